Source: an optimization exercise on an open RTL-to-GDS flow (aim: small area). Production flows keep margins and buffers that such runs may drop.
Where RTL was checked, it was by simulation tests only, not by an equivalence proof against the original.
Order is by start time. A run may have started before the one above it ended, and the first run may already hold edits.
Not every run is shown, and edits may drop behaviour that the tests do not exercise.
No functional check of the RTL was part of runs 1 to 7.
No driver is modelled on the clock port, so clocking that relies on it looks cheaper here than on a real chip.
Power is estimated from default activity; no workload was simulated.

==> design.v <==
package rvviTracePkg;
  localparam int xlen = 32;
  localparam int insnWidth = 32;
  localparam int orderWidth = 64;
  localparam int numGprs = 32;
  localparam int regAddrWidth = 5;
  typedef enum logic [1:0] {
    userMode       = 2'd0,
    supervisorMode = 2'd1,
    machineMode    = 2'd3
  } privMode_t;
endpackage
package rvviCsrPkg;
  typedef enum logic [2:0] {
    slotMstatus  = 3'd0,
    slotMisa     = 3'd1,
    slotMie      = 3'd2,
    slotMtvec    = 3'd3,
    slotMscratch = 3'd4,
    slotMepc     = 3'd5,
    slotMcause   = 3'd6,
    slotMip      = 3'd7
  } csrSlot_t;
  localparam int numCsrs = 8;
  localparam logic [numCsrs*12-1:0] csrAddrTable = {
    12'h344,   
    12'h342,   
    12'h341,   
    12'h340,   
    12'h305,   
    12'h304,   
    12'h301,   
    12'h300    
  };
  localparam logic [numCsrs*32-1:0] csrResetTable = {
    32'h0000_0000,   
    32'h0000_0000,   
    32'h0000_0000,   
    32'h0000_0000,   
    32'h0000_0000,   
    32'h0000_0000,   
    32'h4000_1104,   
    32'h0000_0000    
  };
endpackage
`timescale 1ns/1ns
module retireStage (
  input  logic                                  rvvi,
  input  logic                                  rstN,
  input  logic                                  retireValid,
  input  logic [rvviTracePkg::orderWidth-1:0]   order,
  input  logic [rvviTracePkg::insnWidth-1:0]    insn,
  input  logic                                  trap,
  input  logic                                  intr,
  input  rvviTracePkg::privMode_t               mode,
  input  logic [rvviTracePkg::xlen-1:0]         pcRdata,
  output logic                                  rvviValid,
  output logic [rvviTracePkg::orderWidth-1:0]   rvviOrder,
  output logic [rvviTracePkg::insnWidth-1:0]    rvviInsn,
  output logic                                  rvviTrap,
  output logic                                  rvviIntr,
  output rvviTracePkg::privMode_t               rvviMode,
  output logic [rvviTracePkg::xlen-1:0]         rvviPc
);
  always_ff @(posedge rvvi) begin
    if (!rstN) begin
      rvviValid <= 1'b0;
    end else begin
      rvviValid <= retireValid;
    end
  end
  always_ff @(posedge rvvi) begin
    if (!rstN) begin
      rvviOrder <= '0;
      rvviInsn  <= '0;
      rvviTrap  <= 1'b0;
      rvviIntr  <= 1'b0;
      rvviMode  <= rvviTracePkg::machineMode;
      rvviPc    <= '0;
    end else if (retireValid) begin
      rvviOrder <= order;
      rvviInsn  <= insn;
      rvviTrap  <= trap;
      rvviIntr  <= intr;
      rvviMode  <= mode;
      rvviPc    <= pcRdata;
    end
  end
endmodule
`timescale 1ns/1ns
module csrMerge (
  input  logic                                                           rvvi,
  input  logic                                                           rstN,
  input  logic                                                           retireValid,
  input  logic [rvviCsrPkg::numCsrs-1:0][rvviTracePkg::xlen-1:0]          csrRdata,
  input  logic [rvviCsrPkg::numCsrs-1:0][rvviTracePkg::xlen-1:0]          csrRmask,
  input  logic [rvviCsrPkg::numCsrs-1:0][rvviTracePkg::xlen-1:0]          csrWdata,
  input  logic [rvviCsrPkg::numCsrs-1:0][rvviTracePkg::xlen-1:0]          csrWmask,
  output logic [rvviCsrPkg::numCsrs-1:0][rvviTracePkg::xlen-1:0]          csrValue,
  output logic [rvviCsrPkg::numCsrs-1:0]                                 csrWb
);
  logic [rvviCsrPkg::numCsrs-1:0][rvviTracePkg::xlen-1:0] mergedValue;
  logic [rvviCsrPkg::numCsrs-1:0] valueChanged;
  always_comb begin
    for (int slot = 0; slot < rvviCsrPkg::numCsrs; slot++) begin
      mergedValue[slot] = (csrWdata[slot] & csrWmask[slot])
                        | (csrRdata[slot] & ~csrWmask[slot]);
    end
  end
  always_comb begin
    for (int slot = 0; slot < rvviCsrPkg::numCsrs; slot++) begin
      valueChanged[slot] = (mergedValue[slot] != csrValue[slot]);
    end
  end
  always_ff @(posedge rvvi) begin
    if (!rstN) begin
      csrValue <= rvviCsrPkg::csrResetTable;
    end else if (retireValid) begin
      csrValue <= mergedValue;
    end
  end
  always_ff @(posedge rvvi) begin
    if (!rstN) begin
      csrWb <= '0;
    end else if (retireValid) begin
      csrWb <= valueChanged;
    end else begin
      csrWb <= '0;
    end
  end
endmodule
`timescale 1ns/1ns
module gprWriteback (
  input  logic                                  rvvi,
  input  logic                                  rstN,
  input  logic                                  retireValid,
  input  logic                                  trap,
  input  logic [rvviTracePkg::regAddrWidth-1:0] rdAddr,
  input  logic [rvviTracePkg::xlen-1:0]         rdWdata,
  output logic [rvviTracePkg::numGprs-1:0]      gprWb,
  output logic [rvviTracePkg::xlen-1:0]         gprWdata
);
  logic [rvviTracePkg::numGprs-1:0] rdOneHot;
  logic writeEnable;
  assign writeEnable = retireValid && !trap && (rdAddr != '0);
  always_comb begin
    rdOneHot = '0;
    for (int reg_i = 1; reg_i < rvviTracePkg::numGprs; reg_i++) begin
      rdOneHot[reg_i] = (rdAddr == rvviTracePkg::regAddrWidth'(reg_i));
    end
  end
  always_ff @(posedge rvvi) begin
    if (!rstN) begin
      gprWb <= '0;
    end else if (writeEnable) begin
      gprWb <= rdOneHot;
    end else begin
      gprWb <= '0;
    end
  end
  always_ff @(posedge rvvi) begin
    if (retireValid) begin
      gprWdata <= rdWdata;
    end
  end
endmodule
`timescale 1ns/1ns
module rvfiToRvvi (
  input  logic                                                  rvvi,
  input  logic                                                  rstN,
  input  logic                                                  retireValid,
  input  logic [rvviTracePkg::orderWidth-1:0]                   order,
  input  logic [rvviTracePkg::insnWidth-1:0]                    insn,
  input  logic                                                  trap,
  input  logic                                                  intr,
  input  rvviTracePkg::privMode_t                               mode,
  input  logic [rvviTracePkg::xlen-1:0]                         pcRdata,
  input  logic [rvviTracePkg::regAddrWidth-1:0]                 rdAddr,
  input  logic [rvviTracePkg::xlen-1:0]                         rdWdata,
  input  logic [rvviCsrPkg::numCsrs-1:0][rvviTracePkg::xlen-1:0] csrRdata,
  input  logic [rvviCsrPkg::numCsrs-1:0][rvviTracePkg::xlen-1:0] csrRmask,
  input  logic [rvviCsrPkg::numCsrs-1:0][rvviTracePkg::xlen-1:0] csrWdata,
  input  logic [rvviCsrPkg::numCsrs-1:0][rvviTracePkg::xlen-1:0] csrWmask,
  output logic                                                  rvviValid,
  output logic [rvviTracePkg::orderWidth-1:0]                   rvviOrder,
  output logic [rvviTracePkg::insnWidth-1:0]                    rvviInsn,
  output logic                                                  rvviTrap,
  output logic                                                  rvviIntr,
  output rvviTracePkg::privMode_t                               rvviMode,
  output logic [rvviTracePkg::xlen-1:0]                         rvviPc,
  output logic [rvviCsrPkg::numCsrs-1:0][rvviTracePkg::xlen-1:0] csrValue,
  output logic [rvviCsrPkg::numCsrs-1:0]                        csrWb,
  output logic [rvviTracePkg::numGprs-1:0]                      gprWb,
  output logic [rvviTracePkg::xlen-1:0]                         gprWdata
);
  retireStage i_retireStage (
    .rvvi        (rvvi),
    .rstN        (rstN),
    .retireValid (retireValid),
    .order       (order),
    .insn        (insn),
    .trap        (trap),
    .intr        (intr),
    .mode        (mode),
    .pcRdata     (pcRdata),
    .rvviValid   (rvviValid),
    .rvviOrder   (rvviOrder),
    .rvviInsn    (rvviInsn),
    .rvviTrap    (rvviTrap),
    .rvviIntr    (rvviIntr),
    .rvviMode    (rvviMode),
    .rvviPc      (rvviPc)
  );
  csrMerge i_csrMerge (
    .rvvi        (rvvi),
    .rstN        (rstN),
    .retireValid (retireValid),
    .csrRdata    (csrRdata),
    .csrRmask    (csrRmask),
    .csrWdata    (csrWdata),
    .csrWmask    (csrWmask),
    .csrValue    (csrValue),
    .csrWb       (csrWb)
  );
  gprWriteback i_gprWriteback (
    .rvvi        (rvvi),
    .rstN        (rstN),
    .retireValid (retireValid),
    .trap        (trap),
    .rdAddr      (rdAddr),
    .rdWdata     (rdWdata),
    .gprWb       (gprWb),
    .gprWdata    (gprWdata)
  );
endmodule
==> run.sh <==
#!/bin/bash
# synth_recipe.tcl (not shown) runs the flow's synth.tcl, then flattens the netlist and writes it again
# the make line also repeats each setting of config.mk as NAME=value (left out here)
make -C /OpenROAD-flow-scripts/flow DESIGN_CONFIG=/design/flow/config.mk WORK_HOME=/design/flow/orfs CLKGATE_MAP_FILE= SYNTH_SCRIPT=/design/flow/synth_recipe.tcl finish
==> config.mk <==
export PLATFORM = sky130hd
export DESIGN_NAME = rvfiToRvvi
export DESIGN_NICKNAME = rvfiToRvvi
export VERILOG_FILES = /design/flow/design.v
export SDC_FILE = /design/flow/constraint.sdc
export NUM_CORES = 4
export LEC_CHECK = 0
export CAP_MARGIN = 20
export CORE_AREA = 10 10 640 640
export DIE_AREA = 0 0 650 650
export SLEW_MARGIN = 20
==> constraint.sdc <==
create_clock -name core_clock -period 10.0 [get_ports {rvvi}]
set_input_delay 2.0000 -clock core_clock [delete_from_list [all_inputs] [get_ports {rvvi}]]
set_output_delay 2.0000 -clock core_clock [all_outputs]
set_load 0.01 [all_outputs]
==> notes.md, run 1 <==
status=finished clean; Required @ worst endpoint=8000 ps; DRC=0; vias post-DR=23360; Most used DFF post-synth=dfxtp_1; H-tree levels=3; Hold Path Origin=i_retireStage.rvviMode[0]$_SDFFE_PN1P_; CP startpoint=i_csrMerge.csrValue[147]$_SDFFE_PN0P_; die height=650 µm; top cell type's share of synthesized area=40.1%; post-synthesis register bit count=460; Worst Path Max Fanout=3; Finish-stage setup viols=0; die area=0.423 mm²; Crit-path slowest cell=clkdlybuf4s50_1; vias in the first global route=21583; syn avg cell area=10.6 µm²; GRT overflow=0; I/O Buffers=1399; Worst path max stage delay=1080 ps; post-synthesis net count=3207; WS Path Type=reg2out; max_cap viols=0; Worst Path Arrival=2280 ps; crit share post-route=42.8%; Core Region=0.396 mm²; first-pass GRT wire length=360000 µm; root buf cell=clkbuf_16; Final Hold Fails=0; min-delay worst type=reg2reg; leakage=0.0177 µW; drt first-iter violations=1444; FP Rows=231; sequential fraction of the synthesis area=44.6%; largest net degree at the start of global routing=204; largest area contributor in the netlist=dfxtp_1; Peak VDD IR=0.119 mV; TritonCTS clock tree=done; Final Total Pwr=6310 µW; Cell variety after synth=24; number of synthesized flops with an enable pin=32; final net count=4579; actual slew at the worst max-slew pin=1130 ps; Num Clock Sinks=460; IO Count=1657; worst skew pair latency=820 ps; hold_buf cts=0; Setup Skew=52.3 ps; fmax=233 MHz; Util after Layout=11.2%; post-DP HPWL=286000 µm; Commonest cells post-synth=dfxtp_1, mux2i_1, nand2_1, xor2_1, o211a_1; layout cell share with drive strength beyond 1=4.25%; Mapped Area=0.0214 mm²; Layout area overhead=107%; CP delay by family, top=buffers and inverters; count leader, synth=dfxtp_1; Via density=2.68; type of destination of the critical path=primary output; ranking of synthesized cells by area=dfxtp_1, mux2i_1, o211a_1; yosys warns=3; number of CTS-inserted buffers=77; Min Clock Period, post-route=4280 ps; CP startpoint kind=register; GPL Wtd Cong=0.867; post-route antenna net violation count=0; post-CTS setup buffers=0; clk slew on worst S/H paths=60 ps; CP bufs+invs=1; setup TNS=0 ps; drt total wl=312000 µm; PwrDens=143 mW/mm²; Relative slew margins=24.3%; GRT Overall Usage=14.1%; fin. max-slew vios=0; FILL cells=45309; Detailed Routing Iterations Pass 1=5; initial core utilization=5.40%; ys async rst share=0%; number of antenna violations at the first check in global routing=450; crit path cell chain=clkdlybuf4s50_1; drt wl/cell=35.8 µm; worst reg2reg path startpoint=i_csrMerge.csrValue[252]$_SDFFE_PN0P_; Post-CTS Resized=0; Syn Inst Count=2011; RSZ-0062 raised after global routing=false; CTS max path bufs=4; Die W=650 µm
==> state kept, by name (all words and copies together) (netlist names), 2 cells and up <==
signal and count:
i_retireStage.rvviOrder 64, i_gprWriteback.gprWb 31, i_retireStage.rvviPc 32, i_csrMerge.csrValue 256, i_retireStage.rvviInsn 32, i_retireStage.rvviMode 2, i_csrMerge.csrWb 8, i_gprWriteback.gprWdata 32
==> worst paths after layout <==
path | slack, ps | to | cells after the start
setup reg to reg | 7700 | i_csrMerge.csrWb[7]$_SDFF_PN0_ | 4
hold / removal | 480 | i_retireStage.rvviMode[0]$_SDFFE_PN1P_ | 2
hold reg to reg | 480 | i_retireStage.rvviMode[0]$_SDFFE_PN1P_ | 2
setup / recovery | 5720 | csrValue[147] | 1
==> stage by stage <==
stage,std cells,setup WS (ps),hold WS (ps),instance area (µm²)
floorplan,2011,7060,513,21400
global placement,8546,4980,462,41500
detailed placement,8546,4990,466,41500
CTS,8681,5490,484,44000
global route,8691,5620,511,44000
finish,8726,5720,476,44100
==> logic make-up after synthesis <==
logic type / share of synthesized area (%)
other cells: 0.0176
xor+xnor: 10.5
buf+inv: 2.79
flops: 44.6
simple gates: 11.8
compound gates: 12.1
mux: 18.2
==> power by group <==
part / total [µW] / internal, µW / switching [µW] / leakage, µW
logic: 1410 / 733 / 681 / 0.0126
clock network: 2820 / 1630 / 1190 / 0.00125
registers: 2070 / 1980 / 93.5 / 0.00386
==> layout make-up <==
cell class              count  area, µm²  area share [%]
inverters                   1       3.75         0.00851
multi-input cells        1430      11300            25.5
flip-flops and latches    460       9530            21.6
repair buffers           1413      14200            32.1
well taps                5242       6560            14.9
clock inverters            28        297           0.672
diodes                     45        113           0.255
clock buffers             107       2220            5.03
==> worst reg2reg max path, delay by kind of cell (launching register included) <==
kind	cells	cell delay [ps]
simple gates	2	1030
compound gates	1	110
flops	1	390
xor+xnor	1	630
==> routing by layer <==
layer	global-route usage [%]	share of wire, %	vias to the layer above
met2	26.1	50	1856
met3	10.2	16	904
met1	12.5	31	10469
met5	0	0.38	-
met4	2.05	2.6	180
li1	-	-	9951
==> cell usage in the layout (no fill, tap or decap), types with 8 or more instances in the layout <==
cell type and instances:
clkbuf_8 18, clkbuf_1 12, clkbuf_16 77, nand2_1 269, diode_2 45, nand4_1 64, dfxtp_1 428, a21oi_1 8
mux2i_1 387, nor2b_1 132, clkdlybuf4s50_1 1397, clkinv_2 11, edfxtp_1 32, buf_4 11, nor2_1 32, xor2_1 255
nor4_1 15, o211a_1 252
==> run 2: changes to the inputs <==
--- a/design.v
+++ b/design.v
@@ -65,24 +65,11 @@
   always_ff @(posedge rvvi) begin
-    if (!rstN) begin
-      rvviValid <= 1'b0;
-    end else begin
-      rvviValid <= retireValid;
-    end
-  end
-  always_ff @(posedge rvvi) begin
-    if (!rstN) begin
-      rvviOrder <= '0;
-      rvviInsn  <= '0;
-      rvviTrap  <= 1'b0;
-      rvviIntr  <= 1'b0;
-      rvviMode  <= rvviTracePkg::machineMode;
-      rvviPc    <= '0;
-    end else if (retireValid) begin
-      rvviOrder <= order;
-      rvviInsn  <= insn;
-      rvviTrap  <= trap;
-      rvviIntr  <= intr;
-      rvviMode  <= mode;
-      rvviPc    <= pcRdata;
-    end
+    rvviValid <= retireValid & rstN;
+  end
+  always_ff @(posedge rvvi) begin
+    rvviOrder <= order;
+    rvviInsn  <= insn;
+    rvviTrap  <= trap;
+    rvviIntr  <= intr;
+    rvviMode  <= mode;
+    rvviPc    <= pcRdata;
   end
@@ -102,3 +89,8 @@
   logic [rvviCsrPkg::numCsrs-1:0][rvviTracePkg::xlen-1:0] mergedValue;
+  logic [rvviCsrPkg::numCsrs-1:0][rvviTracePkg::xlen-1:0] nextValue;
   logic [rvviCsrPkg::numCsrs-1:0] valueChanged;
+  logic loadSel;
+  logic holdSel;
+  assign loadSel = retireValid & rstN;
+  assign holdSel = ~retireValid & rstN;
   always_comb begin
@@ -107,24 +99,14 @@
                         | (csrRdata[slot] & ~csrWmask[slot]);
+      valueChanged[slot] = (mergedValue[slot] != csrValue[slot]);
+      nextValue[slot] = ({rvviTracePkg::xlen{loadSel}} & mergedValue[slot])
+                      | ({rvviTracePkg::xlen{holdSel}} & csrValue[slot])
+                      | ({rvviTracePkg::xlen{~rstN}}
+                         & rvviCsrPkg::csrResetTable[32*slot +: 32]);
     end
   end
-  always_comb begin
-    for (int slot = 0; slot < rvviCsrPkg::numCsrs; slot++) begin
-      valueChanged[slot] = (mergedValue[slot] != csrValue[slot]);
-    end
-  end
-  always_ff @(posedge rvvi) begin
-    if (!rstN) begin
-      csrValue <= rvviCsrPkg::csrResetTable;
-    end else if (retireValid) begin
-      csrValue <= mergedValue;
-    end
-  end
-  always_ff @(posedge rvvi) begin
-    if (!rstN) begin
-      csrWb <= '0;
-    end else if (retireValid) begin
-      csrWb <= valueChanged;
-    end else begin
-      csrWb <= '0;
-    end
+  always_ff @(posedge rvvi) begin
+    csrValue <= nextValue;
+  end
+  always_ff @(posedge rvvi) begin
+    csrWb <= {rvviCsrPkg::numCsrs{loadSel}} & valueChanged;
   end
@@ -142,9 +124,12 @@
 );
-  logic [rvviTracePkg::numGprs-1:0] rdOneHot;
+  logic [rvviTracePkg::regAddrWidth-1:0] wbAddr;
   logic writeEnable;
-  assign writeEnable = retireValid && !trap && (rdAddr != '0);
+  assign writeEnable = retireValid & ~trap & rstN;
+  always_ff @(posedge rvvi) begin
+    wbAddr <= writeEnable ? rdAddr : '0;
+  end
   always_comb begin
-    rdOneHot = '0;
+    gprWb = '0;
     for (int reg_i = 1; reg_i < rvviTracePkg::numGprs; reg_i++) begin
-      rdOneHot[reg_i] = (rdAddr == rvviTracePkg::regAddrWidth'(reg_i));
+      gprWb[reg_i] = (wbAddr == rvviTracePkg::regAddrWidth'(reg_i));
     end
@@ -152,14 +137,3 @@
   always_ff @(posedge rvvi) begin
-    if (!rstN) begin
-      gprWb <= '0;
-    end else if (writeEnable) begin
-      gprWb <= rdOneHot;
-    end else begin
-      gprWb <= '0;
-    end
-  end
-  always_ff @(posedge rvvi) begin
-    if (retireValid) begin
-      gprWdata <= rdWdata;
-    end
+    gprWdata <= rdWdata;
   end
==> notes.md, run 2 <==
status=finished clean; sequential fraction of the synthesis area=47.7% (+3.1 points); Placement Cell Area=0.0386 mm² (-7.1%); Cell variety after synth=22 (-8.3%); die height=650 µm (unchanged); first-pass GRT wire length=361000 µm (+0.15%); GPL Wtd Cong=0.799 (-7.8%); number of synthesized flops with an enable pin=0 (-100%); Peak VDD IR=0.213 mV (+79%); number of CTS-inserted buffers=74 (-3.9%); PwrDens=146 mW/mm² (+2.0%); Mapped Area=0.0182 mm² (-15%); DRC=0 (unchanged); largest net degree at the start of global routing=183 (-10%); drt total wl=318000 µm (+1.8%); die area=0.423 mm² (unchanged); Via density=2.55 (-4.8%); setup TNS=0 ps (unchanged); clk slew on worst S/H paths=60 ps (about the same); FP Rows=231 (unchanged); post-synthesis net count=2893 (-9.8%); leakage=0.0167 µW (-5.7%); max reg flops=256 (unchanged); Util after Layout=10.4% (-0.74 points); worst skew pair latency=830 ps (about the same); Core Region=0.396 mm² (unchanged); Final Instance Area=0.0412 mm² (-6.7%); post-synthesis xor/xnor area fraction=12.3% (+1.8 points); Relative slew margins=30.5% (+6.2 points); I/O Buffers=1399 (unchanged); Num Clock Sinks=434 (-5.7%); post-CTS setup buffers=0 (unchanged); drt first-iter violations=1328 (-8.0%); CTS max path bufs=4 (unchanged); vias in the first global route=20050 (-7.1%); root buf cell=clkbuf_16; Die W=650 µm (unchanged); Crit-path slowest cell=clkdlybuf4s50_1; Final Total Pwr=6010 µW (-4.8%); TritonCTS clock tree=done; drt wl/cell=37.6 µm (+5.1%); Required @ worst endpoint=8000 ps (about the same); largest area contributor in the netlist=dfxtp_1; post-route antenna net violation count=0 (unchanged); count leader, synth=dfxtp_1; crit path cell chain=or3_1 -> nor2_1 -> clkdlybuf4s50_1; actual slew at the worst max-slew pin=1040 ps (-92.9 ps); largest family of logic cells by synthesized area=compound AO/OA/AOI/OAI gates; Final Hold Fails=0 (unchanged); layout cell share with drive strength beyond 1=4.61% (+0.36 points); vias post-DR=21554 (-7.7%); top cell type's share of synthesized area=47.7% (+7.6 points); Finish-stage setup viols=0 (unchanged); Min Clock Period, post-route=4460 ps (+175 ps); ranking of synthesized cells by area=dfxtp_1, mux2i_1, o211a_1; final net count=4290 (-6.3%); Syn Inst Count=1697 (-16%); max_cap viols=0 (unchanged); adder-cell area share of the yosys netlist=0% (unchanged); GRT Overall Usage=14.4% (+0.30 points); most frequent cells in the layout=clkdlybuf4s50_1, dfxtp_1, nand2_1; ys async rst share=0% (unchanged); Setup Skew=65.4 ps (+13.1 ps); Detailed Routing Iterations Pass 1=5 (unchanged); Worst path max stage delay=570 ps (-510 ps); H-tree levels=3 (unchanged); yosys warns=3 (unchanged); number of antenna violations at the first check in global routing=515 (+14%); syn avg cell area=10.7 µm² (+1.0%); Worst Path Max Fanout=16 (+13); fmax=224 MHz (-3.9%); crit share post-route=44.6% (+1.8 points); fin. max-slew vios=0 (unchanged); IO Count=1657 (unchanged); post-DP HPWL=294000 µm (+3.0%); Simple-Gate Fraction of Synth Area=9.47% (-2.3 points); type of destination of the critical path=primary output; RSZ-0062 raised after global routing=false; Most used DFF post-synth=dfxtp_1; initial core utilization=4.60% (-0.80 points); GRT overflow=0 (unchanged); Top Registers=i_csrMerge.csrValue x256, i_retireStage.rvviOrder x64; post-synthesis register bit count=434 (-5.7%); post-synthesis compound-gate area fraction=14.2% (+2.1 points); WS Path Type=reg2out; Layout area overhead=126%; post-synthesis mux area share=14.1% (-4.1 points); most common cell after layout, fill and taps aside=clkdlybuf4s50_1; Worst Path Arrival=2460 ps (+180 ps); min-delay worst type=reg2reg; hold_buf cts=0 (unchanged); CP startpoint kind=register; Post-CTS Resized=0 (unchanged); Commonest cells post-synth=dfxtp_1, nand2_1, mux2i_1, xor2_1, o211a_1; Largest Register=i_csrMerge.csrValue
run 2: cell count changes after synthesis, sizes merged, moves of 5 or more:
cell    previous run  this run
and2               0         5
buf               86        41
clkbuf            34        51
dfxtp            428       434
edfxtp            32         0
mux2i            388       256
nand2            270       265
nor2              32        24
nor2b            132         0
nor3               1        10
run 2: cell families after synthesis:
family	after synthesis
buffers and inverters	93
AOI/OAI and AO/OA	264
and+or+nand+nor	393
muxes	256
DFF	434
other	1
xor gates and xnor gates	256
run 2: metrics by stage:
stage / std cells / hold slack (ps) / setup WS, ps
6_report: 8455 / 538 / 5540
5_1_grt: 8415 / 559 / 5390
4_1_cts: 8388 / 542 / 5400
3_5_place_dp: 8260 / 528 / 4810
3_3_place_gp: 8260 / 521 / 4800
2_1_floorplan: 1697 / 566 / 6970
run 2: per-layer routing:
layer	vias up	track usage [%]	wire, µm
li1	8930	-	-
met3	950	10.6	50900
met5	-	0	1190
met2	1910	26.3	160000
met4	178	4.99	14600
met1	9586	11.9	91800
run 2: critical path: cells and delay by family, from the launching register on:
family | cells | cell delay, ps
and+or+nand+nor | 2 | 630
DFF | 1 | 460
buffers and inverters | 1 | 570
run 2: power breakdown:
group          internal (µW)  switching (µW)  leakage, µW
sequential              1850            84.9      0.00363
combinational            683             634       0.0118
clock                   1620            1140      0.00120
run 2: cell type report:
class	count	area [µm²]
fillers	45498	354000
repair buffers	1413	14200
clock buffers	88	2000
well taps	5242	6560
inverters	1	3.75
multi-input cells	1170	9150
flip-flops and latches	434	8690
diodes	67	168
clock inverters	40	464
run 2: path summary, 6_finish.rpt:
kind | start | endpoint | slack [ps] | depth (start not counted)
setup reg to reg | i_csrMerge.csrValue[42]$_DFF_P_ | i_csrMerge.csrWb[1]$_DFF_P_ | 7790 | 4
hold reg to reg | i_csrMerge.csrValue[218]$_DFF_P_ | i_csrMerge.csrValue[218]$_DFF_P_ | 540 | 1
hold / removal | i_csrMerge.csrValue[218]$_DFF_P_ | i_csrMerge.csrValue[218]$_DFF_P_ | 540 | 1
setup / recovery | i_gprWriteback.wbAddr[0]$_SDFF_PN0_ | gprWb[16] | 5540 | 3
==> run 3: changes to the inputs <==
==> flow/run.sh (new file) <==
#!/bin/bash
# Standard layout, with the port buffers made from the smallest buffer cell.
set -euo pipefail
bash standard.sh "BUFFER_PORTS_ARGS=-buffer_cell sky130_fd_sc_hd__buf_1" finish > standard.log 2>&1
==> standard.sh (new file) <==
#!/bin/bash
# synth_recipe.tcl (not shown) runs the flow's synth.tcl, then flattens the netlist and writes it again
# the make line also repeats each setting of config.mk as NAME=value (left out here)
make -C /OpenROAD-flow-scripts/flow DESIGN_CONFIG=/design/flow/config.mk WORK_HOME=/design/flow/orfs CLKGATE_MAP_FILE= SYNTH_SCRIPT=/design/flow/synth_recipe.tcl "${@:-finish}"
--- a/config.mk
+++ b/config.mk
@@ -8,4 +8,4 @@
 export CAP_MARGIN = 20
-export CORE_AREA = 10 10 640 640
-export DIE_AREA = 0 0 650 650
+export CORE_AREA = 10 10 290 290
+export DIE_AREA = 0 0 300 300
 export SLEW_MARGIN = 20
removed: run.sh
==> notes.md, run 3 <==
status=aborted with a tool error; Last stage=I/O pin placement (3_2_place_iop); Err=[ERROR PPL-0024] Number of IO pins (1657) exceeds maximum number of available positions (1082). Increase the die perimeter from 1200.00um to 2253.52um.; initial core utilization=23.5% (+19 points); largest area contributor in the netlist=dfxtp_1; die height=300 µm (-54%); ys async rst share=0% (unchanged); sequential fraction of the synthesis area=47.7% (unchanged); Cell variety after synth=22 (unchanged); Most used DFF post-synth=dfxtp_1; count leader, synth=dfxtp_1; yosys warns=3 (unchanged); syn avg cell area=10.7 µm² (unchanged); Die W=300 µm (-54%); post-synthesis register bit count=434 (unchanged); number of synthesized flops with an enable pin=0 (unchanged); Mapped Area=0.0182 mm² (unchanged); ranking of synthesized cells by area=dfxtp_1, mux2i_1, o211a_1; Syn Inst Count=1697 (unchanged); FP Rows=102 (-56%); top cell type's share of synthesized area=47.7% (unchanged); Commonest cells post-synth=dfxtp_1, nand2_1, mux2i_1, xor2_1, o211a_1; post-synthesis net count=2893 (unchanged)
[run 3: cell families after synthesis]
group           synth area share (%)
compound gates                  14.2
xor+xnor                        12.3
buf+inv                         2.19
flops                           47.7
mux                             14.1
other cells                   0.0206
simple gates                    9.47
==> run 4: changes to the inputs <==
--- a/config.mk
+++ b/config.mk
@@ -8,4 +8,4 @@
 export CAP_MARGIN = 20
-export CORE_AREA = 10 10 290 290
-export DIE_AREA = 0 0 300 300
+export CORE_AREA = 10 10 570 570
+export DIE_AREA = 0 0 580 580
 export SLEW_MARGIN = 20
==> notes.md, run 4 <==
sequential fraction of the synthesis area=47.7% (unchanged); largest net degree at the start of global routing=165; leakage=0.0130 µW; CTS max path bufs=4; crit path cell chain=nand3b_1 -> nor2_1 -> buf_1; worst reg2reg path startpoint=i_csrMerge.csrValue[22]$_DFF_P_; post-synthesis xor/xnor area fraction=12.3% (unchanged); syn avg cell area=10.7 µm² (unchanged); Layout area overhead=71.7%; Syn Inst Count=1697 (unchanged); WS Path Type=reg2out; placed insts=7160; switching power=1760 µW; RR Endpoint=i_csrMerge.csrWb[0]$_DFF_P_; clk slew on worst S/H paths=50 ps; first-pass GRT wire length=331000 µm; max_cap viols=0; adder-cell area share of the yosys netlist=0% (unchanged); Finish-stage setup viols=0; drt total wl=287000 µm; setup TNS=0 ps; Worst Path Max Fanout=16; Core Region=0.312 mm²; layout cell share with drive strength beyond 1=4.26%; largest family of logic cells by synthesized area=compound AO/OA/AOI/OAI gates; final hold slack=537 ps; number of antenna violations at the first check in global routing=513; hold path depth=1; CP bufs+invs=1; root buf cell=clkbuf_16; Setup Skew=67.7 ps; Critical Path Stages=3; fmax=245 MHz; Cell variety after synth=22 (unchanged); CP startpoint kind=register; most common cell after layout, fill and taps aside=buf_1; Final Hold Fails=0; Sw Share=31.2%; CP delay by family, top=flip-flops; Sequential Power Share=34.3%; status=finished clean; I/O Buffers=1399; Peak VDD IR=0.111 mV; Num Clock Sinks=434; post-synthesis net count=2893 (unchanged); final net count=4292; vias post-DR=21591; worst skew pair latency=800 ps; number of CTS-inserted buffers=74; GRT Overall Usage=16.3%; Relative slew margins=19.4%; Commonest cells post-synth=dfxtp_1, nand2_1, mux2i_1, xor2_1, o211a_1; ys async rst share=0% (unchanged); post-route antenna net violation count=0; Util after Layout=10.0%; Die W=580 µm (+93%); initial core utilization=5.83% (-18 points); post-DP HPWL=267000 µm; Crit-path slowest cell=dfxtp_1; GPL Wtd Cong=0.939; Worst R2R Path Depth=4; drt wl/cell=38.7 µm; GRT overflow=0; Worst Path Arrival=2090 ps; TritonCTS clock tree=done; Finished Layout Cells=7425; Hold Path Origin=i_csrMerge.csrValue[211]$_DFF_P_; Worst path max stage delay=640 ps; Top Registers=i_csrMerge.csrValue x256, i_retireStage.rvviOrder x64; type of destination of the critical path=primary output; post-synthesis mux area share=14.1% (unchanged); fin. max-slew vios=0; post-synthesis compound-gate area fraction=14.2% (unchanged); Int Power=3880 µW; post-synthesis register bit count=434 (unchanged); Min Clock Period, post-route=4090 ps; hold_buf cts=0; die height=580 µm (+93%); die area=0.336 mm²; crit share post-route=40.9%; FP Rows=205 (+100%); Final Instance Area=0.0313 mm²; Required @ worst endpoint=8000 ps; DRC=0; drt first-iter violations=1301; vias in the first global route=20130; post-CTS setup buffers=0; H-tree levels=3; max reg flops=256; Mapped Area=0.0182 mm² (unchanged); largest area contributor in the netlist=dfxtp_1; count leader, synth=dfxtp_1; RSZ-0062 raised after global routing=false; multi-input logic area=0.00913 mm²; most frequent cells in the layout=buf_1, dfxtp_1, nand2_1; ranking of synthesized cells by area=dfxtp_1, mux2i_1, o211a_1; number of synthesized flops with an enable pin=0 (unchanged); Placement Cell Area=0.0284 mm²; Hold EP=i_csrMerge.csrValue[211]$_DFF_P_; internal reg-to-reg setup slack=7930 ps; Clock Power Share=49.8%; Post-CTS Resized=0; yosys warns=3 (unchanged); actual slew at the worst max-slew pin=1200 ps; Via density=2.91; IO Count=1657; Largest Register=i_csrMerge.csrValue; Simple-Gate Fraction of Synth Area=9.47% (unchanged); min-delay worst type=reg2reg; top cell type's share of synthesized area=47.7% (unchanged); sequential cell area=0.00869 mm²; Detailed Routing Iterations Pass 1=6; FILL cells=36505; Comb pwr share=15.9%; Most used DFF post-synth=dfxtp_1; PwrDens=180 mW/mm²
## run 4: how the worst max path moves through the flow
stage	slack, ps	to	startpoint
5_1_grt	5690	gprWb[27]	i_gprWriteback.wbAddr[0]$_SDFF_PN0_
6_report	5910	gprWb[29]	i_gprWriteback.wbAddr[0]$_SDFF_PN0_
4_1_cts	5800	gprWb[27]	i_gprWriteback.wbAddr[0]$_SDFF_PN0_
3_3_place_gp	5620	i_csrMerge.csrValue[60]$_DFF_P_	retireValid
3_5_place_dp	5630	i_csrMerge.csrValue[55]$_DFF_P_	retireValid
2_1_floorplan	6970	gprWb[12]	i_gprWriteback.wbAddr[4]$_SDFF_PN0_
## run 4: cell families after synthesis
group           after synthesis
simple gates                393
other cells                   1
mux                         256
compound gates              264
buf+inv                      93
xor+xnor                    256
flops                       434
## run 4: through the flow
step | worst slack (ps) | total power (µW)
detailed placement | 5630 | 2900
global route | 5690 | 5900
finish | 5910 | 5630
floorplan | 6970 | 2330
CTS | 5800 | 5810
global placement | 5620 | 2890
## run 4: cell type report
type / instances / share of cell area, %
multi-input cells: 1170 / 29.2
flip-flops and latches: 434 / 27.8
repair buffers: 1415 / 17.2
well taps: 4140 / 16.6
clock buffers: 95 / 6.54
clock inverters: 31 / 1.51
diodes: 139 / 1.11
inverters: 1 / 0.0120
## run 4: power by group through the flow
stage / registers [µW] / clock network [µW] / logic (µW)
global route: 1940 / 2980 / 970
CTS: 1930 / 2950 / 934
floorplan: 2010 / 0 / 322
global placement: 1960 / 0 / 925
detailed placement: 1970 / 0 / 929
finish: 1930 / 2810 / 897
## run 4: metal layers
| layer | global-route usage (%) | share of wire [%] |
|---|---|---|
| met3 | 16.2 | 21 |
| met4 | 4.17 | 3.7 |
| met2 | 26.9 | 45 |
| met1 | 13.7 | 29 |
| met5 | 0 | 0.75 |
==> run 5: changes to the inputs <==
==> flow/run.sh (replaced) <==
#!/bin/bash
# Standard layout, with the port buffers made from the smallest buffer cell
# and a clock tree of smaller buffers without dummy loads.
set -euo pipefail
bash standard.sh "BUFFER_PORTS_ARGS=-buffer_cell sky130_fd_sc_hd__buf_1" \
  "CTS_ARGS=-sink_clustering_enable -repair_clock_nets -dont_use_dummy_load -buf_list sky130_fd_sc_hd__clkbuf_8" \
  finish > standard.log 2>&1
==> notes.md, run 5 <==
Final Total Pwr=4660 µW (-17%); Core Region=0.312 mm² (unchanged); root buf cell=clkbuf_8; Clock Power Share=39.3% (-11 points); post-DP HPWL=267000 µm (unchanged); die height=580 µm (unchanged); top cell type's share of synthesized area=47.7% (unchanged); Required @ worst endpoint=8000 ps (about the same); Int Power=3040 µW (-22%); drt total wl=287000 µm (about the same); Min Clock Period, post-route=4260 ps (+172 ps); Finish-stage setup viols=0 (unchanged); GRT met1 Usage=13.7% (about the same); Die W=580 µm (unchanged); multi-input logic area=0.00913 mm² (unchanged); number of synthesized flops with an enable pin=0 (unchanged); fin. max-slew vios=0 (unchanged); vias in the first global route=20202 (+0.36%); GRT overflow=0 (unchanged); Syn Inst Count=1697 (unchanged); Worst Path Max Fanout=16 (unchanged); drt first-iter violations=1354 (+4.1%); FP Rows=205 (unchanged); Cell variety after synth=22 (unchanged); most frequent cells in the layout=buf_1, dfxtp_1, nand2_1; number of CTS-inserted buffers=102 (+38%); Via density=2.89 (-0.52%); fmax=235 MHz (-4.0%); switching power=1620 µW (-7.9%); Relative slew margins=27.7% (+8.3 points); post-synthesis net count=2893 (unchanged); H-tree levels=3 (unchanged); Sw Share=34.8% (+3.6 points); Num Clock Sinks=434 (unchanged); drt wl/cell=38.9 µm (+0.54%); met2 Resource Use GR=26.9% (about the same); clk slew on worst S/H paths=60 ps (about the same); Largest Register=i_csrMerge.csrValue; initial core utilization=5.83% (unchanged); largest net degree at the start of global routing=165 (unchanged); IO Count=1657 (unchanged); GRT Overall Usage=16.3% (about the same); I/O Buffers=1399 (unchanged); PwrDens=155 mW/mm² (-14%); worst skew pair latency=970 ps (+170 ps); Detailed Routing Iterations Pass 1=5 (-1); type of destination of the critical path=primary output; status=finished clean; Sequential Power Share=41.5% (+7.2 points); RSZ-0062 raised after global routing=false; Peak VDD IR=0.0954 mV (-14%); number of antenna violations at the first check in global routing=515 (+0.39%); Commonest cells post-synth=dfxtp_1, nand2_1, mux2i_1, xor2_1, o211a_1; hold_buf cts=0 (unchanged); ys async rst share=0% (unchanged); Comb pwr share=19.2% (+3.3 points); final net count=4320 (+0.65%); crit share post-route=42.6% (+1.7 points); FILL cells=36590 (+0.23%); post-synthesis register bit count=434 (unchanged); sequential fraction of the synthesis area=47.7% (unchanged); Setup Skew=64.4 ps (-3.33 ps); Post-CTS Resized=0 (unchanged); GRT Max-Usage Layer=met2; Final WS setup=5740 ps (-172 ps); leakage=0.0125 µW (-3.8%); Final Hold Fails=0 (unchanged); Mapped Area=0.0182 mm² (unchanged); syn avg cell area=10.7 µm² (unchanged); Most used DFF post-synth=dfxtp_1; most common cell after layout, fill and taps aside=buf_1; GRT met3 Usage=16.2% (+0.057 points); pre-CTS setup slack=5630 ps (unchanged); largest area contributor in the netlist=dfxtp_1; post-CTS setup buffers=0 (unchanged); Layout area overhead=65.5%; CTS max path bufs=4 (unchanged); actual slew at the worst max-slew pin=1070 ps (-123 ps); vias post-DR=21375 (-1.0%); WS Path Type=reg2out; post-route antenna net violation count=0 (unchanged); ranking of synthesized cells by area=dfxtp_1, mux2i_1, o211a_1; CP startpoint kind=register; setup TNS=0 ps (unchanged); min-delay worst type=reg2reg; Top Registers=i_csrMerge.csrValue x256, i_retireStage.rvviOrder x64; die area=0.336 mm² (unchanged); GPL Wtd Cong=0.939 (unchanged); layout cell share with drive strength beyond 1=3.94% (-0.32 points); max reg flops=256 (unchanged); max_cap viols=0 (unchanged); DRC=0 (unchanged); count leader, synth=dfxtp_1; sequential cell area=0.00869 mm² (unchanged); first-pass GRT wire length=331000 µm (about the same); TritonCTS clock tree=done; Worst Path Arrival=2260 ps (+170 ps); yosys warns=3 (unchanged)
run 5: final timing paths:
kind | start | to | slack, ps | cells after the start
hold / removal | i_csrMerge.csrValue[211]$_DFF_P_ | i_csrMerge.csrValue[211]$_DFF_P_ | 540 | 1
hold reg to reg | i_csrMerge.csrValue[211]$_DFF_P_ | i_csrMerge.csrValue[211]$_DFF_P_ | 540 | 1
setup / recovery | i_gprWriteback.wbAddr[0]$_SDFF_PN0_ | gprWb[29] | 5740 | 3
setup reg to reg | i_csrMerge.csrValue[22]$_DFF_P_ | i_csrMerge.csrWb[0]$_DFF_P_ | 7960 | 4
run 5: layout make-up:
class / count / share of cell area [%]
well taps: 4140 / 17.2
flip-flops and latches: 434 / 28.9
repair buffers: 1415 / 17.9
inverters: 1 / 0.0125
diodes: 127 / 1.06
multi-input cells: 1170 / 30.3
clock buffers: 102 / 4.66
run 5: logic make-up (layout without fill, tap and decap cells):
group	after synthesis	after routing	synth area share (%)
buffers and inverters	93	1518	2.19
xor gates and xnor gates	256	256	12.3
other	1	128	0.0206
muxes	256	256	14.1
and+or+nand+nor	393	393	9.47
DFF	434	434	47.7
AOI/OAI and AO/OA	264	264	14.2
run 5: layer usage:
metal	wire (µm)	part of all wire, %
met1	83300	29
met2	129000	45
met3	61900	22
met4	11000	3.8
met5	2130	0.74
run 5: power by group through the flow:
stage	Sequential, µW	Combinational (µW)	Clock, µW
after floorplan	2010	322	0
after global placement	1960	925	0
after detailed placement	1970	929	0
after CTS	1930	934	1970
after global routing	1950	969	2010
final	1930	896	1830
run 5: worst max-delay path, stage by stage, from the launching register on:
cell and delay [ps]:
dfxtp_1 640, nand3b_1 290, nor2_1 170, buf_1 280
run 5: per-stage QoR:
| step | util [%] | instance area [µm²] | hold slack, ps | cells |
|---|---|---|---|---|
| global placement | 9.10 | 28400 | 520 | 7160 |
| global route | 9.57 | 29900 | 556 | 7297 |
| CTS | 9.55 | 29800 | 538 | 7262 |
| detailed placement | 9.10 | 28400 | 526 | 7160 |
| finish | 9.65 | 30100 | 536 | 7389 |
| floorplan | - | 18200 | 566 | 1697 |
==> run 6: changes to the inputs <==
==> flow/run.sh (replaced) <==
#!/bin/bash
# Standard layout, with the port buffers made from the smallest buffer cell
# and a clock tree of smaller buffers without dummy loads.
set -euo pipefail
bash standard.sh "BUFFER_PORTS_ARGS=-buffer_cell sky130_fd_sc_hd__buf_1" \
  "CTS_ARGS=-sink_clustering_enable -repair_clock_nets -dont_use_dummy_load -buf_list sky130_fd_sc_hd__clkbuf_4 -sink_clustering_size 20" \
  finish > standard.log 2>&1
==> notes.md, run 6 <==
top routing layer in use=met5; post-route antenna net violation count=0 (unchanged); initial core utilization=5.83% (unchanged); Largest Register=i_csrMerge.csrValue; sequential cell area=0.00869 mm² (unchanged); fin. max-slew vios=0 (unchanged); worst reg2reg path startpoint=i_csrMerge.csrValue[129]$_DFF_P_; first-pass GRT wire length=332000 µm (+0.46%); Most used DFF post-synth=dfxtp_1; crit share post-route=44.6% (+2.0 points); layout cell share with drive strength beyond 1=5.63% (+1.7 points); Placement Cell Area=0.0284 mm² (unchanged); ranking of synthesized cells by area=dfxtp_1, mux2i_1, o211a_1; Worst Path Max Fanout=16 (unchanged); count leader, synth=dfxtp_1; WS Path Type=reg2out; GRT Overall Usage=16.3% (+0.054 points); syn avg cell area=10.7 µm² (unchanged); type of destination of the critical path=primary output; Hold Path Origin=i_csrMerge.csrValue[42]$_DFF_P_; post-synthesis compound-gate area fraction=14.2% (unchanged); Required @ worst endpoint=8000 ps (about the same); Post-CTS Resized=0 (unchanged); CP bufs+invs=1 (unchanged); FILL cells=36680 (+0.25%); drt wl/cell=38.7 µm (-0.64%); worst skew pair latency=1300 ps (+330 ps); CP startpoint kind=register; Via density=2.95 (+2.0%); GRT overflow=0 (unchanged); drt first-iter violations=1297 (-4.2%); max reg flops=256 (unchanged); Crit-path slowest cell=dfxtp_1; post-synthesis xor/xnor area fraction=12.3% (unchanged); status=finished clean; Finish-stage setup viols=0 (unchanged); Min Clock Period, post-route=4460 ps (+202 ps); FP Rows=205 (unchanged); Die W=580 µm (unchanged); largest area contributor in the netlist=dfxtp_1; DRC=0 (unchanged); Final Total Pwr=4510 µW (-3.1%); actual slew at the worst max-slew pin=1150 ps (+70.7 ps); most frequent cells in the layout=buf_1, dfxtp_1, nand2_1; Top Registers=i_csrMerge.csrValue x256, i_retireStage.rvviOrder x64; most common cell after layout, fill and taps aside=buf_1; yosys warns=3 (unchanged); I/O Buffers=1399 (unchanged); largest net degree at the start of global routing=165 (unchanged); Worst path max stage delay=640 ps (about the same); met2 wire len=129000 µm (+0.25%); CP delay by family, top=flip-flops; vias post-DR=22021 (+3.0%); met3 WL=61300 µm (-0.87%); root buf cell=clkbuf_4; RSZ-0062 raised after global routing=false; top cell type's share of synthesized area=47.7% (unchanged); Commonest cells post-synth=dfxtp_1, nand2_1, mux2i_1, xor2_1, o211a_1; number of antenna violations at the first check in global routing=521 (+1.2%); post-CTS setup buffers=0 (unchanged); adder-cell area share of the yosys netlist=0% (unchanged); largest family of logic cells by synthesized area=compound AO/OA/AOI/OAI gates; Detailed Routing Iterations Pass 1=5 (unchanged); CTS max path bufs=4 (unchanged); H-tree levels=4 (+1); Cell variety after synth=22 (unchanged); drt total wl=289000 µm (+0.37%); multi-input logic area=0.00913 mm² (unchanged); IO Count=1657 (unchanged); post-DP HPWL=267000 µm (unchanged); Util after Layout=9.59% (-0.055 points); sequential fraction of the synthesis area=47.7% (unchanged); Core Region=0.312 mm² (unchanged); Layout area overhead=64.5%; number of CTS-inserted buffers=158 (+55%); GPL Wtd Cong=0.939 (unchanged); PwrDens=151 mW/mm² (-2.5%); Relative slew margins=23.7% (-4.1 points); Setup Skew=165 ps (+101 ps); met1 wire length=84100 µm (+0.96%); final hold slack=539 ps (+2.56 ps); max_cap viols=0 (unchanged); Worst Path Arrival=2460 ps (+200 ps); min-delay worst type=reg2reg; die height=580 µm (unchanged); Final Instance Area=0.0299 mm² (-0.56%); vias in the first global route=20598 (+2.0%); CP startpoint=i_gprWriteback.wbAddr[0]$_SDFF_PN0_; setup TNS=0 ps (unchanged); number of synthesized flops with an enable pin=0 (unchanged); post-synthesis mux area share=14.1% (unchanged); Final Hold Fails=0 (unchanged); post-synthesis net count=2893 (unchanged); TritonCTS clock tree=done; Num Clock Sinks=434 (unchanged); crit path cell chain=nand3b_1 -> nor2_1 -> buf_1; Simple-Gate Fraction of Synth Area=9.47% (unchanged); leakage=0.0125 µW (about the same); clk slew on worst S/H paths=50 ps (about the same); ys async rst share=0% (unchanged); fmax=224 MHz (-4.5%); post-synthesis register bit count=434 (unchanged); hold_buf cts=0 (unchanged); Peak VDD IR=0.0650 mV (-32%); die area=0.336 mm² (unchanged); final net count=4376 (+1.3%); Mapped Area=0.0182 mm² (unchanged); Syn Inst Count=1697 (unchanged)
==> run 6: cell count changes in the layout (fill, tap and decap cells not counted), sizes merged <==
| cell | before | now |
|---|---|---|
| clkbuf | 104 | 160 |
| diode | 127 | 146 |
==> run 6: path summary, 6_finish.rpt <==
check,to,slack (ps),cells after the start
worst max-delay path,gprWb[29],5540,3
worst min-delay path,i_csrMerge.csrValue[42]$_DFF_P_,540,1
worst max register to register,i_csrMerge.csrWb[4]$_DFF_P_,7850,5
worst min register to register,i_csrMerge.csrValue[42]$_DFF_P_,540,1
==> run 6: report_power, final <==
group          internal, µW  total [µW]  switching [µW]
registers              1850        1930            85.0
logic                   306         897             591
clock network           706        1690             980
total                  2860        4510            1660
==> run 6: layer usage <==
metal	global-route usage, %	vias up
li1	-	9185
met1	13.5	9544
met2	26.9	1973
met3	16.6	969
met4	4.49	350
met5	0	-
==> run 6: logic make-up after synthesis <==
kind of cell           count (synthesis)
AO/OA/AOI/OAI                        264
XOR/XNOR                             256
buffers and inverters                 93
flip-flops                           434
multiplexers                         256
other                                  1
AND/OR/NAND/NOR                      393
==> run 6: area by class of cell <==
type                            count  area share (%)
Tap cell                         4140            17.3
Multi-Input combinational cell   1170            30.5
Inverter                            1          0.0125
Antenna cell                      146            1.22
Timing Repair Buffer             1415            18.0
Sequential cell                   434            29.0
Clock buffer                      158            3.96
==> run 6: worst reg2reg max path, stage by stage, from the launching register on <==
cell,delay [ps]
dfxtp_1,370
xor2_1,650
nand4_1,220
nor4_2,410
buf_4,230
a21oi_1,80
==> run 6: metrics by stage <==
step / setup slack [ps] / std cells
global placement: 5620 / 7160
CTS: 5250 / 7318
detailed placement: 5630 / 7160
floorplan: 6970 / 1697
global route: 5220 / 7361
finish: 5540 / 7464
==> run 7: changes to the inputs <==
==> flow/run.sh (replaced) <==
#!/bin/bash
# Standard layout with: port buffers of the smallest buffer cell, pins one
# track apart, a clock tree of small buffers without dummy loads, and cells
# downsized where timing allows after placement and after clock tree synthesis.
set -euo pipefail
F=$PWD/flow
bash standard.sh "BUFFER_PORTS_ARGS=-buffer_cell sky130_fd_sc_hd__buf_1" \
  "CTS_ARGS=-sink_clustering_enable -repair_clock_nets -dont_use_dummy_load -buf_list sky130_fd_sc_hd__clkbuf_4 -sink_clustering_size 20" \
  "POST_RESIZE_TCL=$F/recover.tcl" "POST_CTS_TCL=$F/recover_cts.tcl" \
  finish > standard.log 2>&1
==> flow/recover.tcl (new file) <==
# Downsize cells on paths with slack to spare
estimate_parasitics -placement
repair_timing -recover_power 100 -verbose
==> flow/recover_cts.tcl (new file) <==
# Downsize cells on paths with slack to spare, then legalize again
estimate_parasitics -placement
repair_timing -recover_power 100 -verbose
detailed_placement
check_placement -verbose
==> notes.md, run 7 <==
die height=580 µm (unchanged); status=finished clean; number of synthesized flops with an enable pin=0 (unchanged); number of antenna violations at the first check in global routing=520 (-0.19%); largest family of logic cells by synthesized area=compound AO/OA/AOI/OAI gates; IO Count=1657 (unchanged); count leader, synth=dfxtp_1; Detailed Routing Iterations Pass 1=6 (+1); CP bufs+invs=1 (unchanged); die area=0.336 mm² (unchanged); syn avg cell area=10.7 µm² (unchanged); Syn Inst Count=1697 (unchanged); Core Region=0.312 mm² (unchanged); drt total wl=288000 µm (-0.15%); worst reg2reg path startpoint=i_csrMerge.csrValue[22]$_DFF_P_; GRT overflow=0 (unchanged); I/O Buffers=1399 (unchanged); Finish-stage setup viols=0 (unchanged); leakage=0.0125 µW (+0.46%); pre-CTS setup slack=2900 ps (-2730 ps); GRT Overall Usage=16.3% (-0.030 points); Mapped Area=0.0182 mm² (unchanged); Layout area overhead=65.0%; Hold Path Origin=i_csrMerge.csrValue[200]$_DFF_P_; Worst Path Max Fanout=8 (-8); max_cap viols=0 (unchanged); CP startpoint kind=register; Cell variety after synth=22 (unchanged); setup TNS=0 ps (unchanged); Required @ worst endpoint=8000 ps (about the same); crit share post-route=44.4% (-0.20 points); Num Clock Sinks=434 (unchanged); first-pass GRT wire length=332000 µm (-0.10%); min-delay worst type=reg2reg; most common cell after layout, fill and taps aside=buf_1; Via density=2.92 (-0.88%); Simple-Gate Fraction of Synth Area=9.47% (unchanged); sequential fraction of the synthesis area=47.7% (unchanged); actual slew at the worst max-slew pin=1080 ps (-67.1 ps); post-synthesis compound-gate area fraction=14.2% (unchanged); Crit-path slowest cell=clkbuf_1; Hold EP=i_csrMerge.csrValue[200]$_DFF_P_; clk slew on worst S/H paths=50 ps (about the same); Most used DFF post-synth=dfxtp_1; Final Instance Area=0.0300 mm² (+0.32%); Setup Skew=176 ps (+10.5 ps); Top Registers=i_csrMerge.csrValue x256, i_retireStage.rvviOrder x64; post-synthesis xor/xnor area fraction=12.3% (unchanged); fmax=225 MHz (+0.46%); post-route antenna net violation count=0 (unchanged); Peak VDD IR=0.0625 mV (-3.8%); largest net degree at the start of global routing=165 (unchanged); hold path depth=1 (unchanged); RSZ-0062 raised after global routing=false; Commonest cells post-synth=dfxtp_1, nand2_1, mux2i_1, xor2_1, o211a_1; top cell type's share of synthesized area=47.7% (unchanged); CP delay by family, top=simple AND/OR/NAND/NOR gates; Final WS setup=5560 ps (+20.3 ps); Worst Path Arrival=2440 ps (-20 ps); drt first-iter violations=1276 (-1.6%); largest area contributor in the netlist=dfxtp_1; yosys warns=3 (unchanged); vias in the first global route=20580 (-0.087%); GPL Wtd Cong=0.939 (unchanged); initial core utilization=5.83% (unchanged); final net count=4380 (+0.091%); max reg flops=256 (unchanged); ranking of synthesized cells by area=dfxtp_1, mux2i_1, o211a_1; internal reg-to-reg setup slack=7850 ps (about the same); Die W=580 µm (unchanged); post-synthesis register bit count=434 (unchanged); Relative slew margins=28.4% (+4.8 points); TritonCTS clock tree=done; Placement Cell Area=0.0284 mm² (about the same); Util after Layout=9.62% (+0.030 points); post-synthesis net count=2893 (unchanged); most frequent cells in the layout=buf_1, dfxtp_1, nand2_1; post-synthesis mux area share=14.1% (unchanged); fin. max-slew vios=0 (unchanged); vias post-DR=21786 (-1.1%); WS Path Type=reg2out; post-DP HPWL=267000 µm (about the same); Final Total Pwr=4480 µW (-0.79%); adder-cell area share of the yosys netlist=0% (unchanged); layout cell share with drive strength beyond 1=5.69% (+0.056 points); Largest Register=i_csrMerge.csrValue; Worst path max stage delay=360 ps (-280 ps); type of destination of the critical path=primary output; Final Hold Fails=0 (unchanged); RR Endpoint=i_csrMerge.csrWb[0]$_DFF_P_; FP Rows=205 (unchanged); Min Clock Period, post-route=4440 ps (-20.3 ps); crit path cell chain=nand2b_1 -> nor3_1 -> clkbuf_1; PwrDens=149 mW/mm² (-1.1%); DRC=0 (unchanged); drt wl/cell=38.7 µm (about the same); ys async rst share=0% (unchanged); Worst R2R Path Depth=4 (-1); worst skew pair latency=1170 ps (-130 ps)
[run 7: changes by cell type in the layout (fill, tap and decap cells not counted), moves of 2 or more]
cell	delta
and2_1	-4
and2_0	+4
buf_12	+3
buf_16	+4
buf_1	-238
diode_2	-18
buf_4	-7
clkbuf_1	+239
clkbuf_2	+2
[run 7: cell families (layout without fill, tap and decap cells)]
family / Yosys count / in the layout
AND/OR/NAND/NOR: 393 / 393
flip-flops: 434 / 434
multiplexers: 256 / 256
XOR/XNOR: 256 / 256
AO/OA/AOI/OAI: 264 / 264
buffers and inverters: 93 / 1578
other: 1 / 129
[run 7: layout make-up]
type	count	area, µm²
inverters	1	3.75
fillers	36623	282000
diodes	128	320
clock buffers	154	1160
flip-flops and latches	434	8690
multi-input cells	1170	9130
well taps	4140	5180
repair buffers	1423	5560
[run 7: routing by layer]
| metal | vias to the layer above | part of all wire [%] | track usage, % | wire length [µm] |
|---|---|---|---|---|
| met2 | 1938 | 45 | 26.7 | 129000 |
| li1 | 9179 | - | - | - |
| met3 | 977 | 22 | 16.8 | 62600 |
| met1 | 9350 | 29 | 13.3 | 82300 |
| met5 | - | 0.78 | 0 | 2240 |
| met4 | 342 | 4.1 | 5.05 | 11800 |
[run 7: worst max path at each step]
stage	start	endpoint	slack (ps)	cells after the start
after floorplan	i_gprWriteback.wbAddr[4]$_SDFF_PN0_	gprWb[12]	6970	3
after global placement	retireValid	i_csrMerge.csrValue[60]$_DFF_P_	5620	5
after detailed placement	retireValid	i_csrMerge.csrValue[83]$_DFF_P_	2900	5
after global routing	i_gprWriteback.wbAddr[3]$_SDFF_PN0_	gprWb[22]	5290	3
final	i_gprWriteback.wbAddr[3]$_SDFF_PN0_	gprWb[22]	5560	3
[run 7: stage by stage]
stage	std cells	hold slack (ps)
2_1_floorplan	1697	566
3_3_place_gp	7160	520
3_5_place_dp	7160	526
5_1_grt	7357	557
6_report	7450	539
[run 7: power breakdown]
| group | internal (µW) | total [µW] | leakage (µW) | switching [µW] |
|---|---|---|---|---|
| registers | 1850 | 1930 | 0.00363 | 85.0 |
| logic | 312 | 903 | 0.00819 | 592 |
| clock network | 690 | 1640 | 0.000709 | 954 |
| total | 2850 | 4480 | 0.0125 | 1630 |
==> run 8: changes to the inputs <==
--- a/design.v
+++ b/design.v
@@ -77,2 +77,17 @@
 `timescale 1ns/1ns
+module csrBitNext (
+  input  logic rdata,
+  input  logic wdata,
+  input  logic wmask,
+  input  logic value,
+  input  logic loadSel,
+  input  logic holdSel,
+  output logic nextValue,
+  output logic changed
+);
+  logic merged;
+  assign merged    = wmask ? wdata : rdata;
+  assign nextValue = (loadSel & merged) | (holdSel & value);
+  assign changed   = merged ^ value;
+endmodule
 module csrMerge (
@@ -88,5 +103,4 @@
 );
-  logic [rvviCsrPkg::numCsrs-1:0][rvviTracePkg::xlen-1:0] mergedValue;
   logic [rvviCsrPkg::numCsrs-1:0][rvviTracePkg::xlen-1:0] nextValue;
-  logic [rvviCsrPkg::numCsrs-1:0] valueChanged;
+  logic [rvviCsrPkg::numCsrs-1:0][rvviTracePkg::xlen-1:0] bitChanged;
   logic loadSel;
@@ -95,18 +109,24 @@
   assign holdSel = ~retireValid & rstN;
-  always_comb begin
+  for (genvar slot = 0; slot < rvviCsrPkg::numCsrs; slot++) begin : gSlot
+    for (genvar b = 0; b < rvviTracePkg::xlen; b++) begin : gBit
+      csrBitNext i_bit (
+        .rdata     (csrRdata[slot][b]),
+        .wdata     (csrWdata[slot][b]),
+        .wmask     (csrWmask[slot][b]),
+        .value     (csrValue[slot][b]),
+        .loadSel   (loadSel),
+        .holdSel   (holdSel),
+        .nextValue (nextValue[slot][b]),
+        .changed   (bitChanged[slot][b])
+      );
+    end
+  end
+  always_ff @(posedge rvvi) begin
+    csrValue <= nextValue | ({rvviCsrPkg::numCsrs*rvviTracePkg::xlen{~rstN}}
+                             & rvviCsrPkg::csrResetTable);
+  end
+  always_ff @(posedge rvvi) begin
     for (int slot = 0; slot < rvviCsrPkg::numCsrs; slot++) begin
-      mergedValue[slot] = (csrWdata[slot] & csrWmask[slot])
-                        | (csrRdata[slot] & ~csrWmask[slot]);
-      valueChanged[slot] = (mergedValue[slot] != csrValue[slot]);
-      nextValue[slot] = ({rvviTracePkg::xlen{loadSel}} & mergedValue[slot])
-                      | ({rvviTracePkg::xlen{holdSel}} & csrValue[slot])
-                      | ({rvviTracePkg::xlen{~rstN}}
-                         & rvviCsrPkg::csrResetTable[32*slot +: 32]);
+      csrWb[slot] <= loadSel & (|bitChanged[slot]);
     end
-  end
-  always_ff @(posedge rvvi) begin
-    csrValue <= nextValue;
-  end
-  always_ff @(posedge rvvi) begin
-    csrWb <= {rvviCsrPkg::numCsrs{loadSel}} & valueChanged;
   end
==> flow/run.sh (replaced) <==
#!/bin/bash
# Standard layout with: port buffers of the smallest buffer cell, synthesis
# cells downsized after floorplan, and a clock tree of small buffers without
# dummy loads.
set -euo pipefail
F=$PWD/flow
bash standard.sh "BUFFER_PORTS_ARGS=-buffer_cell sky130_fd_sc_hd__buf_1" \
  "CTS_ARGS=-sink_clustering_enable -repair_clock_nets -dont_use_dummy_load -buf_list sky130_fd_sc_hd__clkbuf_4 -sink_clustering_size 20" \
  "POST_FLOORPLAN_TCL=$F/downsize.tcl" \
  finish > standard.log 2>&1
==> flow/downsize.tcl (new file) <==
# Give every combinational cell that synthesis upsized its smallest size;
# repair_design fixes any slew or capacitance this leaves during placement.
set n 0
foreach inst [get_cells *] {
  set m [get_property $inst ref_name]
  if {[regexp {^(sky130_fd_sc_hd__[a-z0-9]+)_([0-9]+)$} $m -> base size] && $size > 1
      && ![string match "*df*" $base] && ![string match "*clk*" $base]} {
    set small [get_lib_cells -quiet ${base}_1]
    if {$small eq ""} { set small [get_lib_cells -quiet ${base}_0] }
    if {$small ne ""} {
      replace_cell $inst $small
      incr n
    }
  }
}
puts "downsize: replaced $n cells"
--- a/config.mk
+++ b/config.mk
@@ -11 +11,2 @@
 export SLEW_MARGIN = 20
+export SYNTH_HIERARCHICAL = 1
removed: flow/recover.tcl
removed: flow/recover_cts.tcl
==> notes.md, run 8 <==
yosys warns=9 (+6); largest area contributor in the netlist=dfxtp_1; hold_buf cts=0; Top Registers=i_csrMerge.csrValue x256, i_retireStage.rvviOrder x64; Largest Register=i_csrMerge.csrValue; Min Clock Period, post-route=4520 ps (+75.9 ps); PwrDens=152 mW/mm² (+1.7%); GPL Wtd Cong=0.957 (+2.0%); die area=0.336 mm² (unchanged); layout cell share with drive strength beyond 1=5.51% (-0.18 points); TritonCTS clock tree=done; post-synthesis register bit count=434 (unchanged); min-delay worst type=reg2reg; drt first-iter violations=912 (-29%); Hold Path Origin=i_csrMerge.csrValue[8]$_DFF_P_; Mapped Area=0.0181 mm² (-0.65%); Peak VDD IR=0.0749 mV (+20%); post-DP HPWL=237000 µm (-11%); Crit-path slowest cell=or3b_1; fmax=221 MHz (-1.7%); clk slew on worst S/H paths=60 ps (about the same); ranking of synthesized cells by area=dfxtp_1, mux2_4, a22o_1; die height=580 µm (unchanged); root buf cell=clkbuf_4; Final Total Pwr=4360 µW (-2.7%); Die W=580 µm (unchanged); fin. max-slew vios=0 (unchanged); worst skew pair latency=1160 ps (about the same); Detailed Routing Iterations Pass 1=4 (-2); Setup Skew=75.0 ps (-101 ps); FP Rows=205 (unchanged); Worst path max stage delay=500 ps (+140 ps); I/O Buffers=1399 (unchanged); CP startpoint kind=register; met1 wire length=70000 µm (-15%); sequential fraction of the synthesis area=48.0% (+0.31 points); syn avg cell area=13.4 µm² (+25%); status=finished clean; WS Path Type=reg2out; post-route antenna net violation count=0 (unchanged); crit path cell chain=or3b_1 -> nor2_1 -> buf_1; RSZ-0062 raised after global routing=false; Layout area overhead=59.0%; Worst Path Max Fanout=8 (unchanged); FILL cells=36564 (-0.16%); Num Clock Sinks=434 (unchanged); largest net degree at the start of global routing=126 (-24%); most common cell after layout, fill and taps aside=buf_1; first-pass GRT wire length=297000 µm (-11%); top routing layer in use=met5; actual slew at the worst max-slew pin=1080 ps (+6.02 ps); count leader, synth=dfxtp_1; max reg flops=256 (unchanged); Required @ worst endpoint=8000 ps (about the same); type of destination of the critical path=primary output; leakage=0.00964 µW (-23%); Post-CTS Resized=0; most frequent cells in the layout=buf_1, dfxtp_1, mux2_1, a22o_1, xor2_1; Cell variety after synth=23 (+4.5%); post-CTS setup buffers=0; crit share post-route=45.2% (+0.76 points); CTS max path bufs=4; number of synthesized flops with an enable pin=0 (unchanged); Via density=2.77 (-5.2%); worst reg2reg path startpoint=i_csrMerge.csrValue[7]$_DFF_P_; top cell type's share of synthesized area=48.0% (+0.31 points); met3 WL=52900 µm (-15%); setup TNS=0 ps (unchanged); GRT overflow=0 (unchanged); Finish-stage setup viols=0 (unchanged); Final Hold Fails=0 (unchanged); CP startpoint=i_gprWriteback.wbAddr[2]$_SDFF_PN0_; Worst Path Arrival=2520 ps (+80 ps); DRC=0 (unchanged); max_cap viols=0 (unchanged); number of antenna violations at the first check in global routing=369 (-29%); number of CTS-inserted buffers=149; Most used DFF post-synth=dfxtp_1; ys async rst share=0% (unchanged); Relative slew margins=27.7% (-0.71 points); Commonest cells post-synth=dfxtp_1, a22o_1, mux2_4, xor2_1; vias post-DR=19742 (-9.4%); drt wl/cell=35.9 µm (-7.1%); final net count=4101 (-6.4%); H-tree levels=4; Core Region=0.312 mm² (unchanged); met2 wire len=117000 µm (-9.3%); post-synthesis net count=2548 (-12%); IO Count=1657 (unchanged); drt total wl=256000 µm (-11%); vias in the first global route=19325 (-6.1%); Syn Inst Count=1352 (-20%); GRT Overall Usage=14.5% (-1.8 points); initial core utilization=5.79% (-0.038 points)
-- run 8: metal layers --
| layer | vias up | track usage, % |
|---|---|---|
| met3 | 861 | 14.2 |
| met2 | 1834 | 24.3 |
| li1 | 8260 | - |
| met5 | - | 0 |
| met1 | 8591 | 11.2 |
| met4 | 196 | 5.89 |
-- run 8: final cells by class --
type	count	area [µm²]	area share, %
inverter	1	11.3	0.0392
clock buffer	149	1120	3.89
sequential	434	8690	30.2
tap	4140	5180	18.0
antenna	80	200	0.696
multi-input combinational	913	8230	28.6
timing repair buffer	1406	5330	18.5
-- run 8: through the flow --
step / hold slack, ps / cells / utilization (%) / instance area [µm²] / setup WS (ps)
global placement: 504 / 6894 / 8.79 / 27400 / 5050
floorplan: 562 / 1352 / - / 18100 / 2480
global route: 541 / 7080 / 9.18 / 28700 / 5310
CTS: 525 / 7043 / 9.15 / 28600 / 5230
detailed placement: 506 / 6894 / 8.79 / 27400 / 5070
finish: 524 / 7123 / 9.21 / 28800 / 5480
-- run 8: path summary, 6_finish.rpt --
check             slack [ps]  cells past startpoint                             end
setup / recovery        5480                      3                       gprWb[22]
hold / removal           520                      1  i_csrMerge.csrValue[8]$_DFF_P_
setup reg to reg        7640                      4     i_csrMerge.csrWb[0]$_DFF_P_
hold reg to reg          520                      1  i_csrMerge.csrValue[8]$_DFF_P_
-- run 8: cells by family (layout without fill, tap and decap cells) --
| logic type | Yosys count | in the layout | share of synthesized area [%] |
|---|---|---|---|
| buf+inv | 5 | 1556 | 0.125 |
| mux | 256 | 256 | 21.3 |
| compound gates | 264 | 264 | 12.7 |
| simple gates | 136 | 136 | 5.42 |
| other cells | 1 | 81 | 0.0207 |
| xor+xnor | 256 | 256 | 12.4 |
| flops | 434 | 434 | 48.0 |
-- run 8: modules after synthesis (local to each module, per instance), a selection --
module	cells	flip-flops and latches	area (µm²)	copies in the design
retireStage	134	133	2670	1
csrBitNext	3	0	32.5	256
gprWriteback	91	37	1000	1
csrMerge	359	264	6080	1
-- run 8: worst max-delay path: cells and delay by family, from the launching register on --
kind / cells / cell delay, ps
buffers and inverters: 1 / 230
DFF: 1 / 430
and+or+nand+nor: 2 / 700
-- run 8: power breakdown --
| part | internal, µW | switching, µW |
|---|---|---|
| logic | 292 | 554 |
| registers | 1840 | 77.1 |
| clock network | 669 | 927 |
==> run 9: changes to the inputs <==
--- a/flow/run.sh
+++ b/flow/run.sh
@@ -7,3 +7,3 @@
 bash standard.sh "BUFFER_PORTS_ARGS=-buffer_cell sky130_fd_sc_hd__buf_1" \
-  "CTS_ARGS=-sink_clustering_enable -repair_clock_nets -dont_use_dummy_load -buf_list sky130_fd_sc_hd__clkbuf_4 -sink_clustering_size 20" \
+  "CTS_ARGS=-sink_clustering_enable -repair_clock_nets -dont_use_dummy_load -buf_list sky130_fd_sc_hd__clkbuf_4 -sink_clustering_size 8 -sink_clustering_max_diameter 50" \
   "POST_FLOORPLAN_TCL=$F/downsize.tcl" \
==> notes.md, run 9 <==
die height=580 µm (unchanged); Relative slew margins=29.0% (+1.3 points); TritonCTS clock tree=done; drt total wl=254000 µm (-0.63%); top cell type's share of synthesized area=48.0% (unchanged); worst reg2reg path startpoint=i_csrMerge.csrValue[7]$_DFF_P_; Cell variety after synth=23 (unchanged); sequential cell area=0.00869 mm² (unchanged); most frequent cells in the layout=buf_1, dfxtp_1, mux2_1, a22o_1, xor2_1; I/O Buffers=1399 (unchanged); syn avg cell area=13.4 µm² (unchanged); Via density=2.74 (-1.2%); WS Path Type=reg2out; Top Registers=i_csrMerge.csrValue x256, i_retireStage.rvviOrder x64; layout cell share with drive strength beyond 1=4.02% (-1.5 points); FILL cells=36590 (+0.071%); post-synthesis mux area share=21.3% (unchanged); Syn Inst Count=1352 (unchanged); Largest Register=i_csrMerge.csrValue; H-tree levels=3 (-1); Peak VDD IR=0.0798 mV (+6.5%); PwrDens=142 mW/mm² (-6.2%); crit path cell chain=or3b_1 -> nor2_1 -> buf_1; Crit-path slowest cell=or3b_1; Detailed Routing Iterations Pass 1=5 (+1); number of CTS-inserted buffers=104 (-30%); die area=0.336 mm² (unchanged); Required @ worst endpoint=8000 ps (about the same); crit share post-route=43.8% (-1.4 points); ranking of synthesized cells by area=dfxtp_1, mux2_4, a22o_1; CTS max path bufs=4 (unchanged); post-CTS setup buffers=0 (unchanged); post-synthesis xor/xnor area fraction=12.4% (unchanged); Setup Skew=191 ps (+116 ps); DRC=0 (unchanged); GPL Wtd Cong=0.957 (unchanged); Worst Path Max Fanout=8 (unchanged); initial core utilization=5.79% (unchanged); CP startpoint=i_gprWriteback.wbAddr[2]$_SDFF_PN0_; sequential fraction of the synthesis area=48.0% (unchanged); vias post-DR=19414 (-1.7%); Most used DFF post-synth=dfxtp_1; Layout area overhead=57.3%; max reg flops=256 (unchanged); post-synthesis compound-gate area fraction=12.7% (unchanged); largest net degree at the start of global routing=126 (unchanged); CP startpoint kind=register; most common cell after layout, fill and taps aside=buf_1; FP Rows=205 (unchanged); Placement Cell Area=0.0274 mm² (unchanged); vias in the first global route=18925 (-2.1%); Min Clock Period, post-route=4380 ps (-141 ps); post-route antenna net violation count=0 (unchanged); count leader, synth=dfxtp_1; largest area contributor in the netlist=dfxtp_1; yosys warns=9 (unchanged); drt wl/cell=35.9 µm (-0.16%); Commonest cells post-synth=dfxtp_1, a22o_1, mux2_4, xor2_1; post-DP HPWL=237000 µm (unchanged); number of synthesized flops with an enable pin=0 (unchanged); drt first-iter violations=910 (-0.22%); post-synthesis register bit count=434 (unchanged); adder-cell area share of the yosys netlist=0% (unchanged); fin. max-slew vios=0 (unchanged); GRT Overall Usage=14.4% (-0.086 points); clk slew on worst S/H paths=60 ps (about the same); GRT overflow=0 (unchanged); max_cap viols=0 (unchanged); Simple-Gate Fraction of Synth Area=5.42% (unchanged); post-synthesis net count=2548 (unchanged); fmax=229 MHz (+3.2%); Worst path max stage delay=510 ps (about the same); RSZ-0062 raised after global routing=false; ys async rst share=0% (unchanged); Hold Path Origin=i_csrMerge.csrValue[45]$_DFF_P_; Worst Path Arrival=2380 ps (-140 ps); min-delay worst type=reg2reg; Final Instance Area=0.0284 mm² (-1.1%); setup TNS=0 ps (unchanged); Final Hold Fails=0 (unchanged); Finish-stage setup viols=0 (unchanged); Post-CTS Resized=0 (unchanged); Mapped Area=0.0181 mm² (unchanged); multi-input logic area=0.00823 mm² (unchanged); final net count=4056 (-1.1%); root buf cell=clkbuf_4; IO Count=1657 (unchanged); Core Region=0.312 mm² (unchanged); type of destination of the critical path=primary output; hold_buf cts=0 (unchanged); Num Clock Sinks=434 (unchanged); number of antenna violations at the first check in global routing=368 (-0.27%); status=finished clean; actual slew at the worst max-slew pin=1060 ps (-19.5 ps); first-pass GRT wire length=295000 µm (-0.61%); leakage=0.00943 µW (-2.1%); worst skew pair latency=1190 ps (+30 ps); Die W=580 µm (unchanged); largest family of logic cells by synthesized area=multiplexers
-- run 9: cell counts after synthesis --
No cell type changed its count.
-- run 9: critical path: cells and delay by family (launching register included) --
kind | cells | cell delay [ps]
buffers and inverters | 1 | 230
and+or+nand+nor | 2 | 710
DFF | 1 | 440
-- run 9: kinds of logic after synthesis --
kind of cell / Yosys count
flops: 434
compound gates: 264
xor+xnor: 256
mux: 256
simple gates: 136
buf+inv: 5
other cells: 1
-- run 9: through the flow --
step / setup WS, ps / total power, µW / cells / hold slack [ps] / util [%]
after floorplan: 2480 / 2370 / 1352 / 562 / -
after global placement: 5050 / 2820 / 6894 / 504 / 8.79
after detailed placement: 5070 / 2830 / 6894 / 506 / 8.79
after CTS: 5270 / 4200 / 6998 / 525 / 9.04
after global routing: 5390 / 4290 / 7039 / 546 / 9.07
final: 5620 / 4040 / 7089 / 523 / 9.11
-- run 9: Yosys stat by module (local to each module, per instance), excerpt --
| module | cells | copies in the design | flip-flops and latches | cell area [µm²] |
|---|---|---|---|---|
| csrMerge | 359 | 1 | 264 | 6080 |
| csrBitNext | 3 | 256 | 0 | 32.5 |
| gprWriteback | 91 | 1 | 37 | 1000 |
| retireStage | 134 | 1 | 133 | 2670 |
-- run 9: layout make-up --
class,instances,area share [%]
multi-input cells,913,28.9
well taps,4140,18.2
flip-flops and latches,434,30.5
inverters,1,0.0396
clock buffers,104,2.74
diodes,91,0.800
repair buffers,1406,18.7
-- run 9: power breakdown --
group	total (µW)	internal (µW)	switching, µW	leakage [µW]
clock network	1290	466	822	0.000479
registers	1910	1840	76.9	0.00361
logic	842	292	551	0.00534
-- run 9: final timing paths --
kind	end	slack, ps	depth (start not counted)
worst max-delay path	gprWb[22]	5620	3
worst min-delay path	i_csrMerge.csrValue[45]$_DFF_P_	520	1
worst max register to register	i_csrMerge.csrWb[0]$_DFF_P_	7690	4
worst min register to register	i_csrMerge.csrValue[45]$_DFF_P_	520	1
-- run 9: metal layers --
metal,GRT usage (%),share of wire [%]
met2,24.4,47
met5,0,0.49
met3,13.7,20
met1,11.5,28
met4,5.28,5.0
==> run 10: changes to the inputs <==
==> flow/run.sh (replaced) <==
#!/bin/bash
# Standard layout with: pins on met2, met3 and met4 so that a smaller die holds them, port buffers of the smallest buffer cell, synthesis
# cells downsized after floorplan, and a clock tree of small buffers without
# dummy loads.
set -euo pipefail
F=$PWD/flow
bash standard.sh "BUFFER_PORTS_ARGS=-buffer_cell sky130_fd_sc_hd__buf_1" \
  "IO_PLACER_H=met3" "IO_PLACER_V=met2 met4" \
  "CTS_ARGS=-sink_clustering_enable -repair_clock_nets -dont_use_dummy_load -buf_list sky130_fd_sc_hd__clkbuf_4 -sink_clustering_size 8 -sink_clustering_max_diameter 50" \
  "POST_FLOORPLAN_TCL=$F/downsize.tcl" \
  finish > standard.log 2>&1
--- a/config.mk
+++ b/config.mk
@@ -8,4 +8,4 @@
 export CAP_MARGIN = 20
-export CORE_AREA = 10 10 570 570
-export DIE_AREA = 0 0 580 580
+export CORE_AREA = 10 10 410 410
+export DIE_AREA = 0 0 420 420
 export SLEW_MARGIN = 20
==> notes.md, run 10 <==
crit share post-route=46.7% (+2.9 points); layout cell share with drive strength beyond 1=3.14% (-0.88 points); root buf cell=clkbuf_4; number of synthesized flops with an enable pin=0 (unchanged); H-tree levels=3 (unchanged); sequential cell area=0.00869 mm² (unchanged); Setup Skew=128 ps (-63.2 ps); Worst Path Max Fanout=9 (+1); CP bufs+invs=1 (unchanged); GPL Wtd Cong=1.04 (+8.5%); most frequent cells in the layout=buf_1, dfxtp_1, mux2_1, a22o_1, xor2_1; Crit-path slowest cell=nor2_1; count leader, synth=dfxtp_1; CTS max path bufs=3 (-1); post-synthesis net count=2548 (unchanged); DRC=0 (unchanged); RSZ-0062 raised after global routing=false; actual slew at the worst max-slew pin=1140 ps (+73.7 ps); I/O Buffers=1399 (unchanged); Cell variety after synth=23 (unchanged); Min Clock Period, post-route=4670 ps (+292 ps); Relative slew margins=23.5% (-5.5 points); largest area contributor in the netlist=dfxtp_1; Largest Register=i_csrMerge.csrValue; PwrDens=146 mW/mm² (+2.5%); IO Count=1657 (unchanged); max reg flops=256 (unchanged); TritonCTS clock tree=done; post-route antenna net violation count=0 (unchanged); fmax=214 MHz (-6.3%); Finish-stage setup viols=0 (unchanged); post-DP HPWL=134000 µm (-43%); min-delay worst type=reg2reg; FP Rows=146 (-29%); initial core utilization=11.4% (+5.6 points); Peak VDD IR=0.107 mV (+34%); FILL cells=18092 (-51%); hold_buf cts=0 (unchanged); WS Path Type=reg2out; Top Registers=i_csrMerge.csrValue x256, i_retireStage.rvviOrder x64; fin. max-slew vios=0 (unchanged); pre-CTS setup slack=4840 ps (-225 ps); type of destination of the critical path=primary output; Mapped Area=0.0181 mm² (unchanged); Commonest cells post-synth=dfxtp_1, a22o_1, mux2_4, xor2_1; top cell type's share of synthesized area=48.0% (unchanged); post-synthesis register bit count=434 (unchanged); max_cap viols=0 (unchanged); crit path cell chain=nand2b_1 -> nor2_1 -> buf_1; status=finished clean; drt total wl=150000 µm (-41%); number of antenna violations at the first check in global routing=107 (-71%); Syn Inst Count=1352 (unchanged); drt first-iter violations=1196 (+31%); final hold slack=524 ps (+0.755 ps); Post-CTS Resized=0 (unchanged); Detailed Routing Iterations Pass 1=5 (unchanged); yosys warns=9 (unchanged); Worst Path Arrival=2670 ps (+290 ps); CP delay by family, top=simple AND/OR/NAND/NOR gates; multi-input logic area=0.00823 mm² (about the same); die height=420 µm (-28%); Final Hold Fails=0 (unchanged); ys async rst share=0% (unchanged); clk slew on worst S/H paths=90 ps (+30 ps); post-CTS setup buffers=0 (unchanged); Final WS setup=5330 ps (-292 ps); first-pass GRT wire length=185000 µm (-37%); syn avg cell area=13.4 µm² (unchanged); Most used DFF post-synth=dfxtp_1; worst skew pair latency=980 ps (-210 ps); largest net degree at the start of global routing=138 (+9.5%); drt wl/cell=30.1 µm (-16%); leakage=0.00932 µW (-1.2%); ranking of synthesized cells by area=dfxtp_1, mux2_4, a22o_1; die area=0.176 mm² (-48%); setup TNS=0 ps (unchanged); most common cell after layout, fill and taps aside=buf_1; vias in the first global route=19593 (+3.5%); Via density=3.75 (+37%); final net count=4031 (-0.62%); Die W=420 µm (-28%); Worst path max stage delay=640 ps (+130 ps); Layout area overhead=41.8%; Num Clock Sinks=434 (unchanged); number of CTS-inserted buffers=80 (-23%); vias post-DR=18666 (-3.9%); CP startpoint kind=register; Required @ worst endpoint=8000 ps (about the same); sequential fraction of the synthesis area=48.0% (unchanged); GRT overflow=0 (unchanged); GRT Overall Usage=15.8% (+1.4 points); Core Region=0.159 mm² (-49%)
[run 10: routing by layer]
| layer | wire, µm | up-vias | GRT usage, % |
|---|---|---|---|
| met3 | 17600 | 641 | 8.19 |
| li1 | - | 8093 | - |
| met4 | 14400 | 36 | 12.7 |
| met5 | 250 | - | 0.547 |
| met1 | 49200 | 8492 | 15.3 |
| met2 | 68400 | 1404 | 25.1 |
[run 10: modules after synthesis, one instance, submodules excluded, a selection]
module | times used | cells inside | flip-flops and latches
gprWriteback | 1 | 91 | 37
csrBitNext | 256 | 3 | 0
retireStage | 1 | 134 | 133
csrMerge | 1 | 359 | 264
[run 10: where the power goes]
part	switching, µW	internal [µW]
combinational	500	293
clock	664	363
sequential	84.0	1840
total	1250	2490
[run 10: cell families after synthesis]
logic type / count (synthesis) / synth area share (%)
buffers and inverters: 5 / 0.125
other: 1 / 0.0207
DFF: 434 / 48.0
and+or+nand+nor: 136 / 5.42
xor gates and xnor gates: 256 / 12.4
muxes: 256 / 21.3
AOI/OAI and AO/OA: 264 / 12.7
[run 10: cell type report]
type,count,area share [%]
flip-flops and latches,434,33.9
repair buffers,1405,20.8
well taps,2072,10.1
multi-input cells,913,32.1
inverters,1,0.0439
diodes,79,0.771
clock buffers,80,2.34
[run 10: worst paths after layout]
path,to,depth (start not counted),start,slack (ps)
min,i_csrMerge.csrValue[194]$_DFF_P_,1,i_csrMerge.csrValue[194]$_DFF_P_,520
max reg2reg,i_csrMerge.csrWb[2]$_DFF_P_,4,i_csrMerge.csrValue[73]$_DFF_P_,7480
max,gprWb[11],3,i_gprWriteback.wbAddr[4]$_SDFF_PN0_,5330
min reg2reg,i_csrMerge.csrValue[194]$_DFF_P_,1,i_csrMerge.csrValue[194]$_DFF_P_,520
[run 10: metrics by stage]
stage	util (%)	area, µm²	power (µW)	std cells
2_1_floorplan	-	18100	2370	1352
3_3_place_gp	15.7	24900	2750	4825
3_5_place_dp	15.7	24900	2760	4825
4_1_cts	16.0	25500	3830	4905
5_1_grt	16.1	25600	3940	4960
6_report	16.2	25600	3740	4984
==> run 11: changes to the inputs <==
--- a/config.mk
+++ b/config.mk
@@ -8,4 +8,4 @@
 export CAP_MARGIN = 20
-export CORE_AREA = 10 10 410 410
-export DIE_AREA = 0 0 420 420
+export CORE_AREA = 10 10 370 370
+export DIE_AREA = 0 0 380 380
 export SLEW_MARGIN = 20
==> notes.md, run 11 <==
layout cell share with drive strength beyond 1=3.38% (+0.24 points); Top Registers=i_csrMerge.csrValue x256, i_retireStage.rvviOrder x64; Cell variety after synth=23 (unchanged); post-DP HPWL=138000 µm (+2.6%); vias in the first global route=19740 (+0.75%); root buf cell=clkbuf_4; hold_buf cts=0 (unchanged); post-synthesis register bit count=434 (unchanged); Core Region=0.129 mm² (-19%); die area=0.144 mm² (-18%); setup TNS=0 ps (unchanged); WS Path Type=reg2out; max reg flops=256 (unchanged); max_cap viols=0 (unchanged); Syn Inst Count=1352 (unchanged); largest area contributor in the netlist=dfxtp_1; vias post-DR=18996 (+1.8%); syn avg cell area=13.4 µm² (unchanged); fin. max-slew vios=0 (unchanged); number of synthesized flops with an enable pin=0 (unchanged); crit share post-route=43.9% (-2.8 points); clk slew on worst S/H paths=80 ps (about the same); final net count=4039 (+0.20%); placed insts=4496 (-6.8%); count leader, synth=dfxtp_1; Util after Layout=19.5% (+3.4 points); Most used DFF post-synth=dfxtp_1; fmax=228 MHz (+6.3%); DRC=0 (unchanged); Required @ worst endpoint=8000 ps (about the same); FILL cells=14665 (-19%); initial core utilization=14.0% (+2.6 points); Crit-path slowest cell=or3b_1; Peak VDD IR=0.0873 mV (-18%); GRT overflow=0 (unchanged); die height=380 µm (-9.5%); post-synthesis net count=2548 (unchanged); Finished Layout Cells=4652 (-6.7%); FP Rows=132 (-9.6%); TritonCTS clock tree=done; crit path cell chain=or3b_1 -> nor2_1 -> buf_1; RSZ-0062 raised after global routing=false; type of destination of the critical path=primary output; Relative slew margins=10.7% (-13 points); number of antenna violations at the first check in global routing=123 (+15%); Largest Register=i_csrMerge.csrValue; Post-CTS Resized=0 (unchanged); CTS max path bufs=3 (unchanged); Commonest cells post-synth=dfxtp_1, a22o_1, mux2_4, xor2_1; Layout area overhead=39.6%; drt total wl=154000 µm (+2.9%); Detailed Routing Iterations Pass 1=5 (unchanged); most frequent cells in the layout=buf_1, dfxtp_1, mux2_1, a22o_1, xor2_1; CP bufs+invs=1 (unchanged); GPL Wtd Cong=1.05 (+0.64%); Final Hold Fails=0 (unchanged); min-delay worst type=reg2reg; I/O Buffers=1399 (unchanged); CP delay by family, top=simple AND/OR/NAND/NOR gates; first-pass GRT wire length=196000 µm (+6.4%); Setup Skew=130 ps (+1.58 ps); Mapped Area=0.0181 mm² (unchanged); post-route antenna net violation count=0 (unchanged); largest net degree at the start of global routing=142 (+2.9%); drt wl/cell=33.2 µm (+10%); top cell type's share of synthesized area=48.0% (unchanged); Via density=4.08 (+9.0%); Worst Path Max Fanout=8 (-1); IO Count=1657 (unchanged); number of CTS-inserted buffers=87 (+8.8%); ranking of synthesized cells by area=dfxtp_1, mux2_4, a22o_1; ys async rst share=0% (unchanged); CP startpoint kind=register; Die W=380 µm (-9.5%); status=finished clean; worst skew pair latency=1000 ps (+20 ps); sequential cell area=0.00869 mm² (unchanged); Worst path max stage delay=500 ps (-140 ps); Min Clock Period, post-route=4390 ps (-278 ps); Finish-stage setup viols=0 (unchanged); GRT Overall Usage=20.3% (+4.4 points); actual slew at the worst max-slew pin=1330 ps (+189 ps); Worst Path Arrival=2390 ps (-280 ps); leakage=0.00935 µW (+0.31%); most common cell after layout, fill and taps aside=buf_1; H-tree levels=3 (unchanged); drt first-iter violations=1266 (+5.9%); post-CTS setup buffers=0 (unchanged); PwrDens=152 mW/mm² (+4.3%); yosys warns=9 (unchanged); sequential fraction of the synthesis area=48.0% (unchanged); multi-input logic area=0.00822 mm² (about the same); Num Clock Sinks=434 (unchanged)
-- run 11: per-stage QoR --
step,setup WS [ps],hold WS (ps),total power (µW),instance area [µm²]
2_1_floorplan,2480,562,2370,18100
3_3_place_gp,5190,504,2770,24400
3_5_place_dp,5160,510,2760,24400
4_1_cts,5420,531,3930,25100
5_1_grt,5400,542,4030,25200
6_report,5610,526,3840,25200
-- run 11: cells by family (layout without fill, tap and decap cells) --
kind of cell	count (synthesis)	in the layout	share of synthesized area, %
AO/OA/AOI/OAI	264	264	12.7
other	1	70	0.0207
XOR/XNOR	256	256	12.4
buffers and inverters	5	1494	0.125
AND/OR/NAND/NOR	136	136	5.42
flip-flops	434	434	48.0
multiplexers	256	256	21.3
-- run 11: layout make-up --
| class | instances | share of cell area, % |
|---|---|---|
| antenna | 69 | 0.684 |
| clock buffer | 87 | 2.59 |
| inverter | 1 | 0.0446 |
| multi-input combinational | 913 | 32.6 |
| sequential | 434 | 34.4 |
| tap | 1742 | 8.64 |
| timing repair buffer | 1406 | 21.1 |
-- run 11: per-layer routing --
| layer | vias to the layer above | global-route usage, % | wire [µm] |
|---|---|---|---|
| met5 | - | 0 | 200 |
| met4 | 28 | 14.2 | 12000 |
| met3 | 646 | 7.81 | 14700 |
| met2 | 1430 | 31.8 | 69500 |
| met1 | 8794 | 22.5 | 57900 |
| li1 | 8098 | - | - |
-- run 11: path summary, 6_finish.rpt --
check / startpoint / to / slack (ps) / depth (start not counted)
hold reg to reg: i_csrMerge.csrValue[203]$_DFF_P_ / i_csrMerge.csrValue[203]$_DFF_P_ / 530 / 1
setup / recovery: i_gprWriteback.wbAddr[3]$_SDFF_PN0_ / gprWb[10] / 5610 / 3
setup reg to reg: i_csrMerge.csrValue[84]$_DFF_P_ / i_csrMerge.csrWb[2]$_DFF_P_ / 7210 / 4
hold / removal: i_csrMerge.csrValue[203]$_DFF_P_ / i_csrMerge.csrValue[203]$_DFF_P_ / 530 / 1
-- run 11: where the power goes --
group | leakage (µW) | switching, µW | internal, µW
Combinational | 0.00533 | 498 | 292
Sequential | 0.00361 | 99.0 | 1840
Clock | 0.000401 | 720 | 394
-- run 11: modules after synthesis (local to each module, per instance), a selection --
module	flops+latches	area, µm²	times used	cells
csrBitNext	0	32.5	256	3
csrMerge	264	6080	1	359
gprWriteback	37	1000	1	91
retireStage	133	2670	1	134
==> run 12: changes to the inputs <==
--- a/flow/run.sh
+++ b/flow/run.sh
@@ -8,3 +8,3 @@
   "IO_PLACER_H=met3" "IO_PLACER_V=met2 met4" \
-  "CTS_ARGS=-sink_clustering_enable -repair_clock_nets -dont_use_dummy_load -buf_list sky130_fd_sc_hd__clkbuf_4 -sink_clustering_size 8 -sink_clustering_max_diameter 50" \
+  "CTS_ARGS=-sink_clustering_enable -repair_clock_nets -dont_use_dummy_load -buf_list sky130_fd_sc_hd__clkbuf_8 -sink_clustering_size 16 -sink_clustering_max_diameter 80" \
   "POST_FLOORPLAN_TCL=$F/downsize.tcl" \
--- a/config.mk
+++ b/config.mk
@@ -8,4 +8,4 @@
 export CAP_MARGIN = 20
-export CORE_AREA = 10 10 370 370
-export DIE_AREA = 0 0 380 380
+export CORE_AREA = 10 10 410 410
+export DIE_AREA = 0 0 420 420
 export SLEW_MARGIN = 20
==> notes.md, run 12 <==
drt total wl=149000 µm (-3.2%); setup TNS=0 ps (unchanged); status=finished clean; Placement Cell Area=0.0249 mm² (+1.8%); type of destination of the critical path=primary output; Peak VDD IR=0.132 mV (+51%); FP Rows=146 (+11%); Most used DFF post-synth=dfxtp_1; post-CTS setup buffers=0 (unchanged); actual slew at the worst max-slew pin=1150 ps (-174 ps); Worst Path Max Fanout=9 (+1); Layout area overhead=41.6%; Critical Path Stages=3 (unchanged); syn avg cell area=13.4 µm² (unchanged); placed insts=4825 (+7.3%); H-tree levels=2 (-1); first-pass GRT wire length=184000 µm (-6.4%); Hold Path Origin=i_csrMerge.csrValue[221]$_DFF_P_; hold path depth=1 (unchanged); vias in the first global route=19291 (-2.3%); GRT Overall Usage=15.7% (-4.6 points); max_cap viols=0 (unchanged); Setup Skew=69.2 ps (-60.7 ps); hold_buf cts=0 (unchanged); clk slew on worst S/H paths=100 ps (+20 ps); fin. max-slew vios=0 (unchanged); Sw Share=32.7% (-1.6 points); root buf cell=clkbuf_8; die area=0.176 mm² (+22%); Finished Layout Cells=4941 (+6.2%); ys async rst share=0% (unchanged); leakage=0.00925 µW (-1.0%); Relative slew margins=22.5% (+12 points); Comb pwr share=21.3% (+0.7 points); max reg flops=256 (unchanged); Largest Register=i_csrMerge.csrValue; Die W=420 µm (+11%); Required @ worst endpoint=8000 ps (about the same); Cell variety after synth=23 (unchanged); number of CTS-inserted buffers=42 (-52%); number of antenna violations at the first check in global routing=100 (-19%); WS Path Type=reg2out; Worst R2R Path Depth=4 (unchanged); yosys warns=9 (unchanged); fmax=228 MHz (about the same); vias post-DR=18357 (-3.4%); Mapped Area=0.0181 mm² (unchanged); sequential fraction of the synthesis area=48.0% (unchanged); I/O Buffers=1399 (unchanged); IO Count=1657 (unchanged); initial core utilization=11.4% (-2.6 points); die height=420 µm (+11%); Worst path max stage delay=650 ps (+150 ps); PwrDens=145 mW/mm² (-4.6%); drt first-iter violations=1239 (-2.1%); Clock Power Share=27.0% (-2.0 points); worst skew pair latency=700 ps (-300 ps); drt wl/cell=30.2 µm (-8.9%); Syn Inst Count=1352 (unchanged); switching power=1220 µW (-7.7%); CP bufs+invs=1 (unchanged); post-synthesis register bit count=434 (unchanged); CP startpoint=i_gprWriteback.wbAddr[4]$_SDFF_PN0_; Core Region=0.159 mm² (+23%); Worst Path Arrival=2390 ps (about the same); crit share post-route=43.9% (about the same); RSZ-0062 raised after global routing=false; layout cell share with drive strength beyond 1=1.82% (-1.6 points); largest area contributor in the netlist=dfxtp_1; number of synthesized flops with an enable pin=0 (unchanged); Min Clock Period, post-route=4390 ps (+0.430 ps); DRC=0 (unchanged); min-delay worst type=reg2reg; TritonCTS clock tree=done; Top Registers=i_csrMerge.csrValue x256, i_retireStage.rvviOrder x64; post-route antenna net violation count=0 (unchanged); Finish-stage setup viols=0 (unchanged); Crit-path slowest cell=nor2_1; post-synthesis net count=2548 (unchanged); worst reg2reg path startpoint=i_csrMerge.csrValue[73]$_DFF_P_; Int Power=2500 µW (-0.83%); most common cell after layout, fill and taps aside=buf_1; CP startpoint kind=register; GPL Wtd Cong=1.04 (-0.63%); Detailed Routing Iterations Pass 1=5 (unchanged); Post-CTS Resized=0 (unchanged); final net count=3993 (-1.1%); Via density=3.72 (-9.0%); Final Hold Fails=0 (unchanged); CP delay by family, top=simple AND/OR/NAND/NOR gates; Commonest cells post-synth=dfxtp_1, a22o_1, mux2_4, xor2_1; crit path cell chain=nand2b_1 -> nor2_1 -> buf_1; CTS max path bufs=3 (unchanged); most frequent cells in the layout=buf_1, dfxtp_1, mux2_1, a22o_1, xor2_1; Num Clock Sinks=434 (unchanged); ranking of synthesized cells by area=dfxtp_1, mux2_4, a22o_1; largest net degree at the start of global routing=138 (-2.8%); GRT overflow=0 (unchanged); Sequential Power Share=51.7% (+1.3 points); post-DP HPWL=134000 µm (-2.5%); Final Instance Area=0.0256 mm² (+1.5%); count leader, synth=dfxtp_1; top cell type's share of synthesized area=48.0% (unchanged)
[run 12: power groups by stage]
stage | Combinational (µW) | Clock, µW | Sequential, µW
finish | 793 | 1000 | 1920
global route | 849 | 1120 | 1930
CTS | 806 | 1080 | 1920
detailed placement | 801 | 0 | 1960
global placement | 799 | 0 | 1950
floorplan | 375 | 0 | 1990
[run 12: metal layers]
metal | GRT usage (%) | vias to the layer above | routed length [µm]
li1 | - | 7988 | -
met1 | 15.5 | 8355 | 49300
met2 | 25.1 | 1365 | 67900
met3 | 7.71 | 623 | 17500
met4 | 12.2 | 26 | 14400
met5 | 0.547 | - | 177
[run 12: per-module statistics from Yosys (local to each module, per instance), a selection]
| module | copies in the design | cells inside | cell area [µm²] |
|---|---|---|---|
| retireStage | 1 | 134 | 2670 |
| gprWriteback | 1 | 91 | 1000 |
| csrMerge | 1 | 359 | 6080 |
| csrBitNext | 256 | 3 | 32.5 |
[run 12: logic make-up (layout without fill, tap and decap cells)]
| group | after synthesis | count (layout) | share of synthesized area (%) |
|---|---|---|---|
| AOI/OAI and AO/OA | 264 | 264 | 12.7 |
| xor gates and xnor gates | 256 | 256 | 12.4 |
| buffers and inverters | 5 | 1448 | 0.125 |
| DFF | 434 | 434 | 48.0 |
| muxes | 256 | 256 | 21.3 |
| other | 1 | 75 | 0.0207 |
| and+or+nand+nor | 136 | 136 | 5.42 |
[run 12: worst paths after layout]
path | endpoint | slack [ps]
setup reg to reg | i_csrMerge.csrWb[2]$_DFF_P_ | 7560
hold / removal | i_csrMerge.csrValue[221]$_DFF_P_ | 530
hold reg to reg | i_csrMerge.csrValue[221]$_DFF_P_ | 530
setup / recovery | gprWb[11] | 5610
[run 12: area by class of cell]
type                            count  area, µm²
Sequential cell                   434       8690
Fill cell                       18067     133000
Timing Repair Buffer             1405       5330
Clock buffer                       42        578
Inverter                            1       11.3
Multi-Input combinational cell    913       8230
Antenna cell                       74        185
Tap cell                         2072       2590
[run 12: per-stage QoR]
stage	total power [µW]	hold WS [ps]	worst slack [ps]	util, %
after CTS	3800	530	5560	16.0
after global placement	2750	505	4870	15.7
after detailed placement	2760	509	4840	15.7
final	3720	528	5610	16.1
after floorplan	2370	562	2480	-
after global routing	3900	551	5490	16.1
==> run 13: changes to the inputs <==
--- a/flow/run.sh
+++ b/flow/run.sh
@@ -8,3 +8,3 @@
   "IO_PLACER_H=met3" "IO_PLACER_V=met2 met4" \
-  "CTS_ARGS=-sink_clustering_enable -repair_clock_nets -dont_use_dummy_load -buf_list sky130_fd_sc_hd__clkbuf_8 -sink_clustering_size 16 -sink_clustering_max_diameter 80" \
+  "CTS_ARGS=-sink_clustering_enable -repair_clock_nets -dont_use_dummy_load -buf_list sky130_fd_sc_hd__clkbuf_4 -sink_clustering_size 10 -sink_clustering_max_diameter 60" \
   "POST_FLOORPLAN_TCL=$F/downsize.tcl" \
==> notes.md, run 13 <==
status=finished clean; post-DP HPWL=134000 µm (unchanged); post-synthesis net count=2548 (unchanged); Worst path max stage delay=590 ps (-60 ps); Relative slew margins=19.9% (-2.7 points); sequential fraction of the synthesis area=48.0% (unchanged); CTS max path bufs=3 (unchanged); count leader, synth=dfxtp_1; Setup Skew=140 ps (+70.9 ps); FILL cells=18069 (+0.011%); CP startpoint kind=register; Top Registers=i_csrMerge.csrValue x256, i_retireStage.rvviOrder x64; sequential cell area=0.00869 mm² (unchanged); Post-CTS Resized=0 (unchanged); GPL Wtd Cong=1.04 (unchanged); GRT overflow=0 (unchanged); crit share post-route=46.4% (+2.5 points); most frequent cells in the layout=buf_1, dfxtp_1, mux2_1, a22o_1, xor2_1; Core Region=0.159 mm² (unchanged); Mapped Area=0.0181 mm² (unchanged); multi-input logic area=0.00823 mm² (unchanged); vias in the first global route=19471 (+0.93%); largest area contributor in the netlist=dfxtp_1; first-pass GRT wire length=184000 µm (+0.19%); post-synthesis register bit count=434 (unchanged); drt first-iter violations=1186 (-4.3%); layout cell share with drive strength beyond 1=2.66% (+0.84 points); internal reg-to-reg setup slack=7380 ps (-180 ps); final net count=4017 (+0.60%); ys async rst share=0% (unchanged); Required @ worst endpoint=8000 ps (about the same); Util after Layout=16.1% (-0.057 points); fin. max-slew vios=0 (unchanged); Detailed Routing Iterations Pass 1=5 (unchanged); Cell variety after synth=23 (unchanged); crit path cell chain=nand2b_1 -> nor2_1 -> buf_1; fmax=215 MHz (-5.4%); Layout area overhead=41.1%; initial core utilization=11.4% (unchanged); Die W=420 µm (unchanged); Worst Path Arrival=2640 ps (+250 ps); Finish-stage setup viols=0 (unchanged); leakage=0.00925 µW (about the same); post-CTS setup buffers=0 (unchanged); drt total wl=149000 µm (about the same); root buf cell=clkbuf_4; Peak VDD IR=0.108 mV (-18%); drt wl/cell=30.1 µm (-0.39%); ranking of synthesized cells by area=dfxtp_1, mux2_4, a22o_1; max reg flops=256 (unchanged); clk slew on worst S/H paths=110 ps (about the same); I/O Buffers=1399 (unchanged); most common cell after layout, fill and taps aside=buf_1; actual slew at the worst max-slew pin=1190 ps (+39.6 ps); CP delay by family, top=simple AND/OR/NAND/NOR gates; DRC=0 (unchanged); number of CTS-inserted buffers=66 (+57%); max_cap viols=0 (unchanged); number of antenna violations at the first check in global routing=105 (+5.0%); Final Hold Fails=0 (unchanged); Crit-path slowest cell=nor2_1; H-tree levels=3 (+1); Commonest cells post-synth=dfxtp_1, a22o_1, mux2_4, xor2_1; top cell type's share of synthesized area=48.0% (unchanged); number of synthesized flops with an enable pin=0 (unchanged); Most used DFF post-synth=dfxtp_1; syn avg cell area=13.4 µm² (unchanged); TritonCTS clock tree=done; Worst Path Max Fanout=9 (unchanged); FP Rows=146 (unchanged); largest net degree at the start of global routing=138 (unchanged); die height=420 µm (unchanged); Min Clock Period, post-route=4640 ps (+251 ps); RSZ-0062 raised after global routing=false; Syn Inst Count=1352 (unchanged); Via density=3.73 (+0.36%); GRT Overall Usage=15.8% (+0.10 points); WS Path Type=reg2out; type of destination of the critical path=primary output; Num Clock Sinks=434 (unchanged); IO Count=1657 (unchanged); setup TNS=0 ps (unchanged); post-route antenna net violation count=0 (unchanged); CP bufs+invs=1 (unchanged); die area=0.176 mm² (unchanged); Largest Register=i_csrMerge.csrValue; worst skew pair latency=980 ps (+280 ps); hold_buf cts=0 (unchanged); yosys warns=9 (unchanged); min-delay worst type=reg2reg; vias post-DR=18501 (+0.78%); PwrDens=143 mW/mm² (-1.2%)
run 13: cell counts after synthesis:
No cell type changed its count.
run 13: per-module statistics from Yosys, one instance, submodules excluded, a selection:
module,cells,cell area [µm²],flip-flops and latches,times used
retireStage,134,2670,133,1
csrBitNext,3,32.5,0,256
gprWriteback,91,1000,37,1
csrMerge,359,6080,264,1
run 13: logic make-up (layout without fill, tap and decap cells):
family | after synthesis | after routing | share of synthesized area (%)
AO/OA/AOI/OAI | 264 | 264 | 12.7
other | 1 | 72 | 0.0207
XOR/XNOR | 256 | 256 | 12.4
multiplexers | 256 | 256 | 21.3
buffers and inverters | 5 | 1472 | 0.125
AND/OR/NAND/NOR | 136 | 136 | 5.42
flip-flops | 434 | 434 | 48.0
run 13: cell type report:
class	count	area share, %
multi-input combinational	913	32.2
clock buffer	66	1.94
antenna	71	0.696
timing repair buffer	1405	20.9
sequential	434	34.0
tap	2072	10.2
inverter	1	0.0441
run 13: stage by stage:
stage               instance area (µm²)  setup WS (ps)  hold slack (ps)  std cells  total power [µW]
floorplan                         18100           2480              562       1352              2370
global placement                  24900           4870              505       4825              2750
detailed placement                24900           4840              509       4825              2760
CTS                               25300           5150              531       4891              3740
global route                      25500           5090              548       4943              3850
finish                            25500           5360              523       4962              3660
run 13: final timing paths:
kind	from	endpoint	cells after the start
worst max-delay path	i_gprWriteback.wbAddr[4]$_SDFF_PN0_	gprWb[11]	3
worst min-delay path	i_csrMerge.csrValue[194]$_DFF_P_	i_csrMerge.csrValue[194]$_DFF_P_	1
worst max register to register	i_csrMerge.csrValue[73]$_DFF_P_	i_csrMerge.csrWb[2]$_DFF_P_	4
worst min register to register	i_csrMerge.csrValue[194]$_DFF_P_	i_csrMerge.csrValue[194]$_DFF_P_	1
run 13: power by group:
group,internal (µW),leakage (µW),switching (µW)
Clock,302,0.000304,646
Sequential,1840,0.00361,83.5
Combinational,293,0.00534,499
run 13: worst reg2reg max path: stages, from the launching register on:
cell	delay, ps
dfxtp_1	350
xor2_1	170
nor4_1	820
nand4_1	650
o21a_1	390
run 13: routing by layer:
layer	wire length (µm)	vias up	GRT usage (%)
met4	13600	42	11.5
met2	68600	1371	25.4
met5	274	-	0.547
li1	-	8057	-
met3	17800	655	8.29
met1	49100	8376	15.4
==> run 14: changes to the inputs <==
--- a/flow/run.sh
+++ b/flow/run.sh
@@ -8,3 +8,3 @@
   "IO_PLACER_H=met3" "IO_PLACER_V=met2 met4" \
-  "CTS_ARGS=-sink_clustering_enable -repair_clock_nets -dont_use_dummy_load -buf_list sky130_fd_sc_hd__clkbuf_4 -sink_clustering_size 10 -sink_clustering_max_diameter 60" \
+  "CTS_ARGS=-sink_clustering_enable -repair_clock_nets -dont_use_dummy_load -buf_list sky130_fd_sc_hd__clkbuf_4 -sink_clustering_size 8 -sink_clustering_max_diameter 50" \
   "POST_FLOORPLAN_TCL=$F/downsize.tcl" \
--- a/config.mk
+++ b/config.mk
@@ -10,2 +10,3 @@
 export DIE_AREA = 0 0 420 420
+export PLACE_DENSITY = 0.9
 export SLEW_MARGIN = 20
==> notes.md, run 14 <==
first-pass GRT wire length=187000 µm (+1.8%); Worst R2R Path Depth=4 (unchanged); Post-CTS Resized=0 (unchanged); post-synthesis xor/xnor area fraction=12.4% (unchanged); number of CTS-inserted buffers=79 (+20%); post-synthesis mux area share=21.3% (unchanged); DRC=0 (unchanged); worst reg2reg path startpoint=i_csrMerge.csrValue[231]$_DFF_P_; drt wl/cell=30.8 µm (+2.3%); I/O Buffers=1399 (unchanged); die area=0.176 mm² (unchanged); Finish-stage setup viols=0 (unchanged); RR Endpoint=i_csrMerge.csrWb[7]$_DFF_P_; WS Path Type=reg2out; largest family of logic cells by synthesized area=multiplexers; min-delay worst type=reg2reg; post-synthesis compound-gate area fraction=12.7% (unchanged); die height=420 µm (unchanged); post-route antenna net violation count=0 (unchanged); root buf cell=clkbuf_4; Most used DFF post-synth=dfxtp_1; worst skew pair latency=1030 ps (+50 ps); Sequential Power Share=51.2% (-1.3 points); switching power=1260 µW (+2.5%); Layout area overhead=41.9%; status=finished clean; fmax=243 MHz (+13%); CP startpoint=i_gprWriteback.wbAddr[3]$_SDFF_PN0_; CTS max path bufs=3 (unchanged); CP startpoint kind=register; max_cap viols=0 (unchanged); initial core utilization=11.4% (unchanged); hold path depth=1 (unchanged); vias in the first global route=19700 (+1.2%); adder-cell area share of the yosys netlist=0% (unchanged); Worst Path Max Fanout=8 (-1); type of destination of the critical path=primary output; Final Total Pwr=3740 µW (+2.3%); Peak VDD IR=0.118 mV (+9.2%); hold_buf cts=0 (unchanged); Comb pwr share=21.3% (-0.3 points); crit share post-route=41.1% (-5.3 points); most frequent cells in the layout=buf_1, dfxtp_1, mux2_1, a22o_1, xor2_1; syn avg cell area=13.4 µm² (unchanged); Num Clock Sinks=434 (unchanged); vias post-DR=19349 (+4.6%); Simple-Gate Fraction of Synth Area=5.42% (unchanged); GRT Overall Usage=16.2% (+0.44 points); final net count=4030 (+0.32%); sequential fraction of the synthesis area=48.0% (unchanged); Required @ worst endpoint=8000 ps (about the same); Hold Path Origin=i_csrMerge.csrValue[199]$_DFF_P_; most common cell after layout, fill and taps aside=buf_1; Clock Power Share=27.4% (+1.5 points); number of antenna violations at the first check in global routing=132 (+26%); yosys warns=9 (unchanged); Worst Path Arrival=2110 ps (-530 ps); FP Rows=146 (unchanged); TritonCTS clock tree=done; layout cell share with drive strength beyond 1=3.18% (+0.52 points); drt first-iter violations=1510 (+27%); Final Hold Fails=0 (unchanged); leakage=0.00931 µW (+0.58%); Mapped Area=0.0181 mm² (unchanged); internal reg-to-reg setup slack=7980 ps (+600 ps); Largest Register=i_csrMerge.csrValue; Min Clock Period, post-route=4110 ps (-527 ps); drt total wl=154000 µm (+3.0%); Via density=3.87 (+3.8%); post-synthesis register bit count=434 (unchanged); FILL cells=17875 (-1.1%); clk slew on worst S/H paths=80 ps (-30 ps); Top Registers=i_csrMerge.csrValue x256, i_retireStage.rvviOrder x64; ys async rst share=0% (unchanged); IO Count=1657 (unchanged); Int Power=2480 µW (+2.2%); H-tree levels=3 (unchanged); ranking of synthesized cells by area=dfxtp_1, mux2_4, a22o_1; final hold slack=520 ps (-2.77 ps); Commonest cells post-synth=dfxtp_1, a22o_1, mux2_4, xor2_1; Cell variety after synth=23 (unchanged); Syn Inst Count=1352 (unchanged); Hold EP=i_csrMerge.csrValue[199]$_DFF_P_; Setup Skew=130 ps (-10.4 ps); Die W=420 µm (unchanged); top cell type's share of synthesized area=48.0% (unchanged); count leader, synth=dfxtp_1; GRT overflow=0 (unchanged); Relative slew margins=30.5% (+11 points); Detailed Routing Iterations Pass 1=6 (+1); post-synthesis net count=2548 (unchanged); actual slew at the worst max-slew pin=1040 ps (-150 ps); max reg flops=256 (unchanged); GPL Wtd Cong=1.03 (-1.3%); largest area contributor in the netlist=dfxtp_1; Sw Share=33.6% (+0.047 points); RSZ-0062 raised after global routing=false; post-DP HPWL=138000 µm (+2.8%); PwrDens=146 mW/mm² (+1.8%); largest net degree at the start of global routing=156 (+13%); Core Region=0.159 mm² (unchanged); setup TNS=0 ps (unchanged); fin. max-slew vios=0 (unchanged); number of synthesized flops with an enable pin=0 (unchanged); post-CTS setup buffers=0 (unchanged)
## run 14: per-stage QoR
| step | instance area [µm²] | worst slack (ps) | instances | utilization (%) |
|---|---|---|---|---|
| 2_1_floorplan | 18100 | 2480 | 1352 | - |
| 3_3_place_gp | 24800 | 5520 | 4825 | 15.6 |
| 3_5_place_dp | 24800 | 5560 | 4825 | 15.6 |
| 4_1_cts | 25400 | 5600 | 4904 | 16.0 |
| 5_1_grt | 25600 | 5620 | 4978 | 16.1 |
| 6_report | 25700 | 5890 | 4998 | 16.2 |
## run 14: power groups by stage
stage | Clock [µW] | Combinational (µW) | Sequential [µW]
6_report | 1030 | 798 | 1920
5_1_grt | 1160 | 850 | 1930
4_1_cts | 1110 | 811 | 1920
3_5_place_dp | 0 | 806 | 1960
3_3_place_gp | 0 | 799 | 1950
2_1_floorplan | 0 | 375 | 1990
## run 14: final cells by class
class                           count  area (µm²)  share of cell area [%]
Sequential cell                   434        8690                    33.9
Multi-Input combinational cell    913        8240                    32.1
Timing Repair Buffer             1405        5310                    20.7
Tap cell                         2072        2590                    10.1
Clock buffer                       79         593                    2.31
Antenna cell                       94         235                   0.916
Inverter                            1        11.3                  0.0439
## run 14: critical path, stage by stage (launching register included)
cell and delay (ps):
dfxtp_1 430, or3b_1 460, nor2_1 140, buf_1 180
## run 14: how the worst max path moves through the flow
| stage | end | slack (ps) | depth (start not counted) |
|---|---|---|---|
| floorplan | i_csrMerge.csrValue[34]$_DFF_P_ | 2480 | 3 |
| global placement | i_csrMerge.csrWb[0]$_DFF_P_ | 5520 | 6 |
| detailed placement | i_csrMerge.csrWb[0]$_DFF_P_ | 5560 | 6 |
| CTS | csrValue[230] | 5600 | 1 |
| global route | gprWb[8] | 5620 | 3 |
| finish | gprWb[26] | 5890 | 3 |
## run 14: modules after synthesis (local to each module, per instance), a selection
module | flip-flops and latches | copies in the design
csrMerge | 264 | 1
retireStage | 133 | 1
gprWriteback | 37 | 1
csrBitNext | 0 | 256
## run 14: routing by layer
layer	wire length, µm	track usage, %	share of wire [%]
met5	283	1.04	0.18
met4	16800	15.0	11
met3	19000	8.08	12
met2	71900	26.2	47
met1	46000	14.8	30
## run 14: cell families after synthesis
group / after synthesis
flip-flops: 434
AO/OA/AOI/OAI: 264
XOR/XNOR: 256
multiplexers: 256
AND/OR/NAND/NOR: 136
buffers and inverters: 5
other: 1

static timing again, ports no longer ideal:
The results above use ideal ports. As a check the final layouts listed here were re-extracted and re-timed, cells and wires unchanged. Step 1: set_driving_cell puts a clkbuf_16 on rvvi and a buf_2 on each other input, an assumption about the parent block. Step 2 times the ports against the registers' clock, not the clock port: input delays grow and output delays shrink by t, the midpoint of the rising clock arrivals with the driver on. a / b / c = no drivers / after step 1 / after step 2; a / b = the first two.
| run | t (ns) | slack for setup (ns) | worst register clock-pin slew, ns |
|---|---|---|---|
| run 1 | 0.870 | 5.716 / 5.631 / 5.071 | 0.08 / 0.08 |
| run 2 | 0.897 | 5.541 / 5.439 / 4.839 | 0.07 / 0.07 |
| run 4 | 0.848 | 5.912 / 5.818 / 5.539 | 0.07 / 0.07 |
| run 5 | 0.986 | 5.740 / 5.653 / 5.511 | 0.06 / 0.06 |
| run 6 | 1.286 | 5.538 / 5.450 / 5.432 | 0.07 / 0.07 |
| run 7 | 1.179 | 5.559 / 5.472 / 5.648 | 0.07 / 0.07 |
| run 8 | 1.244 | 5.483 / 5.380 / 5.142 | 0.07 / 0.07 |
| run 9 | 1.240 | 5.624 / 5.523 / 5.087 | 0.10 / 0.10 |
| run 10 | 0.980 | 5.332 / 5.254 / 4.994 | 0.10 / 0.10 |
| run 11 | 0.992 | 5.610 / 5.548 / 5.053 | 0.10 / 0.10 |
| run 12 | 0.736 | 5.610 / 5.527 / 5.009 | 0.11 / 0.11 |
| run 13 | 0.972 | 5.359 / 5.278 / 4.931 | 0.12 / 0.12 |
| run 14 | 1.023 | 5.886 / 5.808 / 5.609 | 0.10 / 0.10 |
After both steps setup and hold are still met in every run listed. For run 2, which loses most, drivers alone change the setup slack by -0.102 ns; drivers and shift together by -0.702 ns.
